This is an optimization exercise on Yosys and OpenROAD, whose aim is a short achievable clock period and few clock cycles, not a production implementation.
Where RTL was checked, it was by simulation tests only, not by an equivalence proof against the original.
The runs stand in the order in which they began. Some may have run side by side, so a run need not build on the results above it, and the first need not be the original design.
Not every run is shown, and edits may drop behaviour that the tests do not exercise.
The RTL of run 2 was laid out without a check of its function.
No activity file was given, so power comes from the tool's default toggle rates.

### flow/config.mk
export PLATFORM = sky130hd
export DESIGN_NAME = proc_top
export DESIGN_NICKNAME = proc_top
export VERILOG_FILES = /design/flow/design.v
export SDC_FILE = /design/flow/constraint.sdc
export NUM_CORES = 4
export LEC_CHECK = 0
export CAP_MARGIN = 20
export CORE_MARGIN = 2
export CORE_UTILIZATION = 40
export SLEW_MARGIN = 20
### flow/constraint.sdc
create_clock -name core_clock -period 6.0 [get_ports {clk}]
set_input_delay 1.2000 -clock core_clock [delete_from_list [all_inputs] [get_ports {clk}]]
set_output_delay 1.2000 -clock core_clock [all_outputs]
set_load 0.01 [all_outputs]
### flow/design.v
package isa_pkg;
  typedef enum logic [6:0] {
    OPC_OP     = 7'b0110011,
    OPC_OP_IMM = 7'b0010011,
    OPC_BRANCH = 7'b1100011,
    OPC_JAL    = 7'b1101111,
    OPC_SYSTEM = 7'b1110011
  } opcode_e;
  localparam logic [2:0] F3_ADD  = 3'b000;
  localparam logic [2:0] F3_XOR  = 3'b100;
  localparam logic [2:0] F3_OR   = 3'b110;
  localparam logic [2:0] F3_AND  = 3'b111;
  localparam logic [2:0] F3_BNE  = 3'b001;
  localparam logic [2:0] F3_CSRW = 3'b001;
  localparam logic [2:0] F3_CSRR = 3'b010;
  localparam logic [6:0] F7_SUB  = 7'b0100000;
  typedef struct packed {
    logic [6:0]             funct7;
    logic [5-1:0] rs2;
    logic [5-1:0] rs1;
    logic [2:0]             funct3;
    logic [5-1:0] rd;
    opcode_e                opcode;
  } inst_r_t;
  typedef struct packed {
    logic [11:0]            imm12;
    logic [5-1:0] rs1;
    logic [2:0]             funct3;
    logic [5-1:0] rd;
    opcode_e                opcode;
  } inst_i_t;
  typedef union packed {
    inst_r_t r;
    inst_i_t i;
  } inst_u;
endpackage
package pipe_pkg;
  typedef enum logic [2:0] {
    ALU_ADD,
    ALU_SUB,
    ALU_XOR,
    ALU_AND,
    ALU_OR,
    ALU_CP2
  } alu_fn_e;
  typedef enum logic [1:0] {
    WB_ALU,
    WB_PC4,
    WB_MNGR
  } wb_sel_e;
  typedef struct packed {
    logic               valid;
    logic [32-1:0]   pc;
    logic [32-1:0]   inst;    
  } fd_t;
  typedef struct packed {
    logic                   valid;
    logic [32-1:0]       pc;
    logic [32-1:0]       op1;
    logic [32-1:0]       op2;
    logic [32-1:0]       rs2_data;
    alu_fn_e                alu_fn;
    wb_sel_e                wb_sel;
    logic                   branch;
    logic [32-1:0]       target;
    logic                   wen;
    logic [5-1:0] rd;
    logic                   mngr;
  } dx_t;
  typedef struct packed {
    logic                   valid;
    logic [32-1:0]       result;
    logic                   wen;
    logic [5-1:0] rd;
    logic                   mngr;
  } xw_t;
  typedef struct packed {
    logic                   live;
    logic [5-1:0] rd;
  } dest_t;
  typedef struct packed {
    logic               taken;
    logic [32-1:0]   target;
  } redirect_t;
  typedef struct packed {
    logic                   en;
    logic [5-1:0] addr;
    logic [32-1:0]       data;
  } rf_wr_t;
endpackage
`timescale 1ns/1ps
module proc_fetch (
  input  logic                clk,
  input  logic                reset,
  input  logic                stall_d_i,
  input  pipe_pkg::redirect_t br_redirect_i,
  input  pipe_pkg::redirect_t jal_redirect_i,
  output logic [32-1:0]    imem_addr_o,
  input  logic [32-1:0]    imem_data_i,
  output pipe_pkg::fd_t       fd_o
);
  logic [32-1:0] pc_q;
  logic [32-1:0] pc_next;
  logic             squash;
  always_comb begin
    if (br_redirect_i.taken) begin
      pc_next = br_redirect_i.target;
    end else if (jal_redirect_i.taken) begin
      pc_next = jal_redirect_i.target;
    end else if (stall_d_i) begin
      pc_next = pc_q;
    end else begin
      pc_next = pc_q + 32'd4;
    end
  end
  always_ff @(posedge clk) begin
    if (reset) begin
      pc_q <= 32'h0000_0200;
    end else begin
      pc_q <= pc_next;
    end
  end
  assign imem_addr_o = pc_q;
  assign squash = br_redirect_i.taken || jal_redirect_i.taken;
  assign fd_o.valid = !squash;
  assign fd_o.pc    = pc_q;
  assign fd_o.inst  = imem_data_i;
endmodule
`timescale 1ns/1ps
module proc_decode (
  input  logic                   clk,
  input  logic                   reset,
  input  pipe_pkg::fd_t          fd_i,
  input  logic                   stall_w_i,
  input  pipe_pkg::redirect_t    br_redirect_i,
  input  pipe_pkg::dest_t        x_dest_i,
  input  pipe_pkg::dest_t        w_dest_i,
  output logic [5-1:0] rs1_addr_o,
  output logic [5-1:0] rs2_addr_o,
  input  logic [32-1:0]       rs1_data_i,
  input  logic [32-1:0]       rs2_data_i,
  input  logic [32-1:0]       mngr2proc_data_i,
  input  logic                   mngr2proc_val_i,
  output logic                   mngr2proc_rdy_o,
  output logic                   stall_d_o,
  output pipe_pkg::redirect_t    jal_redirect_o,
  output pipe_pkg::dx_t          dx_o
);
  typedef enum logic [1:0] {
    OP2_RS2,
    OP2_IMM,
    OP2_MNGR,
    OP2_RS1
  } op2_sel_e;
  pipe_pkg::fd_t              fd_q;
  isa_pkg::inst_u            inst;
  logic [32-1:0] word;
  logic             rs1_en;
  logic             rs2_en;
  logic             wen;
  logic             branch;
  logic             jal;
  logic             csrr;
  logic             csrw;
  op2_sel_e         op2_sel;
  pipe_pkg::alu_fn_e          alu_fn;
  pipe_pkg::wb_sel_e          wb_sel;
  logic [32-1:0] imm_i;
  logic [32-1:0] imm_b;
  logic [32-1:0] imm_j;
  logic [32-1:0] target;
  logic             hazard;
  logic             mngr_wait;
  logic             squash;
  function automatic pipe_pkg::alu_fn_e f3_alu(input logic [2:0] f3);
    case (f3)
      isa_pkg::F3_ADD:  f3_alu = pipe_pkg::ALU_ADD;
      isa_pkg::F3_XOR:  f3_alu = pipe_pkg::ALU_XOR;
      isa_pkg::F3_OR:   f3_alu = pipe_pkg::ALU_OR;
      isa_pkg::F3_AND:  f3_alu = pipe_pkg::ALU_AND;
      default: f3_alu = pipe_pkg::ALU_ADD;
    endcase
  endfunction
  function automatic logic dest_hit(input logic [5:0] d, input logic [5-1:0] addr);
    dest_hit = d[5] && (d[5-1:0] == addr);
  endfunction
  always_ff @(posedge clk) begin
    if (reset) begin
      fd_q.valid <= 1'b0;
    end else if (!stall_d_o || br_redirect_i.taken) begin
      fd_q <= fd_i;
    end
  end
  assign inst = fd_q.inst;
  assign word = fd_q.inst;
  always_comb begin
    rs1_en  = 1'b0;
    rs2_en  = 1'b0;
    wen     = 1'b0;
    branch  = 1'b0;
    jal     = 1'b0;
    csrr    = 1'b0;
    csrw    = 1'b0;
    op2_sel = OP2_RS2;
    alu_fn  = pipe_pkg::ALU_ADD;
    wb_sel  = pipe_pkg::WB_ALU;
    case (inst.r.opcode)
      isa_pkg::OPC_OP: begin
        rs1_en = 1'b1;
        rs2_en = 1'b1;
        wen    = 1'b1;
        if (inst.r.funct3 == isa_pkg::F3_ADD && inst.r.funct7 == isa_pkg::F7_SUB) begin
          alu_fn = pipe_pkg::ALU_SUB;
        end else begin
          alu_fn = f3_alu(inst.r.funct3);
        end
      end
      isa_pkg::OPC_OP_IMM: begin
        rs1_en  = 1'b1;
        wen     = 1'b1;
        op2_sel = OP2_IMM;
        alu_fn  = f3_alu(inst.i.funct3);
      end
      isa_pkg::OPC_BRANCH: begin
        branch = (inst.r.funct3 == isa_pkg::F3_BNE);
        rs1_en = branch;
        rs2_en = branch;
      end
      isa_pkg::OPC_JAL: begin
        jal    = 1'b1;
        wen    = 1'b1;
        wb_sel = pipe_pkg::WB_PC4;
      end
      isa_pkg::OPC_SYSTEM: begin
        csrr   = (inst.i.funct3 == isa_pkg::F3_CSRR) && (inst.i.imm12 == 12'hFC0);
        csrw   = (inst.i.funct3 == isa_pkg::F3_CSRW) && (inst.i.imm12 == 12'h7C0);
        rs1_en = csrw;
        wen    = csrr;
        alu_fn = pipe_pkg::ALU_CP2;
        if (csrr) begin
          op2_sel = OP2_MNGR;
          wb_sel  = pipe_pkg::WB_MNGR;
        end else begin
          op2_sel = OP2_RS1;
        end
      end
      default: begin
      end
    endcase
  end
  assign imm_i = {{20{inst.i.imm12[11]}}, inst.i.imm12};
  assign imm_b = {{20{word[31]}}, word[7], word[30:25], word[11:8], 1'b0};
  assign imm_j = {{12{word[31]}}, word[19:12], word[20], word[30:21], 1'b0};
  assign target = fd_q.pc + (jal ? imm_j : imm_b);
  assign rs1_addr_o = inst.r.rs1;
  assign rs2_addr_o = inst.r.rs2;
  assign hazard = (rs1_en && (dest_hit(x_dest_i, inst.r.rs1) ||
                              dest_hit(w_dest_i, inst.r.rs1))) ||
                  (rs2_en && (dest_hit(x_dest_i, inst.r.rs2) ||
                              dest_hit(w_dest_i, inst.r.rs2)));
  assign mngr_wait = csrr && !mngr2proc_val_i;
  assign squash    = br_redirect_i.taken;
  assign stall_d_o = stall_w_i || (fd_q.valid && (hazard || mngr_wait));
  assign mngr2proc_rdy_o = fd_q.valid && csrr && !hazard && !stall_w_i && !squash;
  assign jal_redirect_o.taken  = fd_q.valid && jal && !stall_d_o && !squash;
  assign jal_redirect_o.target = target;
  always_comb begin
    dx_o.valid = fd_q.valid && !stall_d_o && !squash;
    dx_o.pc    = fd_q.pc;
    dx_o.op1   = rs1_data_i;
    case (op2_sel)
      OP2_IMM:  dx_o.op2 = imm_i;
      OP2_MNGR: dx_o.op2 = mngr2proc_data_i;
      OP2_RS1:  dx_o.op2 = rs1_data_i;
      default:  dx_o.op2 = rs2_data_i;
    endcase
    dx_o.rs2_data = rs2_data_i;
    dx_o.alu_fn   = alu_fn;
    dx_o.wb_sel   = wb_sel;
    dx_o.branch   = branch;
    dx_o.target   = target;
    dx_o.wen      = wen;
    dx_o.rd       = inst.r.rd;
    dx_o.mngr     = csrw;
  end
endmodule
`timescale 1ns/1ps
module proc_regfile (
  input  logic                   clk,
  input  pipe_pkg::rf_wr_t       wr_i,
  input  logic [5-1:0] rs1_addr_i,
  input  logic [5-1:0] rs2_addr_i,
  output logic [32-1:0]       rs1_data_o,
  output logic [32-1:0]       rs2_data_o
);
  logic [32-1:0] regs [(1 << 5)];
  always_ff @(posedge clk) begin
    if (wr_i.en && (wr_i.addr != '0)) begin
      regs[wr_i.addr] <= wr_i.data;
    end
  end
  assign rs1_data_o = (rs1_addr_i == '0) ? '0 : regs[rs1_addr_i];
  assign rs2_data_o = (rs2_addr_i == '0) ? '0 : regs[rs2_addr_i];
endmodule
`timescale 1ns/1ps
module proc_execute (
  input  logic                clk,
  input  logic                reset,
  input  pipe_pkg::dx_t       dx_i,
  input  logic                stall_w_i,
  output pipe_pkg::redirect_t br_redirect_o,
  output pipe_pkg::dest_t     x_dest_o,
  output pipe_pkg::xw_t       xw_o
);
  pipe_pkg::dx_t              dx_q;
  logic [32-1:0] alu_out;
  logic [32-1:0] pc_plus4;
  always_ff @(posedge clk) begin
    if (reset) begin
      dx_q.valid <= 1'b0;
    end else if (!stall_w_i) begin
      dx_q <= dx_i;
    end
  end
  always_comb begin
    case (dx_q.alu_fn)
      pipe_pkg::ALU_SUB: alu_out = dx_q.op1 - dx_q.op2;
      pipe_pkg::ALU_XOR: alu_out = dx_q.op1 ^ dx_q.op2;
      pipe_pkg::ALU_AND: alu_out = dx_q.op1 & dx_q.op2;
      pipe_pkg::ALU_OR:  alu_out = dx_q.op1 | dx_q.op2;
      pipe_pkg::ALU_CP2: alu_out = dx_q.op2;
      default: alu_out = dx_q.op1 + dx_q.op2;
    endcase
  end
  assign pc_plus4 = dx_q.pc + 32'd4;
  assign br_redirect_o.taken  = dx_q.valid && dx_q.branch &&
                                (dx_q.op1 != dx_q.rs2_data) && !stall_w_i;
  assign br_redirect_o.target = dx_q.target;
  assign x_dest_o.live = dx_q.valid && dx_q.wen && (dx_q.rd != '0);
  assign x_dest_o.rd   = dx_q.rd;
  always_comb begin
    xw_o.valid = dx_q.valid;
    case (dx_q.wb_sel)
      pipe_pkg::WB_PC4:  xw_o.result = pc_plus4;
      pipe_pkg::WB_MNGR: xw_o.result = dx_q.op2;
      default: xw_o.result = alu_out;
    endcase
    xw_o.wen  = dx_q.wen;
    xw_o.rd   = dx_q.rd;
    xw_o.mngr = dx_q.mngr;
  end
endmodule
`timescale 1ns/1ps
module proc_result (
  input  logic              clk,
  input  logic              reset,
  input  pipe_pkg::xw_t     xw_i,
  output logic [32-1:0]  proc2mngr_data_o,
  output logic              proc2mngr_val_o,
  input  logic              proc2mngr_rdy_i,
  output logic              stall_w_o,
  output pipe_pkg::dest_t   w_dest_o,
  output pipe_pkg::rf_wr_t  wr_o
);
  pipe_pkg::xw_t xw_q;
  always_ff @(posedge clk) begin
    if (reset) begin
      xw_q.valid <= 1'b0;
    end else if (!stall_w_o) begin
      xw_q <= xw_i;
    end
  end
  assign stall_w_o = xw_q.valid && xw_q.mngr && !proc2mngr_rdy_i;
  assign proc2mngr_val_o  = xw_q.valid && xw_q.mngr;
  assign proc2mngr_data_o = xw_q.result;
  assign wr_o.en   = xw_q.valid && xw_q.wen && !stall_w_o;
  assign wr_o.addr = xw_q.rd;
  assign wr_o.data = xw_q.result;
  assign w_dest_o.live = xw_q.valid && xw_q.wen && (xw_q.rd != '0);
  assign w_dest_o.rd   = xw_q.rd;
endmodule
`timescale 1ns/1ps
module proc_top (
  input  logic             clk,
  input  logic             reset,
  output logic [32-1:0] imem_addr_o,
  input  logic [32-1:0] imem_data_i,
  input  logic [32-1:0] mngr2proc_data_i,
  input  logic             mngr2proc_val_i,
  output logic             mngr2proc_rdy_o,
  output logic [32-1:0] proc2mngr_data_o,
  output logic             proc2mngr_val_o,
  input  logic             proc2mngr_rdy_i
);
  pipe_pkg::fd_t                    fd;
  pipe_pkg::dx_t                    dx;
  pipe_pkg::xw_t                    xw;
  pipe_pkg::rf_wr_t                 wr;
  pipe_pkg::dest_t                  x_dest;
  pipe_pkg::dest_t                  w_dest;
  pipe_pkg::redirect_t              br_redirect;
  pipe_pkg::redirect_t              jal_redirect;
  logic                   stall_w;
  logic                   stall_d;
  logic [5-1:0] rs1_addr;
  logic [5-1:0] rs2_addr;
  logic [32-1:0]       rs1_data;
  logic [32-1:0]       rs2_data;
  proc_fetch i_fetch (
    .clk            (clk),
    .reset          (reset),
    .stall_d_i      (stall_d),
    .br_redirect_i  (br_redirect),
    .jal_redirect_i (jal_redirect),
    .imem_addr_o    (imem_addr_o),
    .imem_data_i    (imem_data_i),
    .fd_o           (fd)
  );
  proc_decode i_decode (
    .clk              (clk),
    .reset            (reset),
    .fd_i             (fd),
    .stall_w_i        (stall_w),
    .br_redirect_i    (br_redirect),
    .x_dest_i         (x_dest),
    .w_dest_i         (w_dest),
    .rs1_addr_o       (rs1_addr),
    .rs2_addr_o       (rs2_addr),
    .rs1_data_i       (rs1_data),
    .rs2_data_i       (rs2_data),
    .mngr2proc_data_i (mngr2proc_data_i),
    .mngr2proc_val_i  (mngr2proc_val_i),
    .mngr2proc_rdy_o  (mngr2proc_rdy_o),
    .stall_d_o        (stall_d),
    .jal_redirect_o   (jal_redirect),
    .dx_o             (dx)
  );
  proc_regfile i_regfile (
    .clk        (clk),
    .wr_i       (wr),
    .rs1_addr_i (rs1_addr),
    .rs2_addr_i (rs2_addr),
    .rs1_data_o (rs1_data),
    .rs2_data_o (rs2_data)
  );
  proc_execute i_execute (
    .clk           (clk),
    .reset         (reset),
    .dx_i          (dx),
    .stall_w_i     (stall_w),
    .br_redirect_o (br_redirect),
    .x_dest_o      (x_dest),
    .xw_o          (xw)
  );
  proc_result i_result (
    .clk              (clk),
    .reset            (reset),
    .xw_i             (xw),
    .proc2mngr_data_o (proc2mngr_data_o),
    .proc2mngr_val_o  (proc2mngr_val_o),
    .proc2mngr_rdy_i  (proc2mngr_rdy_i),
    .stall_w_o        (stall_w),
    .w_dest_o         (w_dest),
    .wr_o             (wr)
  );
endmodule
### flow/run.sh
#!/bin/bash
# synth_recipe.tcl (not shown) runs the flow's synth.tcl, then flattens the netlist and writes it again
# the make line also repeats each setting of config.mk as NAME=value (left out here)
make -C /OpenROAD-flow-scripts/flow DESIGN_CONFIG=/design/flow/config.mk WORK_HOME=/design/flow/orfs CLKGATE_MAP_FILE= SYNTH_SCRIPT=/design/flow/synth_recipe.tcl finish
==> impl_metrics.toml, run 1 <==
[drt]
wl_mm = 202
first_pass_iters = 5
viasPerCell = 6.20
antenna_left = 0
drt-wirelength-per-cell_um = 31.2
vias = 40200
detail_route.iter0.violations = 5149
drc_errors = 0

[clock_tree]
clkTransAtPathRegs_ns = 0.07
cts.sinks = 1344
cts_setup_buffers = 0
cts_resized = 0
cts_root_buffer = "clkbuf_16"
clk-insertion-delay-late_ns = 0.82
cts_buffer_depth = 3
tritoncts = "done"
postCtsHoldBufs = 0
cts_buffers = 150
h-tree-depth = 4

[cells_and_area]
final_core_util_pct = 45.8
stdcell_count = 6475
mostFrequentLayoutCells = "1,299 x edfxtp_1, 640 x mux4_2, 180 x nor2_1"
area_growth_pct = 13.8
drive_gt1_share_pct = 25.4
nets = 4347
final_common_cell = "edfxtp_1"
design_area_mm2 = 0.0766

[global_route]
antenna_found_initial = 11
grt_max_degree = 183
grt.total_usage_pct = 23.4
grt_overflow = 0
grt_pass1_vias = 39800
grt_pass1_wl_mm = 291

[sta]
setup_ws_ns = 0.833
finalCritPeriodShare_pct = 86.1
tightestPinTransition_ns = 1.20
relSlewSlack_pct = 19.5
hold_viol = 0
rsz0062_at_grt = "no"
clock_skew_ns = 0.0443
hold-worst-slack_ns = 0.451
finalSetupViolCount = 0
slew_viol_final = 0
fmax_mhz = 194
fin_crit_ns = 5.17
timing.setup.tns_ns = 0

[run]
cap_violations = 0

[floorplan]
dieArea_mm2 = 0.172
die_y_um = 414
io_pins = 134
rows = 150
initial_core_util_pct = 40.3
die_w_um = 414
coreArea_mm2 = 0.167

[yosys]
ys.flop_type = "edfxtp_1"
ys_warn_count = 5
seq_area_frac_synth_pct = 59.3
synthAdderAreaFrac_pct = 2.47
synth_simple_gate_area_share_pct = 4.53
synth_cell_types = 87
synth.cell_area_mm2 = 0.0673
yosys.area_share.xor_xnor_pct = 2.33
netlist_instances = 4010
synth-edff-count = 1299
async_flop_share_pct = 0
synth-compound-area-share_pct = 5.42
synth_comb_area_leader = "multiplexers"
synth_mux_area_share_pct = 23.1
synth_seq_cells = 1344
post_synth.cell_area_avg_um2 = 16.8

[hold_path]
hp-class = "reg2reg"

[place]
dp_hpwl_mm = 134
gp_congestion = 0.884
portBuffers = 133
place_inst = 6198
pre_cts_slack_ns = 1.17
placed_cell_area_mm2 = 0.0717

[critical_path]
arrival_ns = 3.97
cp_cell_sequence = "xor2_1, nor4_1, nand4_1, o2111a_1, nor4_1, clkdlybuf4s50_1"
path_max_fanout = 4
cp.required_ns = 4.80
worstSetupPathType = "reg2out"
crit_path_max_incr_delay_ns = 0.68
cpMostUsedCell = "nor4_1"
crit_family = "simple AND/OR/NAND/NOR gates"
crit_path_start_kind = "register"
crit_buf_inv = 1
cp_slowest_cell = "clkdlybuf4s50_1"
end_kind = "primary output"

[pwr]
clockPowerShare_pct = 37.8
power_density_mw_per_mm2 = 315
power_frac_seq_pct = 46.5
peakVddDrop_v = 0.000198
design_power_total_mw = 24.2
internal-power_mw = 17.7
switching_share_pct = 26.9
switchingPower_mw = 6.49
power_frac_comb_pct = 15.7
leakage_nw = 25.3

[status]
status = "timing/DRC/antenna clean"
==> worst register-to-register path: cells and delay by family (launching register included) <==
kind | cells | cell delay [ns]
xor gates and xnor gates | 1 | 0.21
buffers and inverters | 2 | 0.32
muxes | 1 | 0.21
adders and majority gates | 2 | 0.62
DFF | 1 | 0.52
and+or+nand+nor | 4 | 0.93
AOI/OAI and AO/OA | 6 | 1.82
==> power groups by stage <==
| stage | logic (mW) | clock network, mW | registers, mW |
|---|---|---|---|
| global placement | 3.73 | 0 | 11.4 |
| global route | 4.06 | 9.64 | 11.3 |
| finish | 3.80 | 9.14 | 11.2 |
| detailed placement | 3.76 | 0 | 11.4 |
| floorplan | 2.39 | 0 | 11.3 |
| CTS | 3.78 | 9.27 | 11.2 |
==> cell type report <==
cell class / instances / area [µm²]
diodes: 2 / 5.00
multi-input cells: 2266 / 25900
repair buffers: 267 / 2740
well taps: 2204 / 2760
inverters: 118 / 443
clock inverters: 81 / 863
fillers: 14200 / 90600
clock buffers: 193 / 4000
flip-flops and latches: 1344 / 39900
==> worst paths after layout <==
path / from / end / slack (ns) / cells past startpoint
worst max-delay path: i_execute.dx_q[133]$_DFFE_PP_ / mngr2proc_rdy_o / 0.83 / 6
worst min-delay path: i_execute.dx_q[0]$_SDFFCE_PP0P_ / i_result.xw_q[0]$_DFFE_PP_ / 0.45 / 0
worst max register to register: i_decode.fd_q[6]$_DFFE_PP_ / i_fetch.pc_q[25]$_SDFFE_PP0P_ / 1.26 / 16
worst min register to register: i_execute.dx_q[0]$_SDFFCE_PP0P_ / i_result.xw_q[0]$_DFFE_PP_ / 0.45 / 0
==> sequential cells by signal, summed over array words and instances, names as in the netlist, named ones only <==
signal          flops
i_fetch.pc_q       32
i_regfile.regs   1024
i_execute.dx_q    173
i_decode.fd_q      65
i_result.xw_q      40
==> cells in the mapped netlist, drive strengths merged, types with 7 or more instances <==
library cell	instances	area share, %
edfxtp	1299	58
mux4	640	21
nor2	215	1.2
clkbuf	157	0.88
buf	156	1.4
nand2	153	0.86
a21oi	139	1.0
ha	130	2.4
inv	117	0.65
xnor2	106	1.4
o21ai	88	0.67
mux2i	82	1.2
xor2	73	0.95
nand3	63	0.47
a21o	62	0.69
a221oi	56	0.74
dfxtp	45	1.3
nor3	43	0.35
nand2b	33	0.31
nand4	26	0.24
a211oi	24	0.27
nor4	24	0.22
mux2	23	0.43
a31oi	22	0.20
o211ai	19	0.22
and3	18	0.17
a22oi	16	0.18
o31ai	14	0.18
nor2b	13	0.12
o21a	13	0.14
or3	12	0.11
a311oi	9	0.14
and2	9	0.084
or4	9	0.10
o22ai	8	0.074
o221ai	7	0.091
==> per-layer routing <==
| metal | routed length (µm) | global-route usage (%) | vias to the layer above |
|---|---|---|---|
| met5 | 15 | 0 | - |
| met4 | 5500 | 6.30 | 2 |
| met3 | 15900 | 3.66 | 282 |
| met2 | 97100 | 37.6 | 1883 |
| met1 | 83500 | 33.1 | 21300 |
| li1 | - | - | 16700 |
==> cells by family after synthesis <==
kind of cell / count (synthesis)
other: 1
AOI/OAI and AO/OA: 535
and+or+nand+nor: 643
buffers and inverters: 431
xor gates and xnor gates: 179
DFF: 1344
adders and majority gates: 132
muxes: 745
Testbench counts, summed over its fixed seeds: cycles 52,162.
==> inputs of run 2 (changes only) <==
==> flow/design.v (replaced) <==
package isa_pkg;
  typedef enum logic [6:0] {
    OPC_OP     = 7'b0110011,
    OPC_OP_IMM = 7'b0010011,
    OPC_BRANCH = 7'b1100011,
    OPC_JAL    = 7'b1101111,
    OPC_SYSTEM = 7'b1110011
  } opcode_e;
  localparam logic [2:0] F3_ADD  = 3'b000;
  localparam logic [2:0] F3_XOR  = 3'b100;
  localparam logic [2:0] F3_OR   = 3'b110;
  localparam logic [2:0] F3_AND  = 3'b111;
  localparam logic [2:0] F3_BNE  = 3'b001;
  localparam logic [2:0] F3_CSRW = 3'b001;
  localparam logic [2:0] F3_CSRR = 3'b010;
  localparam logic [6:0] F7_SUB  = 7'b0100000;
  typedef struct packed {
    logic [6:0]             funct7;
    logic [5-1:0] rs2;
    logic [5-1:0] rs1;
    logic [2:0]             funct3;
    logic [5-1:0] rd;
    opcode_e                opcode;
  } inst_r_t;
  typedef struct packed {
    logic [11:0]            imm12;
    logic [5-1:0] rs1;
    logic [2:0]             funct3;
    logic [5-1:0] rd;
    opcode_e                opcode;
  } inst_i_t;
  typedef union packed {
    inst_r_t r;
    inst_i_t i;
  } inst_u;
endpackage
package pipe_pkg;
  typedef enum logic [2:0] {
    ALU_ADD,
    ALU_SUB,
    ALU_XOR,
    ALU_AND,
    ALU_OR,
    ALU_CP2
  } alu_fn_e;
  typedef enum logic [1:0] {
    WB_ALU,
    WB_PC4,
    WB_MNGR
  } wb_sel_e;
  typedef struct packed {
    logic               valid;
    logic [32-1:0]   pc;
    logic [32-1:0]   inst;    
  } fd_t;
  typedef struct packed {
    logic                   valid;
    logic [32-1:0]       pc;
    logic [32-1:0]       op1;
    logic [32-1:0]       op2;
    logic [32-1:0]       rs2_data;
    alu_fn_e                alu_fn;
    wb_sel_e                wb_sel;
    logic                   branch;
    logic [32-1:0]       target;
    logic                   wen;
    logic [5-1:0] rd;
    logic                   mngr;
  } dx_t;
  typedef struct packed {
    logic                   valid;
    logic [32-1:0]       result;
    logic                   wen;
    logic [5-1:0] rd;
    logic                   mngr;
  } xw_t;
  typedef struct packed {
    logic                   live;
    logic [5-1:0] rd;
  } dest_t;
  typedef struct packed {
    logic               taken;
    logic [32-1:0]   target;
  } redirect_t;
  typedef struct packed {
    logic                   en;
    logic [5-1:0] addr;
    logic [32-1:0]       data;
  } rf_wr_t;
endpackage
`timescale 1ns/1ps
module proc_regfile (
  input  logic                   clk,
  input  logic                   wen_i,
  input  logic [5-1:0] waddr_i,
  input  logic [32-1:0]       wdata_i,
  input  logic [5-1:0] rs1_addr_i,
  input  logic [5-1:0] rs2_addr_i,
  output logic [32-1:0]       rs1_data_o,
  output logic [32-1:0]       rs2_data_o
);
  logic [32-1:0] regs [1:31];
  always_ff @(posedge clk) begin
    for (int i = 1; i < 32; i++) begin
      if (wen_i && waddr_i == i[4:0]) regs[i] <= wdata_i;
    end
  end
  always_comb begin
    rs1_data_o = '0;
    rs2_data_o = '0;
    for (int i = 1; i < 32; i++) begin
      if (rs1_addr_i == i[4:0]) rs1_data_o = regs[i];
      if (rs2_addr_i == i[4:0]) rs2_data_o = regs[i];
    end
  end
endmodule
`timescale 1ns/1ps
module proc_top (
  input  logic             clk,
  input  logic             reset,
  output logic [32-1:0] imem_addr_o,
  input  logic [32-1:0] imem_data_i,
  input  logic [32-1:0] mngr2proc_data_i,
  input  logic             mngr2proc_val_i,
  output logic             mngr2proc_rdy_o,
  output logic [32-1:0] proc2mngr_data_o,
  output logic             proc2mngr_val_o,
  input  logic             proc2mngr_rdy_i
);
  localparam int BTB_IW = 5;
  localparam int BTB_N  = 1 << BTB_IW;
  localparam int TAG_LO = BTB_IW + 2;
  localparam int TAG_HI = 13;
  function automatic logic [31:0] add32(input logic [31:0] a, input logic [31:0] b,
                                        input logic cin);
    logic [31:0] g, p, gg, pp, gn, pn;
    logic [31:0] c;
    g = a & b;
    p = a ^ b;
    gg = g;
    pp = p;
    gg[0] = g[0] | (p[0] & cin);
    for (int d = 1; d < 32; d = d * 2) begin
      gn = gg;
      pn = pp;
      for (int i = d; i < 32; i++) begin
        gn[i] = gg[i] | (pp[i] & gg[i-d]);
        pn[i] = pp[i] & pp[i-d];
      end
      gg = gn;
      pp = pn;
    end
    c = {gg[30:0], cin};
    add32 = p ^ c;
  endfunction
  function automatic logic [29:0] inc30(input logic [29:0] a);
    logic [29:0] pp, pn;
    pp = a;
    for (int d = 1; d < 30; d = d * 2) begin
      pn = pp;
      for (int i = d; i < 30; i++) pn[i] = pp[i] & pp[i-d];
      pp = pn;
    end
    inc30 = a ^ {pp[28:0], 1'b1};
  endfunction
  logic [31:0] pc_q;
  logic        d_v;
  logic [31:0] d_inst;
  logic [31:0] d_pc;
  logic        d_got;       
  logic [31:0] d_word;
  logic        d_pt;        
  logic [31:0] d_ptgt;      
  logic        d_hit;       
  logic [1:0]  d_ctr;       
  logic [31:0] d_target;    
  logic [31:0] d_pc4;
  logic        x_v;
  logic [31:0] x_op1;
  logic [31:0] x_op2;       
  logic        x_cin;       
  logic        x_s_add, x_s_xor, x_s_and, x_s_or;
  logic [31:0] x_cmp2;      
  logic [31:0] x_target;
  logic        x_tok;       
  logic [4:0]  x_rd;
  logic        x_wen;       
  logic        x_bne;
  logic        x_jal;
  logic        x_csrw;
  logic        x_pt;        
  logic        x_hit;
  logic [1:0]  x_ctr;
  logic [31:0] x_pc;
  logic [31:0] x_pc4;
  logic        w_wen;
  logic [4:0]  w_rd;
  logic [31:0] w_res;
  logic        in_rdy_q;
  logic [2:0]  ov;          
  logic [31:0] oq [3];      
  logic [4:0]  rs1, rs2, rd;
  logic [31:0] rf1, rf2;
  proc_regfile i_regfile (
    .clk        (clk),
    .wen_i      (w_wen),
    .waddr_i    (w_rd),
    .wdata_i    (w_res),
    .rs1_addr_i (rs1),
    .rs2_addr_i (rs2),
    .rs1_data_o (rf1),
    .rs2_data_o (rf2)
  );
  logic [31:0] x_sum;
  logic [31:0] x_res;
  logic        x_taken;
  logic        x_act;
  logic        x_mispred;
  logic [31:0] x_fix;
  assign x_sum = add32(x_op1, x_op2, x_cin);
  assign x_res = ({32{x_s_add}} & x_sum) |
                 ({32{x_s_xor}} & (x_op1 ^ x_op2)) |
                 ({32{x_s_and}} & (x_op1 & x_op2)) |
                 ({32{x_s_or}}  & (x_op1 | x_op2));
  assign x_taken   = x_bne && (x_op1 != x_cmp2);
  assign x_act     = x_jal || x_taken;
  assign x_mispred = x_v && (x_act ? !(x_pt && x_tok) : x_pt);
  assign x_fix     = x_act ? x_target : x_pc4;
  logic [6:0]  opc;
  logic [2:0]  f3;
  logic        d_op, d_opimm, d_isbne, d_jal, d_csrr, d_csrw;
  logic        d_sub;
  logic        d_wen;
  logic [31:0] imm_i;
  logic [31:0] d_rs1v, d_rs2v, d_op1, d_op2;
  logic        d_stall;
  logic        d_spred;
  logic        d_redir;
  logic        take;
  logic [31:0] d_inword;
  logic        d_z1;
  assign opc = d_inst[6:0];
  assign f3  = d_inst[14:12];
  assign rs1 = d_inst[19:15];
  assign rs2 = d_inst[24:20];
  assign rd  = d_inst[11:7];
  assign d_op    = (opc == 7'b0110011);
  assign d_opimm = (opc == 7'b0010011);
  assign d_isbne = (opc == 7'b1100011) && (f3 == 3'b001);
  assign d_jal   = (opc == 7'b1101111);
  assign d_csrr  = (opc == 7'b1110011) && (f3 == 3'b010) && (d_inst[31:20] == 12'hFC0);
  assign d_csrw  = (opc == 7'b1110011) && (f3 == 3'b001) && (d_inst[31:20] == 12'h7C0);
  assign d_wen   = (d_op || d_opimm || d_jal || d_csrr) && (rd != 5'd0);
  assign d_sub   = d_op && (f3 == 3'b000) && (d_inst[31:25] == 7'b0100000);
  assign imm_i = {{20{d_inst[31]}}, d_inst[31:20]};
  always_comb begin
    if (x_v && x_wen && x_rd == rs1)      d_rs1v = x_res;
    else if (w_wen && w_rd == rs1)        d_rs1v = w_res;
    else                                  d_rs1v = rf1;
    if (x_v && x_wen && x_rd == rs2)      d_rs2v = x_res;
    else if (w_wen && w_rd == rs2)        d_rs2v = w_res;
    else                                  d_rs2v = rf2;
  end
  assign d_z1     = d_jal || d_csrr;
  assign d_op1    = d_z1 ? 32'd0 : d_rs1v;
  assign take     = in_rdy_q && mngr2proc_val_i;
  assign d_inword = d_got ? d_word : mngr2proc_data_i;
  always_comb begin
    if (d_opimm)      d_op2 = imm_i;
    else if (d_jal)   d_op2 = d_pc4;
    else if (d_csrr)  d_op2 = d_inword;
    else              d_op2 = d_rs2v ^ {32{d_sub}};
  end
  assign d_stall = d_v && ((d_csrr && !d_got && !take) || (d_csrw && ov[1]));
  assign d_spred = (d_jal || (d_isbne && !d_hit && rs1 != rs2)) && !d_pt;
  assign d_redir = d_v && d_spred && !x_mispred;
  logic                     btb_v   [BTB_N];
  logic [TAG_HI-TAG_LO:0]   btb_tag [BTB_N];
  logic [31:2]              btb_tgt [BTB_N];
  logic [1:0]               btb_ctr [BTB_N];
  logic [BTB_IW-1:0]        f_idx;
  logic                     f_hit, f_pred;
  logic [31:0]              f_tgt;
  logic [1:0]               f_ctr;
  assign f_idx  = pc_q[BTB_IW+1:2];
  assign f_hit  = btb_v[f_idx] && (btb_tag[f_idx] == pc_q[TAG_HI:TAG_LO]);
  assign f_ctr  = btb_ctr[f_idx];
  assign f_pred = f_hit && f_ctr[1];
  assign f_tgt  = {btb_tgt[f_idx], 2'b00};
  logic [BTB_IW-1:0] u_idx;
  logic              u_br;
  logic [1:0]        u_ctr;
  assign u_idx = x_pc[BTB_IW+1:2];
  assign u_br  = x_bne || x_jal;
  always_comb begin
    if (x_jal)          u_ctr = 2'd3;
    else if (!x_hit)    u_ctr = 2'd2;
    else if (x_taken)   u_ctr = (x_ctr == 2'd3) ? 2'd3 : x_ctr + 2'd1;
    else                u_ctr = (x_ctr == 2'd0) ? 2'd0 : x_ctr - 2'd1;
  end
  logic                   ub_wr, ub_clr;
  logic [BTB_IW-1:0]      ub_idx;
  logic [TAG_HI-TAG_LO:0] ub_tag;
  logic [31:2]            ub_tgt;
  logic [1:0]             ub_ctr;
  always_ff @(posedge clk) begin
    if (reset) begin
      ub_wr  <= 1'b0;
      ub_clr <= 1'b0;
    end else begin
      ub_wr  <= x_v && u_br && (x_hit || x_act);
      ub_clr <= x_v && !u_br && x_pt;
    end
    ub_idx <= u_idx;
    ub_tag <= x_pc[TAG_HI:TAG_LO];
    ub_tgt <= x_target[31:2];
    ub_ctr <= u_ctr;
  end
  always_ff @(posedge clk) begin
    if (reset) begin
      for (int i = 0; i < BTB_N; i++) btb_v[i] <= 1'b0;
    end else if (ub_wr) begin
      btb_v[ub_idx]   <= 1'b1;
      btb_tag[ub_idx] <= ub_tag;
      btb_tgt[ub_idx] <= ub_tgt;
      btb_ctr[ub_idx] <= ub_ctr;
    end else if (ub_clr) begin
      btb_v[ub_idx]   <= 1'b0;
    end
  end
  logic [31:0] pc_next;
  logic [31:0] pc_q4;
  assign pc_q4 = {inc30(pc_q[31:2]), pc_q[1:0]};
  logic [31:0] f_immb, f_immj, f_tb, f_tj, f_target;
  logic        f_jal;
  assign f_immb = {{20{imem_data_i[31]}}, imem_data_i[7], imem_data_i[30:25],
                   imem_data_i[11:8], 1'b0};
  assign f_immj = {{12{imem_data_i[31]}}, imem_data_i[19:12], imem_data_i[20],
                   imem_data_i[30:21], 1'b0};
  assign f_jal  = imem_data_i[3];   
  assign f_tb   = add32(pc_q, f_immb, 1'b0);
  assign f_tj   = add32(pc_q, f_immj, 1'b0);
  assign f_target = f_jal ? f_tj : f_tb;
  always_comb begin
    if (x_mispred)      pc_next = x_fix;
    else if (d_redir)   pc_next = d_target;
    else if (d_stall)   pc_next = pc_q;
    else if (f_pred)    pc_next = f_tgt;
    else                pc_next = pc_q4;
  end
  assign imem_addr_o = pc_q;
  logic f_csrr;
  logic nx_need;
  assign f_csrr = (imem_data_i[6:0] == 7'b1110011) && (imem_data_i[14:12] == 3'b010) &&
                  (imem_data_i[31:20] == 12'hFC0);
  always_comb begin
    if (x_mispred)    nx_need = 1'b0;
    else if (d_stall) nx_need = d_csrr && !d_got;
    else              nx_need = !d_redir && f_csrr && !(d_v && (d_isbne || d_jal || d_pt));
  end
  always_ff @(posedge clk) begin
    if (reset) begin
      pc_q     <= 32'h0000_0200;
      d_v      <= 1'b0;
      d_got    <= 1'b0;
      x_v      <= 1'b0;
      w_wen    <= 1'b0;
      in_rdy_q <= 1'b0;
    end else begin
      pc_q     <= pc_next;
      in_rdy_q <= nx_need;
      if (x_mispred) begin
        d_v   <= 1'b0;
        d_got <= 1'b0;
      end else if (!d_stall) begin
        d_v   <= !d_redir;
        d_got <= 1'b0;
      end else if (take) begin
        d_got <= 1'b1;
      end
      x_v   <= d_v && !d_stall && !x_mispred;
      w_wen <= x_v && x_wen;
    end
  end
  always_ff @(posedge clk) begin
    if (!d_stall) begin
      d_inst <= imem_data_i;
      d_pc   <= pc_q;
      d_pt   <= f_pred;
      d_ptgt <= f_tgt;
      d_hit  <= f_hit;
      d_ctr  <= f_ctr;
      d_target <= f_target;
      d_pc4  <= pc_q4;
    end
    if (take) d_word <= mngr2proc_data_i;
    x_op1    <= d_op1;
    x_op2    <= d_op2;
    x_cin    <= d_sub;
    x_s_add  <= (d_op || d_opimm) && (f3 == 3'b000 || f3 == 3'b001 || f3 == 3'b010 ||
                                      f3 == 3'b011 || f3 == 3'b101);
    x_s_xor  <= (d_op || d_opimm) && (f3 == 3'b100);
    x_s_and  <= (d_op || d_opimm) && (f3 == 3'b111);
    x_s_or   <= ((d_op || d_opimm) && (f3 == 3'b110)) || d_z1;
    x_cmp2   <= d_rs2v;
    x_target <= d_target;
    x_tok    <= d_spred || (d_ptgt == d_target);
    x_rd     <= rd;
    x_wen    <= d_wen;
    x_bne    <= d_isbne;
    x_jal    <= d_jal;
    x_csrw   <= d_csrw;
    x_pt     <= d_pt || d_spred;
    x_hit    <= d_hit;
    x_ctr    <= d_ctr;
    x_pc     <= d_pc;
    x_pc4    <= d_pc4;
    w_rd  <= x_rd;
    w_res <= x_res;
  end
  logic        pop;
  logic        push;
  logic [2:0]  ov_s;
  logic [31:0] oq_s [3];
  assign pop  = ov[0] && proc2mngr_rdy_i;
  assign push = x_v && x_csrw;
  always_comb begin
    if (pop) begin
      ov_s    = {1'b0, ov[2:1]};
      oq_s[0] = oq[1];
      oq_s[1] = oq[2];
      oq_s[2] = oq[2];
    end else begin
      ov_s    = ov;
      oq_s[0] = oq[0];
      oq_s[1] = oq[1];
      oq_s[2] = oq[2];
    end
  end
  always_ff @(posedge clk) begin
    if (reset) begin
      ov <= 3'b000;
    end else if (push) begin
      ov <= {ov_s[1:0], 1'b1};
    end else begin
      ov <= ov_s;
    end
  end
  always_ff @(posedge clk) begin
    oq[0] <= (push && !ov_s[0]) ? x_op1 : oq_s[0];
    oq[1] <= (push && ov_s[0] && !ov_s[1]) ? x_op1 : oq_s[1];
    oq[2] <= (push && ov_s[1]) ? x_op1 : oq_s[2];
  end
  assign mngr2proc_rdy_o  = in_rdy_q;
  assign proc2mngr_val_o  = ov[0];
  assign proc2mngr_data_o = oq[0];
endmodule
--- a/flow/config.mk
+++ b/flow/config.mk
@@ -6,6 +6,9 @@
 export NUM_CORES = 4
 export LEC_CHECK = 0
+export ABC_CLOCK_PERIOD_IN_PS = 2000
 export CAP_MARGIN = 20
 export CORE_MARGIN = 2
 export CORE_UTILIZATION = 40
+export SETUP_SLACK_MARGIN = 4.0
 export SLEW_MARGIN = 20
+export TNS_END_PERCENT = 100
==> impl_metrics.toml, run 2 <==
[status]
status = "timing/DRC/antenna clean"

[cells_and_area]
nets = 9596
regMostFlops = "i_regfile.regs"
area_growth_pct = 31.6
reg.largest.list = "i_regfile.regs: 992 flops, btb_tgt: 960 flops, btb_tag: 224 flops"
largest_reg_flops = 992
drive_gt1_share_pct = 36.1
fillCellCount = 24000
final_common_cell = "edfxtp_1"
mostFrequentLayoutCells = "2,541 x edfxtp_1, 747 x buf_4, 374 x mux4_2"

[place]
portBuffers = 133
gp_congestion = 1.02
pre_cts_slack_ns = 0.614
dp_hpwl_mm = 293

[floorplan]
io_pins = 134
dieArea_mm2 = 0.308
initial_core_util_pct = 40.1
rows = 202
coreArea_mm2 = 0.302
die_w_um = 555
die_y_um = 555

[pwr]
peakVddDrop_v = 0.000270
design_power_total_mw = 46.5
power_density_mw_per_mm2 = 291
leakage_nw = 54.1

[clock_tree]
clk-insertion-delay-late_ns = 0.89
tritoncts = "done"
cts.sinks = 2859
cts_buffers = 297
cts_root_buffer = "clkbuf_16"
h-tree-depth = 5
cts_buffer_depth = 4
clkTransAtPathRegs_ns = 0.07

[drt]
vias = 89700
viasPerCell = 6.58
detail_route.iter0.violations = 15400
drt-wirelength-per-cell_um = 36.8
drc_errors = 0
first_pass_iters = 10
antenna_left = 0
wl_mm = 502

[critical_path]
cp.required_ns = 6.75
end_kind = "register"
arrival_ns = 4.43
worstSetupPathType = "reg2reg"
crit_end = "x_op2[16]$_DFF_P_"
r2r_cells = 13
worstReg2RegEnd = "x_op2[16]$_DFF_P_"
timing.critical_path.from = "x_cin$_DFF_P_"
path_max_fanout = 3
timing.rr.start = "x_cin$_DFF_P_"
crit_path_start_kind = "register"
reg2reg_setup_slack_ns = 2.31

[sta]
setup_ws_ns = 2.31
hold_viol = 0
fmax_mhz = 271
fin_crit_ns = 3.69
finalCritPeriodShare_pct = 61.4
slew_viol_final = 0
tightestPinTransition_ns = 1.39
finalSetupViolCount = 0
timing.setup.tns_ns = 0
relSlewSlack_pct = 7.44
clock_skew_ns = 0.0566
rsz0062_at_grt = "yes"

[yosys]
netlist_top_cells_count = "2,541 x edfxtp_1, 488 x nor2_1, 469 x o21ai_0"
ys.flop_type = "edfxtp_1"
synth.cell_area_mm2 = 0.121
yosys.area.top_type = "edfxtp_1"
netlist_top_cells_area = "edfxtp_1 63%, mux4_2 6.9%, dfxtp_1 5.3%"
synth_seq_cells = 2859
synth_most_common_cell = "edfxtp_1"
synth_top_area_share_pct = 62.9
synth_cell_types = 94
seq_area_frac_synth_pct = 68.2
ys_warn_count = 5
synth-edff-count = 2541
post_synth.cell_area_avg_um2 = 15.0
async_flop_share_pct = 0
netlist_instances = 8072

[global_route]
grt.total_usage_pct = 31.2
grt_pass1_vias = 85700
grt_overflow = 0
antenna_found_initial = 28
grt_pass1_wl_mm = 677
grt_max_degree = 66

[hold_path]
hp-class = "reg2reg"

[run]
cap_violations = 0
[run 2: worst min path at each step]
stage | start | cells after the start | to | slack [ns]
detailed placement | x_pc[7]$_DFF_P_ | 0 | ub_tag[0]$_DFF_P_ | 0.31
global placement | x_pc[10]$_DFF_P_ | 0 | ub_tag[3]$_DFF_P_ | 0.31
global route | x_pc[8]$_DFF_P_ | 0 | ub_tag[1]$_DFF_P_ | 0.33
floorplan | x_pc[2]$_DFF_P_ | 0 | ub_idx[0]$_DFF_P_ | 0.31
CTS | x_pc[7]$_DFF_P_ | 0 | ub_tag[0]$_DFF_P_ | 0.33
finish | x_pc[8]$_DFF_P_ | 0 | ub_tag[1]$_DFF_P_ | 0.33
[run 2: routing by layer]
metal / track usage [%] / up-vias / part of all wire (%)
met5: 0.141 / - / 0.039
met4: 18.7 / 22 / 7.8
met3: 7.85 / 1812 / 13
met2: 47.9 / 7297 / 45
met1: 39.8 / 45300 / 35
li1: - / 35300 / -
[run 2: cell type report]
class	count	area, µm²	area share (%)
Antenna cell	16	40.0	0.0251
Clock buffer	393	8250	5.17
Clock inverter	129	1150	0.721
Inverter	142	562	0.352
Multi-Input combinational cell	4600	43400	27.2
Sequential cell	2859	82900	52.0
Tap cell	3978	4980	3.12
Timing Repair Buffer	1515	18200	11.4
Timing Repair inverter	1	7.51	0.00471
[run 2: critical path, cell delays in order, from the launching register on]
cell and delay (ns):
dfxtp_2 0.33, fa_2 0.40, inv_2 0.08, fa_2 0.21, nor2b_2 0.05, o31a_1 0.29, o41a_1 0.43, o41a_1 0.46
o31ai_4 0.29, a21oi_1 0.09, nand3b_1 0.34, a31oi_2 0.31, mux2i_1 0.20, o211ai_1 0.10
[run 2: power breakdown]
part,switching [mW],internal (mW),total (mW)
registers,0.535,22.0,22.5
clock network,7.89,10.4,18.3
logic,3.11,2.51,5.62
total,11.5,34.9,46.5
[run 2: kinds of logic after synthesis]
group	Yosys count	synth area share (%)
multiplexers	698	9.75
adder cells (fa/ha/maj)	113	1.19
flip-flops	2859	68.2
buffers and inverters	639	2.17
XOR/XNOR	180	1.30
AND/OR/NAND/NOR	1531	5.96
AO/OA/AOI/OAI	2052	11.4
[run 2: timing repair]
item                                     CTS  global route
pin swaps                                466           317
endpoints found under the setup margin  2864          1671
gates resized for setup                 2274           525
cloned                                    86            29
setup buffers                            670           216
hold buffers                               0             0
[run 2: per-stage QoR]
stage                     hold slack (ns)  instances  utilization [%]  area [µm²]
after floorplan                     0.310       8072                -      122000
after global placement              0.313      12100             42.8      130000
after detailed placement            0.312      12100             42.9      130000
after CTS                           0.327      13400             51.1      155000
after global routing                0.332      13600             52.8      159000
final                               0.327      13600             52.8      160000
==> inputs of run 3 (changes only) <==
==> flow/design.v (replaced) <==
package isa_pkg;
  typedef enum logic [6:0] {
    OPC_OP     = 7'b0110011,
    OPC_OP_IMM = 7'b0010011,
    OPC_BRANCH = 7'b1100011,
    OPC_JAL    = 7'b1101111,
    OPC_SYSTEM = 7'b1110011
  } opcode_e;
  localparam logic [2:0] F3_ADD  = 3'b000;
  localparam logic [2:0] F3_XOR  = 3'b100;
  localparam logic [2:0] F3_OR   = 3'b110;
  localparam logic [2:0] F3_AND  = 3'b111;
  localparam logic [2:0] F3_BNE  = 3'b001;
  localparam logic [2:0] F3_CSRW = 3'b001;
  localparam logic [2:0] F3_CSRR = 3'b010;
  localparam logic [6:0] F7_SUB  = 7'b0100000;
  typedef struct packed {
    logic [6:0]             funct7;
    logic [5-1:0] rs2;
    logic [5-1:0] rs1;
    logic [2:0]             funct3;
    logic [5-1:0] rd;
    opcode_e                opcode;
  } inst_r_t;
  typedef struct packed {
    logic [11:0]            imm12;
    logic [5-1:0] rs1;
    logic [2:0]             funct3;
    logic [5-1:0] rd;
    opcode_e                opcode;
  } inst_i_t;
  typedef union packed {
    inst_r_t r;
    inst_i_t i;
  } inst_u;
endpackage
package pipe_pkg;
  typedef enum logic [2:0] {
    ALU_ADD,
    ALU_SUB,
    ALU_XOR,
    ALU_AND,
    ALU_OR,
    ALU_CP2
  } alu_fn_e;
  typedef enum logic [1:0] {
    WB_ALU,
    WB_PC4,
    WB_MNGR
  } wb_sel_e;
  typedef struct packed {
    logic               valid;
    logic [32-1:0]   pc;
    logic [32-1:0]   inst;    
  } fd_t;
  typedef struct packed {
    logic                   valid;
    logic [32-1:0]       pc;
    logic [32-1:0]       op1;
    logic [32-1:0]       op2;
    logic [32-1:0]       rs2_data;
    alu_fn_e                alu_fn;
    wb_sel_e                wb_sel;
    logic                   branch;
    logic [32-1:0]       target;
    logic                   wen;
    logic [5-1:0] rd;
    logic                   mngr;
  } dx_t;
  typedef struct packed {
    logic                   valid;
    logic [32-1:0]       result;
    logic                   wen;
    logic [5-1:0] rd;
    logic                   mngr;
  } xw_t;
  typedef struct packed {
    logic                   live;
    logic [5-1:0] rd;
  } dest_t;
  typedef struct packed {
    logic               taken;
    logic [32-1:0]   target;
  } redirect_t;
  typedef struct packed {
    logic                   en;
    logic [5-1:0] addr;
    logic [32-1:0]       data;
  } rf_wr_t;
endpackage
`timescale 1ns/1ps
module proc_regfile (
  input  logic                   clk,
  input  logic                   wen_i,
  input  logic [5-1:0] waddr_i,
  input  logic [32-1:0]       wdata_i,
  input  logic [31:0]            rs1_oh_i,    
  input  logic [31:0]            rs2_oh_i,
  output logic [32-1:0]       rs1_data_o,
  output logic [32-1:0]       rs2_data_o
);
  logic [32-1:0] regs [1:31];
  always_ff @(posedge clk) begin
    for (int i = 1; i < 32; i++) begin
      if (wen_i && waddr_i == i[4:0]) regs[i] <= wdata_i;
    end
  end
  always_comb begin
    rs1_data_o = '0;
    rs2_data_o = '0;
    for (int i = 1; i < 32; i++) begin
      rs1_data_o = rs1_data_o | ({32{rs1_oh_i[i]}} & regs[i]);
      rs2_data_o = rs2_data_o | ({32{rs2_oh_i[i]}} & regs[i]);
    end
  end
endmodule
`timescale 1ns/1ps
module proc_top (
  input  logic             clk,
  input  logic             reset,
  output logic [32-1:0] imem_addr_o,
  input  logic [32-1:0] imem_data_i,
  input  logic [32-1:0] mngr2proc_data_i,
  input  logic             mngr2proc_val_i,
  output logic             mngr2proc_rdy_o,
  output logic [32-1:0] proc2mngr_data_o,
  output logic             proc2mngr_val_o,
  input  logic             proc2mngr_rdy_i
);
  localparam int BTB_IW = 4;
  localparam int BTB_N  = 1 << BTB_IW;
  localparam int TAG_LO = BTB_IW + 2;
  localparam int TAG_HI = 9;
  function automatic logic [21:0] add21(input logic [20:0] a, input logic [20:0] b);
    logic [20:0] g, p, gg, pp, gn, pn;
    g = a & b;
    p = a ^ b;
    gg = g;
    pp = p;
    for (int d = 1; d < 21; d = d * 2) begin
      gn = gg;
      pn = pp;
      for (int i = d; i < 21; i++) begin
        gn[i] = gg[i] | (pp[i] & gg[i-d]);
        pn[i] = pp[i] & pp[i-d];
      end
      gg = gn;
      pp = pn;
    end
    add21 = {gg[20], p ^ {gg[19:0], 1'b0}};
  endfunction
  function automatic logic [16:0] add16(input logic [15:0] a, input logic [15:0] b,
                                        input logic cin);
    logic [15:0] g, p, gg, pp, gn, pn;
    logic [15:0] c;
    g = a & b;
    p = a ^ b;
    gg = g;
    pp = p;
    for (int d = 1; d < 16; d = d * 2) begin
      gn = gg;
      pn = pp;
      for (int i = d; i < 16; i++) begin
        gn[i] = gg[i] | (pp[i] & gg[i-d]);
        pn[i] = pp[i] & pp[i-d];
      end
      gg = gn;
      pp = pn;
    end
    c = {gg[14:0], 1'b0} | ({16{cin}} & {pp[14:0], 1'b1});
    add16 = {gg[15] | (cin & pp[15]), p ^ c};
  endfunction
  function automatic logic [29:0] inc30(input logic [29:0] a);
    logic [29:0] pp, pn;
    pp = a;
    for (int d = 1; d < 30; d = d * 2) begin
      pn = pp;
      for (int i = d; i < 30; i++) pn[i] = pp[i] & pp[i-d];
      pp = pn;
    end
    inc30 = a ^ {pp[28:0], 1'b1};
  endfunction
  function automatic logic [14:0] predecode(input logic [31:0] w);
    logic op, opimm, bne, jal, csrr, csrw, wen, sub, z1, use2, ne, alu;
    logic [2:0] f3;
    f3    = w[14:12];
    op    = (w[6:0] == 7'b0110011);
    opimm = (w[6:0] == 7'b0010011);
    bne   = (w[6:0] == 7'b1100011) && (f3 == 3'b001);
    jal   = (w[6:0] == 7'b1101111);
    csrr  = (w[6:0] == 7'b1110011) && (f3 == 3'b010) && (w[31:20] == 12'hFC0);
    csrw  = (w[6:0] == 7'b1110011) && (f3 == 3'b001) && (w[31:20] == 12'h7C0);
    wen   = (op || opimm || jal || csrr) && (w[11:7] != 5'd0);
    sub   = op && (f3 == 3'b000) && (w[31:25] == 7'b0100000);
    z1    = jal || csrr;            
    use2  = !(opimm || jal || csrr);
    ne    = (w[19:15] != w[24:20]);
    alu   = op || opimm;
    predecode = {op, opimm, bne, jal, csrr, csrw, wen, sub, z1, use2, ne,
                 alu && (f3 == 3'b000 || f3 == 3'b001 || f3 == 3'b010 ||
                         f3 == 3'b011 || f3 == 3'b101),
                 alu && (f3 == 3'b100),
                 alu && (f3 == 3'b111),
                 (alu && (f3 == 3'b110)) || z1};
  endfunction
  logic [31:0] pc_q;
  logic        d_v;
  logic [31:0] d_inst;
  logic [31:0] d_pc;
  logic [31:0] d_pc4;
  logic [31:0] d_target;    
  logic [20:0] d_tlo;       
  logic        d_tc;        
  logic        d_ts;        
  logic [10:0] d_hp1;       
  logic [10:0] d_hm1;
  logic        d_pt;        
  logic [31:0] d_ptgt;      
  logic        d_hit;       
  logic [1:0]  d_ctr;       
  logic [31:0] d_rs1oh;     
  logic [31:0] d_rs2oh;
  logic [14:0] d_dec;       
  logic        a_v;
  logic [31:0] a_op1;       
  logic [31:0] a_op2;       
  logic        a_f1, a_f2;  
  logic        a_cin;       
  logic        a_s_add, a_s_xor, a_s_and, a_s_or;
  logic [4:0]  a_rd;
  logic        a_wen;       
  logic        a_bne, a_jal, a_csrw;
  logic        a_pt;        
  logic        a_tok;       
  logic        a_mayredir;
  logic        a_hit;
  logic [1:0]  a_ctr;
  logic [31:0] a_pc;
  logic [31:0] a_pc4;
  logic [31:0] a_target;
  logic        b_v;
  logic [15:0] b_op1h;
  logic [15:0] b_op2h;
  logic [15:0] b_op1l;      
  logic        b_c;         
  logic [15:0] b_resl;      
  logic        b_eql;       
  logic        b_s_add, b_s_xor, b_s_and, b_s_or;
  logic [4:0]  b_rd;
  logic        b_wen;
  logic        b_bne, b_jal, b_csrw;
  logic        b_pt, b_tok;
  logic        b_hit;
  logic [1:0]  b_ctr;
  logic [31:0] b_pc;
  logic [31:0] b_pc4;
  logic [31:0] b_target;
  logic        w_wen;
  logic [4:0]  w_rd;
  logic [31:0] w_res;
  logic        in_rdy_q;
  logic [3:0]  ov;          
  logic [31:0] oq [4];      
  logic [4:0]  rs1, rs2, rd;
  logic [31:0] rf1, rf2;
  proc_regfile i_regfile (
    .clk        (clk),
    .wen_i      (w_wen),
    .waddr_i    (w_rd),
    .wdata_i    (w_res),
    .rs1_oh_i   (d_rs1oh),
    .rs2_oh_i   (d_rs2oh),
    .rs1_data_o (rf1),
    .rs2_data_o (rf2)
  );
  logic [16:0] a_sum;
  logic [15:0] a_resl;
  assign a_sum  = add16(a_op1[15:0], a_op2[15:0], a_cin);
  assign a_resl = ({16{a_s_add}} & a_sum[15:0]) |
                  ({16{a_s_xor}} & (a_op1[15:0] ^ a_op2[15:0])) |
                  ({16{a_s_and}} & (a_op1[15:0] & a_op2[15:0])) |
                  ({16{a_s_or}}  & (a_op1[15:0] | a_op2[15:0]));
  logic [16:0] b_sum;
  logic [15:0] b_resh;
  logic        b_taken;
  logic        b_act;
  logic        b_mispred;
  logic [31:0] b_fix;
  assign b_sum  = add16(b_op1h, b_op2h, b_c);
  assign b_resh = ({16{b_s_add}} & b_sum[15:0]) |
                  ({16{b_s_xor}} & (b_op1h ^ b_op2h)) |
                  ({16{b_s_and}} & (b_op1h & b_op2h)) |
                  ({16{b_s_or}}  & (b_op1h | b_op2h));
  logic        b_eqh;
  logic        mis_eq, mis_ne;
  assign b_eqh     = (b_op1h == b_op2h);
  assign b_taken   = b_bne && !(b_eql && b_eqh);
  assign b_act     = b_jal || b_taken;
  assign mis_eq    = b_v && ((b_jal || (b_bne && !b_eql)) ? !(b_pt && b_tok) : b_pt);
  assign mis_ne    = b_v && ((b_jal || b_bne) ? !(b_pt && b_tok) : b_pt);
  assign b_mispred = b_eqh ? mis_eq : mis_ne;
  logic [6:0]  opc;
  logic [2:0]  f3;
  logic        d_op, d_opimm, d_isbne, d_jal, d_csrr, d_csrw;
  logic        d_sub;
  logic        d_wen;
  logic        d_z1;
  logic        d_use2;
  logic        d_ne;        
  logic        d_s_add, d_s_xor, d_s_and, d_s_or;
  logic [31:0] imm_i;
  logic        d_stall;
  logic        d_spred;
  logic        d_redir;
  logic        take;
  logic        ha1, hb1, hw1, ha2, hb2, hw2;
  logic [31:0] d_v1, d_v2;
  logic [31:0] d_op1, d_op2;
  assign opc = d_inst[6:0];
  assign f3  = d_inst[14:12];
  assign rs1 = d_inst[19:15];
  assign rs2 = d_inst[24:20];
  assign rd  = d_inst[11:7];
  assign {d_op, d_opimm, d_isbne, d_jal, d_csrr, d_csrw, d_wen, d_sub, d_z1, d_use2,
          d_ne, d_s_add, d_s_xor, d_s_and, d_s_or} = d_dec;
  assign imm_i = {{20{d_inst[31]}}, d_inst[31:20]};
  assign ha1 = a_v && a_wen && (a_rd == rs1);
  assign hb1 = b_v && b_wen && (b_rd == rs1);
  assign hw1 = w_wen && (w_rd == rs1);
  assign ha2 = a_v && a_wen && (a_rd == rs2);
  assign hb2 = b_v && b_wen && (b_rd == rs2);
  assign hw2 = w_wen && (w_rd == rs2);
  always_comb begin
    if (ha1)      d_v1[15:0] = a_resl;
    else if (hb1) d_v1[15:0] = b_resl;
    else if (hw1) d_v1[15:0] = w_res[15:0];
    else          d_v1[15:0] = rf1[15:0];
    if (hb1)      d_v1[31:16] = b_resh;
    else if (hw1) d_v1[31:16] = w_res[31:16];
    else          d_v1[31:16] = rf1[31:16];
    if (ha2)      d_v2[15:0] = a_resl;
    else if (hb2) d_v2[15:0] = b_resl;
    else if (hw2) d_v2[15:0] = w_res[15:0];
    else          d_v2[15:0] = rf2[15:0];
    if (hb2)      d_v2[31:16] = b_resh;
    else if (hw2) d_v2[31:16] = w_res[31:16];
    else          d_v2[31:16] = rf2[31:16];
  end
  assign take  = in_rdy_q && mngr2proc_val_i;
  assign d_op1 = d_z1 ? 32'd0 : d_v1;
  always_comb begin
    if (d_opimm)      d_op2 = imm_i;
    else if (d_jal)   d_op2 = d_pc4;
    else if (d_csrr)  d_op2 = mngr2proc_data_i;
    else              d_op2 = d_v2 ^ {32{d_sub}};
  end
  assign d_stall = d_v && ((d_csrr && !take) || (d_csrw && ov[1]));
  assign d_spred = (d_jal || (d_isbne && !d_hit && d_ne)) && !d_pt;
  assign d_redir = d_v && d_spred;    
  logic                     btb_v   [BTB_N];
  logic [TAG_HI-TAG_LO:0]   btb_tag [BTB_N];
  logic [31:2]              btb_tgt [BTB_N];
  logic [1:0]               btb_ctr [BTB_N];
  logic                     p_hit;
  logic [1:0]               p_ctr;
  logic [31:2]              p_tgt;
  logic                     f_hit, f_pred;
  logic [31:0]              f_tgt;
  logic [1:0]               f_ctr;
  assign f_hit  = p_hit;
  assign f_ctr  = p_ctr;
  assign f_pred = p_hit && p_ctr[1];
  assign f_tgt  = {p_tgt, 2'b00};
  function automatic logic [32:0] btb_look(input logic [TAG_HI:2] a);
    logic [BTB_IW-1:0] i;
    i = a[BTB_IW+1:2];
    btb_look = {btb_v[i] && (btb_tag[i] == a[TAG_HI:TAG_LO]), btb_ctr[i], btb_tgt[i]};
  endfunction
  logic [TAG_HI:2] pc_q4_lo;
  logic [32:0]     l_seq, l_pt, l_d, l_next;
  assign pc_q4_lo = pc_q[TAG_HI:2] + 1'b1;
  assign l_seq    = btb_look(pc_q4_lo);
  assign l_pt     = btb_look(p_tgt[TAG_HI:2]);
  assign l_d      = btb_look(d_tlo[TAG_HI:2]);
  logic              u_br;
  logic [1:0]        u_ctr;
  assign u_br  = b_bne || b_jal;
  always_comb begin
    if (b_jal)          u_ctr = 2'd3;
    else if (!b_hit)    u_ctr = 2'd2;
    else if (b_taken)   u_ctr = (b_ctr == 2'd3) ? 2'd3 : b_ctr + 2'd1;
    else                u_ctr = (b_ctr == 2'd0) ? 2'd0 : b_ctr - 2'd1;
  end
  logic                   ub_wr, ub_clr;
  logic [BTB_IW-1:0]      ub_idx;
  logic [TAG_HI-TAG_LO:0] ub_tag;
  logic [31:2]            ub_tgt;
  logic [1:0]             ub_ctr;
  always_ff @(posedge clk) begin
    if (reset) begin
      ub_wr  <= 1'b0;
      ub_clr <= 1'b0;
    end else begin
      ub_wr  <= b_v && u_br && (b_hit || b_act);
      ub_clr <= b_v && !u_br && b_pt;
    end
    ub_idx <= b_pc[BTB_IW+1:2];
    ub_tag <= b_pc[TAG_HI:TAG_LO];
    ub_tgt <= b_target[31:2];
    ub_ctr <= u_ctr;
  end
  always_ff @(posedge clk) begin
    if (reset) begin
      for (int i = 0; i < BTB_N; i++) btb_v[i] <= 1'b0;
    end else if (ub_wr) begin
      btb_v[ub_idx]   <= 1'b1;
      btb_tag[ub_idx] <= ub_tag;
      btb_tgt[ub_idx] <= ub_tgt;
      btb_ctr[ub_idx] <= ub_ctr;
    end else if (ub_clr) begin
      btb_v[ub_idx]   <= 1'b0;
    end
  end
  logic [31:0] pc_next;
  logic [31:0] pc_rest, pc_eq, pc_ne;
  logic [31:0] pc_q4;
  assign pc_q4 = {inc30(pc_q[31:2]), pc_q[1:0]};
  logic [31:0] f_immb, f_immj;
  logic [21:0] f_tb, f_tj;
  logic        f_jal;
  assign f_immb = {{20{imem_data_i[31]}}, imem_data_i[7], imem_data_i[30:25],
                   imem_data_i[11:8], 1'b0};
  assign f_immj = {{12{imem_data_i[31]}}, imem_data_i[19:12], imem_data_i[20],
                   imem_data_i[30:21], 1'b0};
  assign f_jal  = imem_data_i[3];   
  logic [21:0] f_tlo;
  assign f_tb   = add21(pc_q[20:0], f_immb[20:0]);
  assign f_tj   = add21(pc_q[20:0], f_immj[20:0]);
  assign f_tlo  = f_jal ? f_tj : f_tb;
  always_comb begin
    if (d_tc && !d_ts)      d_target[31:21] = d_hp1;
    else if (!d_tc && d_ts) d_target[31:21] = d_hm1;
    else                    d_target[31:21] = d_pc[31:21];
  end
  assign d_target[20:0] = d_tlo;
  always_comb begin
    if (d_redir)        begin pc_rest = d_target; l_next = l_d;                   end
    else if (d_stall)   begin pc_rest = pc_q;     l_next = {p_hit, p_ctr, p_tgt}; end
    else if (f_pred)    begin pc_rest = f_tgt;    l_next = l_pt;                  end
    else                begin pc_rest = pc_q4;    l_next = l_seq;                 end
    pc_eq = !mis_eq ? pc_rest : ((b_jal || (b_bne && !b_eql)) ? b_target : b_pc4);
    pc_ne = !mis_ne ? pc_rest : ((b_jal || b_bne) ? b_target : b_pc4);
    pc_next = b_eqh ? pc_eq : pc_ne;
  end
  assign imem_addr_o = pc_q;
  logic f_csrr;
  logic nx_need;
  assign f_csrr = (imem_data_i[6:0] == 7'b1110011) && (imem_data_i[14:12] == 3'b010) &&
                  (imem_data_i[31:20] == 12'hFC0);
  always_comb begin
    if (b_mispred)    nx_need = 1'b0;
    else if (d_stall) nx_need = d_csrr && !(a_v && a_mayredir);
    else              nx_need = !d_redir && f_csrr && !(d_v && (d_isbne || d_jal || d_pt)) &&
                                !(a_v && a_mayredir);
  end
  always_ff @(posedge clk) begin
    if (reset) begin
      pc_q     <= 32'h0000_0200;
      p_hit    <= 1'b0;
      d_v      <= 1'b0;
      a_v      <= 1'b0;
      b_v      <= 1'b0;
      w_wen    <= 1'b0;
      in_rdy_q <= 1'b0;
    end else begin
      pc_q     <= pc_next;
      if (b_mispred) {p_hit, p_ctr, p_tgt} <= '0;
      else           {p_hit, p_ctr, p_tgt} <= l_next;
      in_rdy_q <= nx_need;
      if (b_mispred)     d_v <= 1'b0;
      else if (!d_stall) d_v <= !d_redir;    
      a_v   <= d_v && !d_stall && !b_mispred;
      b_v   <= a_v && !b_mispred;
      w_wen <= b_v && b_wen;
    end
  end
  always_ff @(posedge clk) begin
    if (!d_stall) begin
      d_inst   <= imem_data_i;
      d_pc     <= pc_q;
      d_pc4    <= pc_q4;
      d_tlo    <= f_tlo[20:0];
      d_tc     <= f_tlo[21];
      d_ts     <= imem_data_i[31];
      d_hp1    <= pc_q[31:21] + 11'd1;
      d_hm1    <= pc_q[31:21] - 11'd1;
      d_pt     <= f_pred;
      d_ptgt   <= f_tgt;
      d_hit    <= f_hit;
      d_ctr    <= f_ctr;
      d_dec    <= predecode(imem_data_i);
      d_rs1oh  <= 32'd1 << imem_data_i[19:15];
      d_rs2oh  <= 32'd1 << imem_data_i[24:20];
    end
    a_op1      <= d_op1;
    a_op2      <= d_op2;
    a_f1       <= ha1 && !d_z1;
    a_f2       <= ha2 && d_use2;
    a_cin      <= d_sub;
    a_s_add    <= d_s_add;
    a_s_xor    <= d_s_xor;
    a_s_and    <= d_s_and;
    a_s_or     <= d_s_or;
    a_rd       <= rd;
    a_wen      <= d_wen;
    a_bne      <= d_isbne;
    a_jal      <= d_jal;
    a_csrw     <= d_csrw;
    a_pt       <= d_pt || d_spred;
    a_tok      <= d_spred || (d_ptgt == d_target);
    a_mayredir <= d_isbne || d_jal || d_pt;
    a_hit      <= d_hit;
    a_ctr      <= d_ctr;
    a_pc       <= d_pc;
    a_pc4      <= d_pc4;
    a_target   <= d_target;
    b_op1h   <= a_f1 ? b_resh : a_op1[31:16];
    b_op2h   <= a_f2 ? (b_resh ^ {16{a_cin}}) : a_op2[31:16];
    b_op1l   <= a_op1[15:0];
    b_c      <= a_sum[16];
    b_resl   <= a_resl;
    b_eql    <= (a_op1[15:0] == a_op2[15:0]);
    b_s_add  <= a_s_add;
    b_s_xor  <= a_s_xor;
    b_s_and  <= a_s_and;
    b_s_or   <= a_s_or;
    b_rd     <= a_rd;
    b_wen    <= a_wen;
    b_bne    <= a_bne;
    b_jal    <= a_jal;
    b_csrw   <= a_csrw;
    b_pt     <= a_pt;
    b_tok    <= a_tok;
    b_hit    <= a_hit;
    b_ctr    <= a_ctr;
    b_pc     <= a_pc;
    b_pc4    <= a_pc4;
    b_target <= a_target;
    w_rd  <= b_rd;
    w_res <= {b_resh, b_resl};
  end
  logic        pop;
  logic        push;
  logic [31:0] pdata;
  logic [3:0]  ov_s;
  logic [31:0] oq_s [4];
  assign pop   = ov[0] && proc2mngr_rdy_i;
  assign push  = b_v && b_csrw;
  assign pdata = {b_op1h, b_op1l};
  always_comb begin
    if (pop) begin
      ov_s    = {1'b0, ov[3:1]};
      oq_s[0] = oq[1];
      oq_s[1] = oq[2];
      oq_s[2] = oq[3];
      oq_s[3] = oq[3];
    end else begin
      ov_s    = ov;
      oq_s[0] = oq[0];
      oq_s[1] = oq[1];
      oq_s[2] = oq[2];
      oq_s[3] = oq[3];
    end
  end
  always_ff @(posedge clk) begin
    if (reset) begin
      ov <= 4'b0000;
    end else if (push) begin
      ov <= {ov_s[2:0], 1'b1};
    end else begin
      ov <= ov_s;
    end
  end
  always_ff @(posedge clk) begin
    oq[0] <= (push && !ov_s[0]) ? pdata : oq_s[0];
    oq[1] <= (push && ov_s[0] && !ov_s[1]) ? pdata : oq_s[1];
    oq[2] <= (push && ov_s[1] && !ov_s[2]) ? pdata : oq_s[2];
    oq[3] <= (push && ov_s[2]) ? pdata : oq_s[3];
  end
  assign mngr2proc_rdy_o  = in_rdy_q;
  assign proc2mngr_val_o  = ov[0];
  assign proc2mngr_data_o = oq[0];
endmodule
==> impl_metrics.toml, run 3 <==
[status]
status = "timing/DRC/antenna clean"

[cells_and_area]
final_common_cell = "edfxtp_1"
reg.largest.list = "i_regfile.regs: 992 flops, btb_tgt: 480 flops, oq: 128 flops"
nets = 8036
final_core_util_pct = 52.3
regMostFlops = "i_regfile.regs"
area_growth_pct = 30.1
largest_reg_flops = 992
mostFrequentLayoutCells = "1,969 x edfxtp_1, 555 x mux4_2, 488 x buf_4"
drive_gt1_share_pct = 38.8

[yosys]
ys.flop_type = "edfxtp_1"
yosys.area.top_type = "edfxtp_1"
async_flop_share_pct = 0
seq_area_frac_synth_pct = 63.8
synth_most_common_cell = "edfxtp_1"
netlist_top_cells_count = "1,969 x edfxtp_1, 555 x mux4_2, 441 x dfxtp_1"
ys_warn_count = 6
synth_top_area_share_pct = 55.5
netlist_top_cells_area = "edfxtp_1 55%, mux4_2 12%, dfxtp_1 8.3%"
post_synth.cell_area_avg_um2 = 15.4
synth-edff-count = 1969
synth_cell_types = 88
netlist_instances = 6897
synth.cell_area_mm2 = 0.107
synth_seq_cells = 2410

[sta]
fin_crit_ns = 3.08
tightestPinTransition_ns = 1.19
finalCritPeriodShare_pct = 51.3
rsz0062_at_grt = "yes"
clock_skew_ns = 0.120
finalSetupViolCount = 0
slew_viol_final = 0
timing.setup.tns_ns = 0
fmax_mhz = 325
hold_viol = 0
relSlewSlack_pct = 20.7

[global_route]
grt.total_usage_pct = 33.7
antenna_found_initial = 31
grt_pass1_vias = 77000
grt_overflow = 0
grt_max_degree = 66
grt_pass1_wl_mm = 634

[hold_path]
hp-class = "reg2reg"

[drt]
drc_errors = 0
antenna_left = 0
viasPerCell = 7.06
first_pass_iters = 29
detail_route.iter0.violations = 15800
vias = 82100
wl_mm = 477
drt-wirelength-per-cell_um = 41.0

[floorplan]
initial_core_util_pct = 40.2
die_w_um = 520
die_y_um = 520
dieArea_mm2 = 0.271
io_pins = 134
coreArea_mm2 = 0.265
rows = 189

[clock_tree]
clk-insertion-delay-late_ns = 1.01
tritoncts = "done"
h-tree-depth = 4
cts_buffer_depth = 4
postCtsHoldBufs = 0
clkTransAtPathRegs_ns = 0.07
cts_buffers = 247
cts.sinks = 2410
cts_root_buffer = "clkbuf_16"

[critical_path]
path_max_fanout = 6
crit_path_max_incr_delay_ns = 0.71
crit_family = "compound AO/OA/AOI/OAI gates"
cp_slowest_cell = "a211oi_4"
end_kind = "register"
worstSetupPathType = "reg2reg"
crit_path_start_kind = "register"
crit_buf_inv = 3
cp_cell_sequence = "xnor2_1, nand4_1, buf_6, buf_6, buf_8, or2_4, a211oi_4, a211oi_2, a31oi_1, mux2i_1, a21oi_2"
cpMostUsedCell = "buf_6"
cp.required_ns = 6.79
arrival_ns = 3.87

[pwr]
power_density_mw_per_mm2 = 318
design_power_total_mw = 44.1
peakVddDrop_v = 0.000355
leakage_nw = 46.6

[run]
cap_violations = 0

[place]
gp_congestion = 0.977
dp_hpwl_mm = 253
portBuffers = 133
## run 3: cell count changes after synthesis, moves of 54 or more
cell      change
nand3_1      -66
a21oi_1     -103
nand2_1     -172
o21ai_0     -349
a31oi_1      -54
a22o_1      +267
a221oi_1    +244
edfxtp_1    -572
o22ai_1     -197
dfxtp_1     +123
mux4_2      +181
mux2i_1     -104
nor2_1      -104
nand4_1      +70
## run 3: cells by family (layout without fill, tap and decap cells)
logic type	after synthesis	count (layout)	share of synthesized area (%)
AOI/OAI and AO/OA	1648	1648	11.8
xor gates and xnor gates	197	197	1.62
adders and majority gates	106	106	1.27
buffers and inverters	610	1777	2.30
DFF	2410	2410	63.8
muxes	797	797	14.2
other	0	22	0
and+or+nand+nor	1129	1137	5.06
## run 3: power breakdown
group	total, mW	internal [mW]	switching [mW]
Clock	16.2	9.31	6.86
Sequential	19.5	18.6	0.859
Combinational	8.40	4.31	4.10
## run 3: worst paths after layout
path | startpoint | to | slack (ns) | cells after the start
max | d_inst[23]$_DFFE_PN_ | a_op2[6]$_DFF_P_ | 2.92 | 11
min | a_tok$_DFF_P_ | b_tok$_DFF_P_ | 0.30 | 0
max reg2reg | d_inst[23]$_DFFE_PN_ | a_op2[6]$_DFF_P_ | 2.92 | 11
min reg2reg | a_tok$_DFF_P_ | b_tok$_DFF_P_ | 0.30 | 0
## run 3: per-layer routing
| layer | global-route usage (%) | part of all wire, % | vias up |
|---|---|---|---|
| met4 | 23.1 | 9.3 | 38 |
| li1 | - | - | 30500 |
| met2 | 48.9 | 42 | 8289 |
| met5 | 0.720 | 0.10 | - |
| met3 | 13.3 | 16 | 2499 |
| met1 | 41.2 | 33 | 40800 |
## run 3: cell type report
| cell class | instances | area [µm²] |
|---|---|---|
| Clock buffer | 318 | 6640 |
| Clock inverter | 139 | 1700 |
| Multi-Input combinational cell | 3885 | 41800 |
| Fill cell | 20900 | 127000 |
| Sequential cell | 2410 | 68200 |
| Timing Repair Buffer | 1212 | 15300 |
| Antenna cell | 22 | 55.1 |
| Tap cell | 3533 | 4420 |
| Inverter | 108 | 435 |
## run 3: stage by stage
stage / instances / hold WS [ns] / instance area (µm²) / setup slack [ns]
final: 11600 / 0.302 / 139000 / 2.92
after global placement: 10300 / 0.310 / 113000 / 1.60
after detailed placement: 10300 / 0.312 / 113000 / 1.47
after global routing: 11600 / 0.318 / 139000 / 2.96
after CTS: 11400 / 0.319 / 134000 / 3.14
after floorplan: 6897 / 0.310 / 107000 / 2.76
## run 3: repair_timing
action | CTS | global route
gates resized for setup | 1703 | 563
pin swaps | 392 | 387
cloned | 64 | 25
setup buffers | 544 | 188
setup endpoints to repair | 2313 | 1226
Testbench counts for the RTL of run 3, summed over its fixed seeds: cycles 35,736.
==> inputs of run 4 (changes only) <==
--- a/flow/design.v
+++ b/flow/design.v
@@ -132,14 +132,14 @@
   localparam int TAG_LO = BTB_IW + 2;
   localparam int TAG_HI = 9;
-  function automatic logic [21:0] add21(input logic [20:0] a, input logic [20:0] b);
-    logic [20:0] g, p, gg, pp, gn, pn;
+  function automatic logic [13:0] add13(input logic [12:0] a, input logic [12:0] b);
+    logic [12:0] g, p, gg, pp, gn, pn;
     g = a & b;
     p = a ^ b;
     gg = g;
     pp = p;
-    for (int d = 1; d < 21; d = d * 2) begin
+    for (int d = 1; d < 13; d = d * 2) begin
       gn = gg;
       pn = pp;
-      for (int i = d; i < 21; i++) begin
+      for (int i = d; i < 13; i++) begin
         gn[i] = gg[i] | (pp[i] & gg[i-d]);
         pn[i] = pp[i] & pp[i-d];
@@ -148,5 +148,5 @@
       pp = pn;
     end
-    add21 = {gg[20], p ^ {gg[19:0], 1'b0}};
+    add13 = {gg[12], p ^ {gg[11:0], 1'b0}};
   endfunction
   function automatic logic [16:0] add16(input logic [15:0] a, input logic [15:0] b,
@@ -210,9 +210,11 @@
   logic [31:0] d_pc4;
   logic [31:0] d_target;    
-  logic [20:0] d_tlo;       
+  logic [12:0] d_tlo;       
   logic        d_tc;        
+  logic [8:0]  d_t8;        
+  logic [8:0]  d_t8p;       
   logic        d_ts;        
-  logic [10:0] d_hp1;       
-  logic [10:0] d_hm1;
+  logic [10:0] d_up1;       
+  logic [10:0] d_um1;
   logic        d_pt;        
   logic [31:0] d_ptgt;      
@@ -222,4 +224,5 @@
   logic [31:0] d_rs2oh;
   logic [14:0] d_dec;       
+  logic [5:0]  d_hits;      
   logic        a_v;
   logic [31:0] a_op1;       
@@ -233,4 +236,5 @@
   logic        a_pt;        
   logic        a_tok;       
+  logic [31:0] a_ptgt;      
   logic        a_mayredir;
   logic        a_hit;
@@ -315,5 +319,4 @@
   logic        take;
   logic        ha1, hb1, hw1, ha2, hb2, hw2;
-  logic [31:0] d_v1, d_v2;
   logic [31:0] d_op1, d_op2;
   assign opc = d_inst[6:0];
@@ -325,34 +328,35 @@
           d_ne, d_s_add, d_s_xor, d_s_and, d_s_or} = d_dec;
   assign imm_i = {{20{d_inst[31]}}, d_inst[31:20]};
-  assign ha1 = a_v && a_wen && (a_rd == rs1);
-  assign hb1 = b_v && b_wen && (b_rd == rs1);
-  assign hw1 = w_wen && (w_rd == rs1);
-  assign ha2 = a_v && a_wen && (a_rd == rs2);
-  assign hb2 = b_v && b_wen && (b_rd == rs2);
-  assign hw2 = w_wen && (w_rd == rs2);
+  assign {ha1, hb1, hw1, ha2, hb2, hw2} = d_hits;
+  logic [31:0] d_e1, d_e2;    
+  logic [31:0] d_r1, d_r2;    
+  logic        u1l, u1h, u2l, u2h;
+  assign u1l = !d_z1 && !hb1 && !hw1;
+  assign u1h = !d_z1 && !hw1;
+  assign u2l = d_use2 && !hb2 && !hw2;
+  assign u2h = d_use2 && !hw2;
   always_comb begin
-    if (ha1)      d_v1[15:0] = a_resl;
-    else if (hb1) d_v1[15:0] = b_resl;
-    else if (hw1) d_v1[15:0] = w_res[15:0];
-    else          d_v1[15:0] = rf1[15:0];
-    if (hb1)      d_v1[31:16] = b_resh;
-    else if (hw1) d_v1[31:16] = w_res[31:16];
-    else          d_v1[31:16] = rf1[31:16];
-    if (ha2)      d_v2[15:0] = a_resl;
-    else if (hb2) d_v2[15:0] = b_resl;
-    else if (hw2) d_v2[15:0] = w_res[15:0];
-    else          d_v2[15:0] = rf2[15:0];
-    if (hb2)      d_v2[31:16] = b_resh;
-    else if (hw2) d_v2[31:16] = w_res[31:16];
-    else          d_v2[31:16] = rf2[31:16];
+    d_r1 = 32'd0;
+    if (hb1)      d_r1[15:0] = b_resl;
+    else if (hw1) d_r1[15:0] = w_res[15:0];
+    if (hw1)      d_r1[31:16] = w_res[31:16];
+    d_r2 = 32'd0;
+    if (hb2)      d_r2[15:0] = b_resl;
+    else if (hw2) d_r2[15:0] = w_res[15:0];
+    if (hw2)      d_r2[31:16] = w_res[31:16];
+    d_r2 = d_r2 ^ {32{d_sub}};
+    if (d_opimm)      d_r2 = imm_i;
+    else if (d_jal)   d_r2 = d_pc4;
+    else if (d_csrr)  d_r2 = mngr2proc_data_i;
+    d_e1[15:0]  = u1l ? rf1[15:0]  : d_r1[15:0];
+    d_e1[31:16] = u1h ? rf1[31:16] : d_r1[31:16];
+    d_e2[15:0]  = u2l ? (rf2[15:0]  ^ {16{d_sub}}) : d_r2[15:0];
+    d_e2[31:16] = u2h ? (rf2[31:16] ^ {16{d_sub}}) : d_r2[31:16];
   end
   assign take  = in_rdy_q && mngr2proc_val_i;
-  assign d_op1 = d_z1 ? 32'd0 : d_v1;
-  always_comb begin
-    if (d_opimm)      d_op2 = imm_i;
-    else if (d_jal)   d_op2 = d_pc4;
-    else if (d_csrr)  d_op2 = mngr2proc_data_i;
-    else              d_op2 = d_v2 ^ {32{d_sub}};
-  end
+  assign d_op1[15:0]  = ha1 ? a_resl : d_e1[15:0];
+  assign d_op1[31:16] = hb1 ? b_resh : d_e1[31:16];
+  assign d_op2[15:0]  = ha2 ? (a_resl ^ {16{d_sub}}) : d_e2[15:0];
+  assign d_op2[31:16] = hb2 ? (b_resh ^ {16{d_sub}}) : d_e2[31:16];
   assign d_stall = d_v && ((d_csrr && !take) || (d_csrw && ov[1]));
   assign d_spred = (d_jal || (d_isbne && !d_hit && d_ne)) && !d_pt;
@@ -377,10 +381,29 @@
     btb_look = {btb_v[i] && (btb_tag[i] == a[TAG_HI:TAG_LO]), btb_ctr[i], btb_tgt[i]};
   endfunction
-  logic [TAG_HI:2] pc_q4_lo;
-  logic [32:0]     l_seq, l_pt, l_d, l_next;
-  assign pc_q4_lo = pc_q[TAG_HI:2] + 1'b1;
-  assign l_seq    = btb_look(pc_q4_lo);
+  logic                   nb_v   [BTB_N];
+  logic [TAG_HI-TAG_LO:0] nb_tag [BTB_N];
+  logic [31:2]            nb_tgt [BTB_N];
+  logic [1:0]             nb_ctr [BTB_N];
+  always_comb begin
+    for (int k = 0; k < BTB_N; k++) begin
+      nb_v[k]   = btb_v[(k + 1) % BTB_N];
+      nb_tag[k] = btb_tag[(k + 1) % BTB_N];
+      nb_tgt[k] = btb_tgt[(k + 1) % BTB_N];
+      nb_ctr[k] = btb_ctr[(k + 1) % BTB_N];
+    end
+  end
+  function automatic logic [32:0] btb_look_next(input logic [TAG_HI:2] a);
+    logic [BTB_IW-1:0] i;
+    logic [TAG_HI:TAG_LO] t;
+    i = a[BTB_IW+1:2];
+    t = (i == {BTB_IW{1'b1}}) ? a[TAG_HI:TAG_LO] + 1'b1 : a[TAG_HI:TAG_LO];
+    btb_look_next = {nb_v[i] && (nb_tag[i] == t), nb_ctr[i], nb_tgt[i]};
+  endfunction
+  logic [32:0]     l_seq, l_pt, l_d, l_next, l_bt, l_b4, l_eq, l_ne, l_fin;
+  assign l_seq    = btb_look_next(pc_q[TAG_HI:2]);
   assign l_pt     = btb_look(p_tgt[TAG_HI:2]);
   assign l_d      = btb_look(d_tlo[TAG_HI:2]);
+  assign l_bt     = btb_look(b_target[TAG_HI:2]);
+  assign l_b4     = btb_look(b_pc4[TAG_HI:2]);
   logic              u_br;
   logic [1:0]        u_ctr;
@@ -427,5 +450,5 @@
   assign pc_q4 = {inc30(pc_q[31:2]), pc_q[1:0]};
   logic [31:0] f_immb, f_immj;
-  logic [21:0] f_tb, f_tj;
+  logic [13:0] f_tb, f_tj;
   logic        f_jal;
   assign f_immb = {{20{imem_data_i[31]}}, imem_data_i[7], imem_data_i[30:25],
@@ -434,14 +457,19 @@
                    imem_data_i[30:21], 1'b0};
   assign f_jal  = imem_data_i[3];   
-  logic [21:0] f_tlo;
-  assign f_tb   = add21(pc_q[20:0], f_immb[20:0]);
-  assign f_tj   = add21(pc_q[20:0], f_immj[20:0]);
+  logic [13:0] f_tlo;
+  logic [7:0]  f_imm8;
+  assign f_imm8 = f_jal ? f_immj[20:13] : f_immb[20:13];
+  assign f_tb   = add13(pc_q[12:0], f_immb[12:0]);
+  assign f_tj   = add13(pc_q[12:0], f_immj[12:0]);
   assign f_tlo  = f_jal ? f_tj : f_tb;
+  logic [8:0] d_t8s;
+  assign d_t8s = d_tc ? d_t8p : d_t8;
   always_comb begin
-    if (d_tc && !d_ts)      d_target[31:21] = d_hp1;
-    else if (!d_tc && d_ts) d_target[31:21] = d_hm1;
-    else                    d_target[31:21] = d_pc[31:21];
+    if (d_t8s[8] && !d_ts)      d_target[31:21] = d_up1;
+    else if (!d_t8s[8] && d_ts) d_target[31:21] = d_um1;
+    else                        d_target[31:21] = d_pc[31:21];
   end
-  assign d_target[20:0] = d_tlo;
+  assign d_target[20:13] = d_t8s[7:0];
+  assign d_target[12:0]  = d_tlo;
   always_comb begin
     if (d_redir)        begin pc_rest = d_target; l_next = l_d;                   end
@@ -452,4 +480,7 @@
     pc_ne = !mis_ne ? pc_rest : ((b_jal || b_bne) ? b_target : b_pc4);
     pc_next = b_eqh ? pc_eq : pc_ne;
+    l_eq = !mis_eq ? l_next : ((b_jal || (b_bne && !b_eql)) ? l_bt : l_b4);
+    l_ne = !mis_ne ? l_next : ((b_jal || b_bne) ? l_bt : l_b4);
+    l_fin = b_eqh ? l_eq : l_ne;
   end
   assign imem_addr_o = pc_q;
@@ -475,6 +506,5 @@
     end else begin
       pc_q     <= pc_next;
-      if (b_mispred) {p_hit, p_ctr, p_tgt} <= '0;
-      else           {p_hit, p_ctr, p_tgt} <= l_next;
+      {p_hit, p_ctr, p_tgt} <= l_fin;
       in_rdy_q <= nx_need;
       if (b_mispred)     d_v <= 1'b0;
@@ -485,4 +515,28 @@
     end
   end
+  logic [14:0] f_dec;
+  logic        f_z1, f_use2;
+  logic [4:0]  f_rs1, f_rs2;
+  logic        n_a, n_b, n_w;    
+  assign f_dec  = predecode(imem_data_i);
+  assign f_z1   = f_dec[6];
+  assign f_use2 = f_dec[5];
+  assign f_rs1  = imem_data_i[19:15];
+  assign f_rs2  = imem_data_i[24:20];
+  assign n_a    = d_v && d_wen;
+  assign n_b    = a_v && a_wen;
+  assign n_w    = b_v && b_wen;
+  always_ff @(posedge clk) begin
+    if (!d_stall) begin
+      d_hits <= {n_a && (rd   == f_rs1) && !f_z1,
+                 n_b && (a_rd == f_rs1) && !f_z1,
+                 n_w && (b_rd == f_rs1) && !f_z1,
+                 n_a && (rd   == f_rs2) && f_use2,
+                 n_b && (a_rd == f_rs2) && f_use2,
+                 n_w && (b_rd == f_rs2) && f_use2};
+    end else begin
+      d_hits <= {1'b0, d_hits[5], d_hits[4], 1'b0, d_hits[2], d_hits[1]};
+    end
+  end
   always_ff @(posedge clk) begin
     if (!d_stall) begin
@@ -490,14 +544,16 @@
       d_pc     <= pc_q;
       d_pc4    <= pc_q4;
-      d_tlo    <= f_tlo[20:0];
-      d_tc     <= f_tlo[21];
+      d_tlo    <= f_tlo[12:0];
+      d_tc     <= f_tlo[13];
+      d_t8     <= {1'b0, pc_q[20:13]} + {1'b0, f_imm8};
+      d_t8p    <= {1'b0, pc_q[20:13]} + {1'b0, f_imm8} + 9'd1;
       d_ts     <= imem_data_i[31];
-      d_hp1    <= pc_q[31:21] + 11'd1;
-      d_hm1    <= pc_q[31:21] - 11'd1;
+      d_up1    <= pc_q[31:21] + 11'd1;
+      d_um1    <= pc_q[31:21] - 11'd1;
       d_pt     <= f_pred;
       d_ptgt   <= f_tgt;
       d_hit    <= f_hit;
       d_ctr    <= f_ctr;
-      d_dec    <= predecode(imem_data_i);
+      d_dec    <= f_dec;
       d_rs1oh  <= 32'd1 << imem_data_i[19:15];
       d_rs2oh  <= 32'd1 << imem_data_i[24:20];
@@ -505,6 +561,6 @@
     a_op1      <= d_op1;
     a_op2      <= d_op2;
-    a_f1       <= ha1 && !d_z1;
-    a_f2       <= ha2 && d_use2;
+    a_f1       <= ha1;
+    a_f2       <= ha2;
     a_cin      <= d_sub;
     a_s_add    <= d_s_add;
@@ -518,5 +574,6 @@
     a_csrw     <= d_csrw;
     a_pt       <= d_pt || d_spred;
-    a_tok      <= d_spred || (d_ptgt == d_target);
+    a_tok      <= d_spred;
+    a_ptgt     <= d_ptgt;
     a_mayredir <= d_isbne || d_jal || d_pt;
     a_hit      <= d_hit;
@@ -541,5 +598,5 @@
     b_csrw   <= a_csrw;
     b_pt     <= a_pt;
-    b_tok    <= a_tok;
+    b_tok    <= a_tok || (a_ptgt == a_target);
     b_hit    <= a_hit;
     b_ctr    <= a_ctr;
--- a/flow/config.mk
+++ b/flow/config.mk
@@ -9,5 +9,5 @@
 export CAP_MARGIN = 20
 export CORE_MARGIN = 2
-export CORE_UTILIZATION = 40
+export CORE_UTILIZATION = 35
 export SETUP_SLACK_MARGIN = 4.0
 export SLEW_MARGIN = 20
==> impl_metrics.toml, run 4 <==
[yosys]
synth-edff-count = 1974
seq_area_frac_synth_pct = 59.0
netlist_top_cells_area = "edfxtp_1 51%, mux4_2 14%, dfxtp_1 8.2%"
synth_top_area_share_pct = 50.8
netlist_top_cells_count = "1,974 x edfxtp_1, 724 x mux4_2, 513 x a22oi_1"
synth_most_common_cell = "edfxtp_1"
async_flop_share_pct = 0
post_synth.cell_area_avg_um2 = 14.7
synth_cell_types = 98
synth_seq_cells = 2451
netlist_instances = 7959
ys_warn_count = 11
synth.cell_area_mm2 = 0.117
yosys.area.top_type = "edfxtp_1"
ys.flop_type = "edfxtp_1"

[drt]
drt-wirelength-per-cell_um = 42.4
vias = 98300
detail_route.iter0.violations = 21400
first_pass_iters = 13
viasPerCell = 7.20
wl_mm = 579
antenna_left = 0
drc_errors = 0

[critical_path]
worstSetupPathType = "reg2reg"
arrival_ns = 3.73
timing.critical_path.from = "d_rs1oh[24]$_SDFFCE_PN0N_"
cp.required_ns = 6.84
crit_path_start_kind = "register"
timing.rr.start = "d_rs1oh[24]$_SDFFCE_PN0N_"
cp_cell_sequence = "buf_12, a22o_1, a221oi_1, nand4_1, nor3_4, nor3_2, a21oi_2, o21ai_1, mux2_4"
crit_path_max_incr_delay_ns = 0.67
path_max_fanout = 32
end_kind = "register"
cp_slowest_cell = "nor3_4"

[global_route]
grt_max_degree = 98
grt.total_usage_pct = 32.6
grt_util_met2_pct = 44.9
grt_overflow = 0
antenna_found_initial = 67
grt_pass1_wl_mm = 768
grt-busiest-layer = "met2"
grt_use_met3_pct = 16.9
grt_pass1_vias = 91700
use_met1_pct = 38.7

[clock_tree]
cts.sinks = 2451
cts_buffers = 271
cts_buffer_depth = 4
clk-insertion-delay-late_ns = 0.95
cts_root_buffer = "clkbuf_16"
tritoncts = "done"
h-tree-depth = 5
clkTransAtPathRegs_ns = 0.06
postCtsHoldBufs = 0

[pwr]
design_power_total_mw = 46.1
power_frac_seq_pct = 43.2
clockPowerShare_pct = 37.4
internal-power_mw = 33.2
leakage_nw = 51.8
peakVddDrop_v = 0.000209
power_density_mw_per_mm2 = 301
switchingPower_mw = 12.9
power_frac_comb_pct = 19.4
switching_share_pct = 28.0

[sta]
clock_skew_ns = 0.0870
timing.setup.tns_ns = 0
hold_viol = 0
slew_viol_final = 0
tightestPinTransition_ns = 1.17
rsz0062_at_grt = "yes"
finalSetupViolCount = 0
relSlewSlack_pct = 21.7
fin_crit_ns = 2.89
fmax_mhz = 346
finalCritPeriodShare_pct = 48.2

[cells_and_area]
regMostFlops = "i_regfile.regs"
nets = 9168
reg.largest.list = "i_regfile.regs: 992 flops, btb_tgt: 480 flops, oq: 128 flops"
area_growth_pct = 31.3
drive_gt1_share_pct = 39.4
largest_reg_flops = 992
final_common_cell = "edfxtp_1"
mostFrequentLayoutCells = "1,974 x edfxtp_1, 724 x mux4_2, 605 x buf_4"

[hold_path]
hp-start = "d_dec[0]$_DFFE_PN_"
hp-class = "reg2reg"

[floorplan]
die_y_um = 581
initial_core_util_pct = 35.2
io_pins = 134
dieArea_mm2 = 0.338
coreArea_mm2 = 0.331
rows = 211
die_w_um = 581

[place]
gp_congestion = 0.970
dp_hpwl_mm = 298
portBuffers = 133

[run]
cap_violations = 0

[status]
status = "timing/DRC/antenna clean"
==> run 4: cell count changes after synthesis, moves of 32 or more <==
| cell | change |
|---|---|
| a21oi_1 | +46 |
| a22oi_1 | +215 |
| buf_2 | +50 |
| clkbuf_1 | +45 |
| dfxtp_1 | +36 |
| mux4_2 | +169 |
| nand2_1 | +128 |
| nand3_1 | +92 |
| nor2_1 | -92 |
| nor3_1 | +57 |
| o211ai_1 | +32 |
| o21ai_0 | +124 |
| o21ai_1 | -33 |
| xor2_1 | +54 |
==> run 4: kinds of logic (layout without fill, tap and decap cells) <==
logic type | count (synthesis) | in the layout | synth area share (%)
DFF | 2451 | 2451 | 59.0
AOI/OAI and AO/OA | 2076 | 2076 | 13.4
and+or+nand+nor | 1325 | 1337 | 5.46
muxes | 957 | 957 | 16.1
buffers and inverters | 772 | 2015 | 2.79
xor gates and xnor gates | 274 | 274 | 2.06
adders and majority gates | 104 | 104 | 1.15
other | 0 | 72 | 0
==> run 4: what timing repair did <==
item / CTS / global route
setup buffers: 687 / 203
gates cloned: 81 / 17
gates resized for setup: 1833 / 476
pin swaps: 431 / 334
endpoints found under the setup margin: 2295 / 1322
==> run 4: metrics by stage <==
| stage | std cells | util [%] | area, µm² | setup WS (ns) | hold slack [ns] |
|---|---|---|---|---|---|
| 4_1_cts | 13400 | 44.9 | 149000 | 3.20 | 0.305 |
| 3_5_place_dp | 12100 | 37.8 | 125000 | 1.69 | 0.312 |
| 2_1_floorplan | 7959 | - | 120000 | 2.60 | 0.310 |
| 6_report | 13700 | 46.3 | 153000 | 3.11 | 0.275 |
| 5_1_grt | 13600 | 46.2 | 153000 | 3.10 | 0.289 |
| 3_3_place_gp | 12100 | 37.8 | 125000 | 1.69 | 0.311 |
==> run 4: critical path, delay by kind of cell, from the launching register on <==
family                 cells  cell delay [ns]
DFF                        1             0.42
buffers and inverters      1             0.28
and+or+nand+nor            3             0.98
AOI/OAI and AO/OA          4             0.77
muxes                      1             0.29
==> run 4: power by group through the flow <==
stage / clock [mW] / combinational, mW / sequential, mW
floorplan: 0 / 4.93 / 19.7
CTS: 17.1 / 8.16 / 19.9
global placement: 0 / 6.16 / 20.5
detailed placement: 0 / 6.22 / 20.5
global route: 17.8 / 9.03 / 19.9
finish: 17.2 / 8.93 / 19.9
==> run 4: final timing paths <==
path | end | slack, ns | cells after the start
max | a_op1[2]$_DFF_P_ | 3.11 | 9
min | a_s_or$_DFF_P_ | 0.27 | 0
max reg2reg | a_op1[2]$_DFF_P_ | 3.11 | 9
min reg2reg | a_s_or$_DFF_P_ | 0.27 | 0
==> run 4: layer usage <==
metal	vias up	part of all wire, %
met5	-	0.18
met4	71	9.9
met3	3419	19
met2	11200	40
met1	48300	32
li1	35300	-
==> run 4: cell type report <==
type | instances | area (µm²)
clock inverters | 140 | 1470
multi-input cells | 4748 | 50700
clock buffers | 350 | 7490
repair buffers | 1387 | 17900
fillers | 27900 | 178000
repair inverters | 6 | 119
diodes | 72 | 180
well taps | 4366 | 5460
inverters | 132 | 599
flip-flops and latches | 2451 | 69200
Testbench counts for the RTL of run 4, summed over its fixed seeds: cycles 35,692.

[static timing again, ports no longer ideal]
Ports are ideal in the flow. The routed layouts listed here were re-timed in OpenROAD. Step 1 assumes that a clkbuf_16 drives the clock port and a buf_2 every other input. Step 2, shift: input delay + t, output delay - t, t = (earliest + latest rising clock arrival at the registers) / 2. This alone moves slack from input paths to output paths. Slacks: ideal / step 1 / step 2; pairs: ideal / step 1.
| run | t (ns) | slack for setup (ns) | worst setup path at the end | latest minus earliest clock arrival (ns) |
|---|---|---|---|---|
| run 1 | 0.878 | 0.833 / 0.749 / 1.081 | input to register | 0.048 / 0.048 |
| run 2 | 0.977 | 2.314 / 2.314 / 1.981 | input to register | 0.064 / 0.064 |
| run 3 | 1.054 | 2.921 / 2.921 / 2.252 | input to register | 0.139 / 0.139 |
| run 4 | 1.011 | 3.106 / 3.055 / 2.180 | input to register | 0.097 / 0.098 |
After both steps every run listed still meets setup and hold. For run 4, which loses most, drivers alone change the setup slack by -0.051 ns; drivers and shift together by -0.926 ns.
